Background: an optimization exercise with open tools, aiming at small area, a short achievable clock period and few clock cycles. Do not read the settings as production practice.
RTL that was checked went through simulation tests only; none was proved equivalent to the original.
Order is by start time. A run may have started before the one above it ended, and the first run may already hold edits.
Not every run is shown, and edits may drop behaviour that the tests do not exercise.
Only the layout flow was run in run 2; the RTL was not checked for function there.
No activity file was given, so power comes from the tool's default toggle rates.

==> flow/run.sh <==
#!/bin/bash
# synth_recipe.tcl (not shown) runs the flow's synth.tcl, then flattens the netlist and writes it again
# the make line also repeats each setting of config.mk as NAME=value (left out here)
make -C /OpenROAD-flow-scripts/flow DESIGN_CONFIG=/design/flow/config.mk WORK_HOME=/design/flow/orfs CLKGATE_MAP_FILE= SYNTH_SCRIPT=/design/flow/synth_recipe.tcl finish
==> flow/config.mk <==
export PLATFORM = sky130hd
export DESIGN_NAME = serial_sorter
export DESIGN_NICKNAME = serial_sorter
export VERILOG_FILES = /design/flow/design.v
export SDC_FILE = /design/flow/constraint.sdc
export NUM_CORES = 4
export LEC_CHECK = 0
export CAP_MARGIN = 20
export CORE_MARGIN = 2
export CORE_UTILIZATION = 40
export SETUP_SLACK_MARGIN = 3
export SLEW_MARGIN = 20
==> flow/constraint.sdc <==
create_clock -name core_clock -period 5.0 [get_ports {clk}]
set_input_delay 1.0000 -clock core_clock [delete_from_list [all_inputs] [get_ports {clk}]]
set_output_delay 1.0000 -clock core_clock [all_outputs]
set_load 0.01 [all_outputs]
==> flow/design.v <==
module serial_sorter #(
  parameter int unsigned WIDTH  = 32,
  parameter int unsigned DEPTH  = 16,
  parameter bit          SIGNED = 1'b1
) (
  input  logic             clk,
  input  logic             rst_n,
  input  logic [WIDTH-1:0] data_serial_i,
  input  logic             data_valid_i,
  input  logic             data_last_i,
  input  logic             descending_i,
  output logic             data_ready_o,
  input  logic             out_ready_i,
  output logic [WIDTH-1:0] data_serial_o,
  output logic             data_valid_o,
  output logic             data_last_o,
  output logic             busy_o
);
  logic             in_v_q;
  logic [WIDTH-1:0] in_d_q;
  logic             in_last_q;
  logic             in_desc_q;
  logic [DEPTH-1:0][WIDTH-1:0] c_q;
  logic [DEPTH-1:0] occ_q;    
  logic [DEPTH-1:0] open_q;   
  logic [DEPTH-1:0] last_q;   
  logic             desc_q;   
  logic             run_q;    
  logic             pop, room, ins, close, accept, core_ready;
  logic [DEPTH-1:0] after;    
  logic [DEPTH-1:0] mv;       
  logic [DEPTH-1:0] put;      
  function automatic logic goes_after(input logic [WIDTH-1:0] a,
                                      input logic [WIDTH-1:0] b,
                                      input logic             desc);
    logic [WIDTH-1:0] ua, ub, g, l;
    ua = a;
    ub = b;
    if (SIGNED) begin
      ua[WIDTH-1] = ~a[WIDTH-1];
      ub[WIDTH-1] = ~b[WIDTH-1];
    end
    g = ua & ~ub;
    l = ~ua & ub;
    for (int s = 1; s < int'(WIDTH); s = s * 2) begin
      for (int j = 0; j + s < int'(WIDTH); j = j + 2 * s) begin
        g[j] = g[j+s] | (~l[j+s] & g[j]);
        l[j] = l[j+s] | (~g[j+s] & l[j]);
      end
    end
    goes_after = g[0] ^ desc;
  endfunction
  assign data_valid_o  = occ_q[DEPTH-1] & ~open_q[DEPTH-1];
  assign data_serial_o = c_q[DEPTH-1];
  assign data_last_o   = last_q[DEPTH-1];
  assign pop        = data_valid_o & out_ready_i;
  assign room       = ~(&occ_q) | pop;
  assign ins        = in_v_q & room;
  assign close      = ins & (in_last_q | open_q[DEPTH-2]);
  assign core_ready = ~in_v_q | room;
  assign data_ready_o = run_q & core_ready;
  assign busy_o       = run_q & ~core_ready;
  assign accept     = data_valid_i & data_ready_o;
  logic [DEPTH-1:0] hole_above;  
  logic [DEPTH-1:0] from_below;   
  logic [DEPTH-1:0] keep;         
  always_comb begin
    for (int i = 0; i < int'(DEPTH); i++)
      after[i] = open_q[i] & goes_after(c_q[i], in_d_q, desc_q);
    hole_above[DEPTH-1] = 1'b0;
    for (int i = int'(DEPTH) - 2; i >= 0; i--)
      hole_above[i] = hole_above[i+1] | ~occ_q[i+1];
    for (int i = 0; i < int'(DEPTH); i++)
      mv[i] = occ_q[i] & (open_q[i] ? (ins & ~after[i]) : (hole_above[i] | pop));
    put[0] = ins & ~after[0];
    for (int i = 1; i < int'(DEPTH); i++)
      put[i] = ins & after[i-1] & ~after[i];
    from_below[0] = 1'b0;
    for (int i = 1; i < int'(DEPTH); i++)
      from_below[i] = mv[i-1];
    keep = ~(from_below | put);
  end
  always_ff @(posedge clk or negedge rst_n) begin
    if (!rst_n) begin
      run_q  <= 1'b0;
      in_v_q <= 1'b0;
      occ_q  <= '0;
      open_q <= '0;
      desc_q <= 1'b0;
    end else begin
      run_q <= 1'b1;
      if (accept)   in_v_q <= 1'b1;
      else if (ins) in_v_q <= 1'b0;
      if (ins && !open_q[0]) desc_q <= in_desc_q;
      occ_q  <= from_below | put | (occ_q & ~mv);
      open_q <= ((from_below & (open_q << 1)) | put | (open_q & ~mv)) & {DEPTH{~close}};
    end
  end
  always_ff @(posedge clk) begin
    if (accept) begin
      in_d_q    <= data_serial_i;
      in_last_q <= data_last_i;
      in_desc_q <= descending_i;
    end
    for (int i = 0; i < int'(DEPTH); i++) begin
      c_q[i] <= ({WIDTH{from_below[i]}} & c_q[(i + int'(DEPTH) - 1) % int'(DEPTH)])
              | ({WIDTH{put[i]}}        & in_d_q)
              | ({WIDTH{keep[i]}}       & c_q[i]);
    end
    last_q <= (from_below & (last_q << 1))
            | (put & {{(DEPTH-1){1'b0}}, close})
            | (keep & (last_q | {{(DEPTH-1){1'b0}}, close}));
  end
endmodule
==> results of run 1 <==
[path summary, 6_finish.rpt]
check                      startpoint  slack, ns    endpoint
min reg2reg                last_q[11]       0.47  last_q[12]
max in group asynchronous       rst_n       3.73    occ_q[7]
min                        last_q[11]       0.47  last_q[12]
max reg2reg                 in_d_q[4]       1.00    c_q[305]
max                         in_d_q[4]       1.00    c_q[305]
min in group asynchronous       rst_n       0.53       run_q
[stage by stage]
step	cells	setup WS, ns	cell area [µm²]	utilization
after floorplan	3854	1.533	36460	-
after global placement	4863	0.6255	37240	0.4374
after detailed placement	4863	0.6739	37240	0.4374
after CTS	5347	1.168	46670	0.5481
after global routing	5473	0.9308	49950	0.5866
final	5473	1.004	49950	0.5866
[cell type report]
class,count,area [µm²]
well taps,1144,1431
flip-flops and latches,597,12900
clock buffers,125,2352
repair buffers,683,9417
inverters,261,1081
clock inverters,6,36.28
fillers,6899,35200
repair inverters,3,32.53
multi-input cells,2654,22700
[synthesized netlist by cell type (13+ instances only)]
cell type    n
dfxtp_1    496
o21ai_0    191
a22o_1     168
o22ai_1     33
a22oi_1     86
o311ai_2    13
nor2_1     197
maj3_2      23
a21o_1     170
buf_4       51
a31oi_1     21
clkbuf_1   178
xnor2_1     14
o211ai_1    15
dfrtp_1     35
a221oi_1    16
buf_2       95
buf_6       19
edfxtp_1    66
nand2b_1   154
maj3_1     351
o221ai_1    51
o31ai_1     56
o311ai_1    19
nor4_1      24
o21a_1      17
nor2b_1    139
nand3_1     87
a221o_1    187
and2_1      44
nand2_1    146
nor3_1      92
buf_1       20
a21oi_1    144
inv_1      243
[cells by family (layout without fill, tap and decap cells)]
logic type | after synthesis | count (layout) | share of synthesized area
xor+xnor | 15 | 15 | 0.004366
fa+ha+maj | 374 | 374 | 0.1097
mux | 12 | 12 | 0.003638
other cells | 1 | 1 | 0.0001090
compound gates | 1303 | 1309 | 0.2903
simple gates | 927 | 943 | 0.1387
flops | 597 | 597 | 0.3718
buf+inv | 625 | 1078 | 0.08141
[timing repair]
item / CTS / global route
endpoints found under the setup margin: 632 / 631
setup buffers: 259 / 91
cloned: 94 / 35
pin swaps: 153 / 176
resized for setup: 836 / 365
[state kept, by name (all words and copies together) (netlist names), named ones only]
register   count
in_last_q      1
last_q        16
in_d_q        32
in_v_q         1
open_q        16
desc_q         1
in_desc_q      1
run_q          1
occ_q         16
c_q          480
[worst max-delay path, delay by kind of cell (launching register included)]
| kind | cells | cell delay [ns] |
|---|---|---|
| flip-flops | 1 | 0.39 |
| AND/OR/NAND/NOR | 3 | 0.27 |
| buffers and inverters | 4 | 0.66 |
| adder cells (fa/ha/maj) | 2 | 0.58 |
| AO/OA/AOI/OAI | 6 | 1.79 |
| XOR/XNOR | 1 | 0.20 |
[routing by layer]
metal | vias to the layer above | track usage | share of wire
met1 | 17110 | 0.4124 | 0.42
met3 | 487 | 0.05361 | 0.10
met4 | 0 | 0.1304 | 0.055
met5 | - | 0 | 0
met2 | 2046 | 0.4579 | 0.43
li1 | 15260 | - | -
[report_power, final]
| part | internal [mW] | switching (mW) |
|---|---|---|
| Combinational | 8.33 | 8.30 |
| Sequential | 6.77 | 1.98 |
| Clock | 3.19 | 2.24 |
| Total | 18.3 | 12.5 |
==> flow_summary.ini, run 1 <==
[synth]
yosys.area.top_type = dfxtp_1
yosysWarnings = 1
netlist_instances = 3854
ys.flop_type = dfxtp_1
synth_area_mm2 = 0.03439
synth_edf_count = 66
ys_ff_latch = 597
synth_area_leaders = dfxtp_1, maj3_1, edfxtp_1
ys_seq_area_frac = 0.3718
ys_types = 103
synth_top_area_frac = 0.2887
syn_area_per_cell_um2 = 8.924
syn_nets = 3892
synthArstFlopShare = 0.05863

[timing]
holdWs_ns = 0.4661
hold_viol = 0
skew_ns = 0.03441
setup_tns_ns = 0
final_max_slew_viol_count = 0
max_clock_freq_ghz = 0.2502
setup_violations = 0
fin_crit_ns = 3.996
worstMarginPinSlew_ns = 1.059
fin_crit_sh = 0.7992
relSlewSlack = 0.2886
rsz0062_at_grt = yes

[finish]
mostFrequentLayoutCells = dfxtp_1, maj3_1, buf_4
layout.nets = 4311
mostFrequentLayoutCell = dfxtp_1
syn_to_final_growth_pct = 45.21
num_antenna_cells = 0
drive_gt1_frac = 0.3421

[worst_setup_path]
path_class = reg -> reg
start_kind = flip-flop
endpoint_kind = flip-flop
cp_max_fo = 7
slowest_delay_ns = 0.40
worstPathRequired_ns = 5.51
ff2ff_path_depth = 16
crit_path_top_delay_cell = a221o_1
cp_data_arrival_time_ns = 4.51
path_cells = buf_6 -> buf_6 -> nor2b_2 -> maj3_2 -> maj3_2 -> a221o_1 -> a221oi_2 -> o221ai_2 -> a211oi_2 -> xnor2_2 -> nand2_4 -> a211oi_4 -> buf_8 -> nor2_4 -> clkbuf_16 -> a21o_1

[global_routing]
grt_overflow = 0
grt_pass1_wl_mm = 205.6
grt_pass1_vias = 32280
antenna_found_initial = 1
grt_usage = 0.2993
grt_max_degree = 39

[floorplanning]
num_rows = 107
dieWidth_um = 297.2
coreArea_mm2 = 0.08515
io_pins = 74
start_util = 0.4039
fp.dieArea_mm2 = 0.08835
die_h_um = 297.2

[drt]
dr.pass1.iters = 7
vias = 34900
routed_wl_mm = 148.2
ant_nets = 0
wl_per_cell_um = 27.08
drt-vias-per-instance = 6.376
drc = 0
drtIter0Drc = 4091

[place]
dp_hpwl_mm = 79.15
gp_congestion = 0.8806
port_buffers = 73

[clock_tree]
clk_latency_ns = 0.65
cts_buffer_depth = 3
root_buffer = clkbuf_16
ctsHoldBuffers = 0
clk_pin_slew_ns = 0.06
htree_num_levels = 3
tritoncts = done
clkSinkCount = 597
cts_buffers = 73

[power_and_ir_drop]
power.density_mw_per_mm2 = 616.8
total_power_mw = 30.80
p_leak_nw = 19.51
vdd_ir_drop_max_mv = 0.3077

[job]
maxCapViolations = 0

[status]
status = finished clean

[worst_hold_path]
hold_depth = 2
min_path_type = reg -> reg
Testbench counts, summed over its fixed seeds: cycles 3,992.
==> inputs of run 2 (changes only) <==
--- a/flow/design.v
+++ b/flow/design.v
@@ -16,23 +16,32 @@
   output logic             data_last_o,
   output logic             busy_o
 );
+  logic             pre_v_q;
+  logic [WIDTH-1:0] pre_d_q;
+  logic             pre_last_q;
+  logic             pre_desc_q;
   logic             in_v_q;
   logic [WIDTH-1:0] in_d_q;
   logic             in_last_q;
   logic             in_desc_q;
+  logic [DEPTH-1:0] gt_q;     
   logic [DEPTH-1:0][WIDTH-1:0] c_q;
   logic [DEPTH-1:0] occ_q;    
   logic [DEPTH-1:0] open_q;   
   logic [DEPTH-1:0] last_q;   
   logic             desc_q;   
   logic             run_q;    
-  logic             pop, room, ins, close, accept, core_ready;
-  logic [DEPTH-1:0] after;    
-  logic [DEPTH-1:0] mv;       
-  logic [DEPTH-1:0] put;      
-  function automatic logic goes_after(input logic [WIDTH-1:0] a,
-                                      input logic [WIDTH-1:0] b,
-                                      input logic             desc);
+  logic             pop, room, ins, adv, close, accept, core_ready, gt_in;
+  logic [DEPTH-1:0] gt_pre;       
+  logic [DEPTH-1:0] gt_src;
+  logic [DEPTH-1:0] after;        
+  logic [DEPTH-1:0] mv;           
+  logic [DEPTH-1:0] put;          
+  logic [DEPTH-1:0] hole_above;   
+  logic [DEPTH-1:0] from_below;   
+  logic [DEPTH-1:0] keep;         
+  function automatic logic greater(input logic [WIDTH-1:0] a,
+                                   input logic [WIDTH-1:0] b);
     logic [WIDTH-1:0] ua, ub, g, l;
     ua = a;
     ub = b;
@@ -48,7 +57,7 @@
         l[j] = l[j+s] | (~g[j+s] & l[j]);
       end
     end
-    goes_after = g[0] ^ desc;
+    greater = g[0];
   endfunction
   assign data_valid_o  = occ_q[DEPTH-1] & ~open_q[DEPTH-1];
   assign data_serial_o = c_q[DEPTH-1];
@@ -56,17 +65,18 @@
   assign pop        = data_valid_o & out_ready_i;
   assign room       = ~(&occ_q) | pop;
   assign ins        = in_v_q & room;
+  assign adv        = pre_v_q & (~in_v_q | room);
   assign close      = ins & (in_last_q | open_q[DEPTH-2]);
-  assign core_ready = ~in_v_q | room;
+  assign core_ready = ~pre_v_q | ~in_v_q | room;
   assign data_ready_o = run_q & core_ready;
   assign busy_o       = run_q & ~core_ready;
   assign accept     = data_valid_i & data_ready_o;
-  logic [DEPTH-1:0] hole_above;  
-  logic [DEPTH-1:0] from_below;   
-  logic [DEPTH-1:0] keep;         
+  assign gt_in      = greater(in_d_q, pre_d_q);
   always_comb begin
-    for (int i = 0; i < int'(DEPTH); i++)
-      after[i] = open_q[i] & goes_after(c_q[i], in_d_q, desc_q);
+    for (int i = 0; i < int'(DEPTH); i++) begin
+      gt_pre[i] = greater(c_q[i], pre_d_q);
+      after[i]  = open_q[i] & (gt_q[i] ^ desc_q);
+    end
     hole_above[DEPTH-1] = 1'b0;
     for (int i = int'(DEPTH) - 2; i >= 0; i--)
       hole_above[i] = hole_above[i+1] | ~occ_q[i+1];
@@ -79,17 +89,21 @@
     for (int i = 1; i < int'(DEPTH); i++)
       from_below[i] = mv[i-1];
     keep = ~(from_below | put);
+    gt_src = adv ? gt_pre : gt_q;
   end
   always_ff @(posedge clk or negedge rst_n) begin
     if (!rst_n) begin
-      run_q  <= 1'b0;
-      in_v_q <= 1'b0;
-      occ_q  <= '0;
-      open_q <= '0;
-      desc_q <= 1'b0;
+      run_q   <= 1'b0;
+      pre_v_q <= 1'b0;
+      in_v_q  <= 1'b0;
+      occ_q   <= '0;
+      open_q  <= '0;
+      desc_q  <= 1'b0;
     end else begin
       run_q <= 1'b1;
-      if (accept)   in_v_q <= 1'b1;
+      if (accept)   pre_v_q <= 1'b1;
+      else if (adv) pre_v_q <= 1'b0;
+      if (adv)      in_v_q <= 1'b1;
       else if (ins) in_v_q <= 1'b0;
       if (ins && !open_q[0]) desc_q <= in_desc_q;
       occ_q  <= from_below | put | (occ_q & ~mv);
@@ -98,10 +112,16 @@
   end
   always_ff @(posedge clk) begin
     if (accept) begin
-      in_d_q    <= data_serial_i;
-      in_last_q <= data_last_i;
-      in_desc_q <= descending_i;
+      pre_d_q    <= data_serial_i;
+      pre_last_q <= data_last_i;
+      pre_desc_q <= descending_i;
     end
+    if (adv) begin
+      in_d_q    <= pre_d_q;
+      in_last_q <= pre_last_q;
+      in_desc_q <= pre_desc_q;
+    end
+    gt_q <= (from_below & (gt_src << 1)) | (put & {DEPTH{gt_in}}) | (keep & gt_src);
     for (int i = 0; i < int'(DEPTH); i++) begin
       c_q[i] <= ({WIDTH{from_below[i]}} & c_q[(i + int'(DEPTH) - 1) % int'(DEPTH)])
               | ({WIDTH{put[i]}}        & in_d_q)
--- a/flow/config.mk
+++ b/flow/config.mk
@@ -8,5 +8,5 @@
 export CAP_MARGIN = 20
 export CORE_MARGIN = 2
 export CORE_UTILIZATION = 40
-export SETUP_SLACK_MARGIN = 3
+export SETUP_SLACK_MARGIN = 2.5
 export SLEW_MARGIN = 20
==> run 2 against run 1 <==
  * The layout now fails its checks (max-capacitance violations, max-slew violations)
  * Global-route usage is 8.3 points higher
  * Die area is 4.1% higher
  * Maximum frequency is 2.5% lower
  * First-iteration DRC count is 68% higher
  * Largest cell class unchanged
  * Register-to-register slack worse by 0.10 ns
  * Sequential power is 19% higher
  * Worst setup slack worse by 0.10 ns
  * Routed wire length is 40% higher
==> flow_summary.ini, run 2 <==
[timing]
setup_violations = 0
worstMarginPinSlew_ns = 2.890
skew_ns = 0.04078
relSlewSlack = -0.9467
max_clock_freq_ghz = 0.2441
fin_crit_ns = 4.097
fin_crit_sh = 0.8193
final_max_slew_viol_count = 7
setup_slack_ns = 0.9034
hold_viol = 0
rsz0062_at_grt = yes
setup_tns_ns = 0

[clock_tree]
clk_latency_ns = 0.68
clkSinkCount = 648
root_buffer = clkbuf_16
htree_num_levels = 3
cts_buffers = 76
clk_pin_slew_ns = 0.07
cts_buffer_depth = 3
tritoncts = done
ctsHoldBuffers = 0

[worst_setup_path]
crit_path_top_delay_cell = o21ai_0
cp_max_fo = 7
crit_family = compound AO/OA/AOI/OAI gates
worstPathRequired_ns = 5.56
endpoint_kind = flip-flop
cp_common_cell = nand2_1
slowest_delay_ns = 2.15
crit-reg2reg-launch = open_q[7]
start_kind = flip-flop
path_class = reg -> reg
cp_data_arrival_time_ns = 4.66
path_buf_inv = 2
path_cells = nand2_1 -> nand2_1 -> o21ai_0 -> and3_4 -> nor2_4 -> buf_8 -> buf_6 -> a22oi_2 -> nand2_1
critical_path.startpoint = open_q[7]

[job]
maxCapViolations = 2

[floorplanning]
start_util = 0.4046
die_h_um = 303.2
fp.dieArea_mm2 = 0.09195
dieWidth_um = 303.2
io_pins = 74
num_rows = 109
coreArea_mm2 = 0.08851

[finish]
mostFrequentLayoutCell = nand2_1
reg_top3 = c_q x480, in_d_q x32, pre_d_q x32
drive_gt1_frac = 0.3242
largest-register = c_q
layout.nets = 4858
mostFrequentLayoutCells = nand2_1, dfxtp_1, a22oi_2
syn_to_final_growth_pct = 41.21
largest_register_ffs = 480

[drt]
drt-vias-per-instance = 6.833
dr.pass1.iters = 9
routed_wl_mm = 206.8
drc = 0
drtIter0Drc = 6864
ant_nets = 0
wl_per_cell_um = 34.15
vias = 41380

[worst_hold_path]
min_path_type = reg -> reg
min_from = pre_desc_q

[status]
status = failed layout checks
so_faults = max-capacitance violations, max-slew violations

[synth]
ys_types = 96
syn_area_per_cell_um2 = 7.936
ys.flop_type = dfxtp_1
yosys.area.top_type = dfxtp_1
ys_seq_area_frac = 0.3952
syn_nets = 4551
ys_ff_latch = 648
synth_top_area_frac = 0.2862
yosysMostFrequentCell = nand2_1
synth_area_mm2 = 0.03581
netlist_instances = 4513
synth_edf_count = 100
synthArstFlopShare = 0.05556
yosysWarnings = 1
synth_commonest_cells = nand2_1, dfxtp_1, a22oi_1
synth_area_leaders = dfxtp_1, nand2_1, a22oi_1

[global_routing]
grt_pass1_wl_mm = 256.2
grt_overflow = 0
grt_usage = 0.3824
grt_max_degree = 39
antenna_found_initial = 19
grt_pass1_vias = 35870

[power_and_ir_drop]
p_leak_nw = 19.94
total_power_mw = 33.12
vdd_ir_drop_max_mv = 0.3345
power.density_mw_per_mm2 = 655.0

[place]
dp_hpwl_mm = 105.8
gp_congestion = 1.022
dpl_worst_slack_ns = 0.2237
port_buffers = 73
[run 2: cell count changes after synthesis, moves of 40 or more]
| cell | delta |
|---|---|
| maj3_1 | -223 |
| nand2_1 | +893 |
| o21ai_0 | +62 |
| a21o_1 | -122 |
| inv_1 | -40 |
| o22ai_1 | +51 |
| a22o_1 | -153 |
| a22oi_1 | +385 |
| a221o_1 | -113 |
| nand2b_1 | -72 |
| nor2_1 | -66 |
| a21oi_1 | +141 |
| nand3_1 | -65 |
| nor2b_1 | -68 |
[run 2: worst reg2reg max path, cell delays in order, from the launching register on]
cell,delay [ns]
dfrtp_1,0.52
nand2_1,0.13
nand2_1,0.06
o21ai_0,2.15
and3_4,0.55
nor2_4,0.08
buf_8,0.17
buf_6,0.15
a22oi_2,0.12
nand2_1,0.06
[run 2: layer usage]
| metal | vias up | GRT usage | wire length [µm] |
|---|---|---|---|
| met5 | - | 0 | 606 |
| met4 | 24 | 0.3048 | 23560 |
| met3 | 1249 | 0.1106 | 34070 |
| met2 | 3509 | 0.5444 | 78770 |
| met1 | 19600 | 0.4818 | 69770 |
| li1 | 16990 | - | - |
[run 2: timing repair]
item,4_1_cts,5_1_grt
pin swaps,94,309
gates resized for setup,492,721
setup endpoints to repair,677,645
setup buffers,171,101
cloned,54,46
[run 2: report_power, final]
| group | switching (mW) | internal [mW] | leakage, nW | total, mW |
|---|---|---|---|---|
| combinational | 9.77 | 7.00 | 13.0 | 16.8 |
| clock | 2.52 | 3.42 | 1.26 | 5.94 |
| sequential | 3.05 | 7.37 | 5.63 | 10.4 |
[run 2: final cells by class]
class | instances | area [µm²]
Antenna cell | 7 | 17.52
Clock buffer | 111 | 2270
Clock inverter | 30 | 305.3
Fill cell | 7437 | 37940
Inverter | 213 | 874.6
Multi-Input combinational cell | 3274 | 23310
Sequential cell | 648 | 14210
Tap cell | 1165 | 1458
Timing Repair Buffer | 605 | 8114
Timing Repair inverter | 2 | 8.758
[run 2: metrics by stage]
| stage | instances | area [µm²] | hold WS (ns) | util |
|---|---|---|---|---|
| after floorplan | 4513 | 37950 | 0.4003 | - |
| after global placement | 5535 | 38790 | 0.4165 | 0.4382 |
| after detailed placement | 5535 | 38790 | 0.4221 | 0.4382 |
| after CTS | 5901 | 45970 | 0.4366 | 0.5194 |
| after global routing | 6051 | 50560 | 0.4562 | 0.5713 |
| final | 6055 | 50570 | 0.4366 | 0.5714 |
[run 2: final timing paths]
| check | end | slack (ns) | depth (start not counted) |
|---|---|---|---|
| min | in_desc_q | 0.44 | 0 |
| min in group asynchronous | open_q[4] | 0.47 | 1 |
| max reg2reg | gt_q[7] | 0.90 | 9 |
| max in group asynchronous | desc_q | 3.83 | 1 |
| max | gt_q[7] | 0.90 | 9 |
| min reg2reg | in_desc_q | 0.44 | 0 |
[run 2: logic make-up after synthesis]
family,synth area share
AOI/OAI and AO/OA,0.3055
and+or+nand+nor,0.1819
DFF,0.3952
buffers and inverters,0.07438
adders and majority gates,0.03860
xor gates and xnor gates,0.003913
other,0.0001047
muxes,0.0003144
==> inputs of run 3 (changes only) <==
==> flow/design.v: back to that of run 1 <==
--- a/flow/config.mk
+++ b/flow/config.mk
@@ -8,5 +8,5 @@
 export CAP_MARGIN = 20
 export CORE_MARGIN = 2
 export CORE_UTILIZATION = 40
-export SETUP_SLACK_MARGIN = 2.5
+export SETUP_SLACK_MARGIN = 2
 export SLEW_MARGIN = 20
==> run 3 against run 2 <==
  * The run now finishes clean
  * Clock power fell by 7.9%
  * Area after synthesis fell by 4.0%
  * Worst hold slack improved by 0.029 ns
  * First-iteration DRC count fell by 47%
  * Final area fell by 3.3%
  * Die area fell by 3.9%
  * Routed wire length fell by 30%
  * Combinational power fell by 4%
  * Critical path depth rose by 9
  * Maximum frequency rose by 3.4%
  * Sequential share of layout area fell by 1.9 points
  * Final cell count fell by 11%
  * Critical path type unchanged
  * Largest cell class unchanged
  * Largest power group unchanged
  * Highest routed layer unchanged
==> flow_summary.ini, run 3 <==
[status]
status = finished clean

[place]
gp_congestion = 0.9077
dp.cells = 4860
dp_hpwl_mm = 81.54
dpl_worst_slack_ns = 0.6893
port_buffers = 73

[finish]
syn_to_final_growth_pct = 42.13
mostFrequentLayoutCell = dfxtp_1
drive_gt1_frac = 0.3213
reg_top3 = c_q x480, in_d_q x32
mostFrequentLayoutCells = dfxtp_1, maj3_1, inv_1
largest-register = c_q
largest_register_ffs = 480
layout.nets = 4236
instances_no_fill = 5403

[clock_tree]
htree_num_levels = 3
tritoncts = done
cts_buffer_depth = 3
clkSinkCount = 597
ctsHoldBuffers = 0
cts_buffers = 72
clk_latency_ns = 0.64
root_buffer = clkbuf_16
clk_pin_slew_ns = 0.06

[power_and_ir_drop]
total_power_mw = 30.47
vdd_ir_drop_max_mv = 0.3352
p_leak_nw = 18.87
power.density_mw_per_mm2 = 623.4

[timing]
rsz0062_at_grt = yes
fin_crit_ns = 3.964
setup_tns_ns = 0
relSlewSlack = 0.1978
hold_viol = 0
max_clock_freq_ghz = 0.2523
setup_slack_ns = 1.036
worstMarginPinSlew_ns = 1.203
fin_crit_sh = 0.7927
setup_violations = 0
holdWs_ns = 0.4653
final_max_slew_viol_count = 0
skew_ns = 0.02726

[floorplanning]
io_pins = 74
num_rows = 107
dieWidth_um = 297.2
fp.dieArea_mm2 = 0.08835
coreArea_mm2 = 0.08515
start_util = 0.4039
die_h_um = 297.2

[worst_setup_path]
start_kind = flip-flop
endpoint_kind = flip-flop
r2r-end = c_q[181]
cp_max_fo = 17
critical_path.startpoint = in_d_q[4]
ff2ff_path_depth = 18
worstPathRequired_ns = 5.50
cp_data_arrival_time_ns = 4.46
crit-reg2reg-launch = in_d_q[4]
path_class = reg -> reg
r2r_slack_ns = 1.04

[worst_hold_path]
min_to = last_q[0]
min_path_type = reg -> reg
hold_depth = 2
min_from = last_q[0]

[job]
maxCapViolations = 0

[global_routing]
grt_pass1_vias = 31290
grt_usage = 0.2979
grt_pass1_wl_mm = 203.0
grt_max_degree = 41
grt_overflow = 0
antenna_found_initial = 2

[synth]
synthArstFlopShare = 0.05863
yosys.area.top_type = dfxtp_1
netlist_instances = 3854
yosysMostFrequentCell = dfxtp_1
synth_top_area_frac = 0.2887
ys_seq_area_frac = 0.3718
ys.flop_type = dfxtp_1
yosysWarnings = 1
syn_area_per_cell_um2 = 8.924
ys_types = 103
syn_nets = 3892
ys_ff_latch = 597
synth_area_leaders = dfxtp_1, maj3_1, edfxtp_1
synth_edf_count = 66
synth_area_mm2 = 0.03439
synth_commonest_cells = dfxtp_1, maj3_1, inv_1

[drt]
drc = 0
routed_wl_mm = 143.7
wl_per_cell_um = 26.60
dr.pass1.iters = 6
drt-vias-per-instance = 6.294
drtIter0Drc = 3627
ant_nets = 0
vias = 34010
==> run 3: cell types whose count changed in the layout (fill, tap and decap cells not counted), sizes merged, moves of 73 or more <==
| cell | change |
|---|---|
| o21ai | -76 |
| nand2 | -894 |
| a22o | +153 |
| a22oi | -386 |
| a21o | +122 |
| nand2b | +73 |
| a21oi | -140 |
| maj3 | +237 |
| a221o | +113 |
==> run 3: worst max path at each step <==
stage	end	slack [ns]	cells after the start
final	c_q[181]	1.04	18
after global routing	c_q[178]	0.96	18
after global placement	c_q[107]	0.65	13
after detailed placement	c_q[108]	0.69	13
after floorplan	c_q[45]	1.53	14
after CTS	c_q[43]	1.14	16
==> run 3: metrics by stage <==
step                      utilization  area (µm²)
after floorplan                     -       36360
after global placement         0.4374       37240
after detailed placement       0.4374       37240
after CTS                      0.5437       46300
after global routing           0.5741       48880
final                          0.5741       48880
==> run 3: layer usage <==
| layer | part of all wire | track usage | routed length [µm] | vias up |
|---|---|---|---|---|
| met1 | 0.43 | 0.4224 | 61470 | 16940 |
| met5 | 0.000083 | 0 | 12 | - |
| li1 | - | - | - | 15050 |
| met4 | 0.038 | 0.09812 | 5457 | 2 |
| met3 | 0.098 | 0.05792 | 14140 | 305 |
| met2 | 0.44 | 0.4524 | 62640 | 1708 |
==> run 3: worst max-delay path, stage by stage (launching register included) <==
cell      delay [ns]
edfxtp_1        0.34
buf_6           0.15
buf_12          0.15
nor2b_4         0.04
maj3_2          0.30
maj3_2          0.30
maj3_2          0.30
o21a_4          0.22
o31ai_4         0.26
maj3_2          0.32
o21ai_4         0.09
a31oi_4         0.19
buf_12          0.15
buf_6           0.10
o21a_1          0.22
nor3_4          0.07
buf_12          0.14
buf_12          0.15
a221o_1         0.30
==> run 3: where the power goes <==
part,leakage (nW),internal [mW],switching (mW)
clock,1.22,3.25,2.23
sequential,5.17,6.72,2.08
combinational,12.5,8.20,8.00
total,18.9,18.2,12.3
==> run 3: cell type report <==
cell class,count,area [µm²]
well taps,1144,1431
clock buffers,115,2291
repair inverters,2,40.04
flip-flops and latches,597,12790
repair buffers,624,8656
inverters,261,1084
multi-input cells,2640,22440
diodes,1,2.502
clock inverters,19,155.1
fillers,7052,36260
==> run 3: cells by family after synthesis <==
family,after synthesis,synth area share
xor gates and xnor gates,15,0.004366
muxes,12,0.003638
buffers and inverters,625,0.08141
DFF,597,0.3718
and+or+nand+nor,927,0.1387
AOI/OAI and AO/OA,1303,0.2903
other,1,0.0001090
adders and majority gates,374,0.1097
==> run 3: what timing repair did <==
| action | CTS | global route |
|---|---|---|
| setup buffers | 234 | 64 |
| gates resized for setup | 597 | 343 |
| setup endpoints to repair | 578 | 561 |
| gates cloned | 89 | 21 |
| pin swaps | 180 | 196 |
Testbench counts for the RTL of run 3, summed over its fixed seeds: cycles 3,992.
==> inputs of run 4 (changes only) <==
==> flow/design.v (replaced) <==
module serial_sorter #(
  parameter int unsigned WIDTH  = 32,
  parameter int unsigned DEPTH  = 16,
  parameter bit          SIGNED = 1'b1
) (
  input  logic             clk,
  input  logic             rst_n,
  input  logic [WIDTH-1:0] data_serial_i,
  input  logic             data_valid_i,
  input  logic             data_last_i,
  input  logic             descending_i,
  output logic             data_ready_o,
  input  logic             out_ready_i,
  output logic [WIDTH-1:0] data_serial_o,
  output logic             data_valid_o,
  output logic             data_last_o,
  output logic             busy_o
);
  logic             pre_v_q;
  logic [WIDTH-1:0] pre_d_q;
  logic             pre_last_q;
  logic             pre_desc_q;
  logic             in_v_q;
  logic [WIDTH-1:0] in_d_q;
  logic             in_last_q;
  logic             in_desc_q;
  logic [DEPTH-1:0] hg_q, hl_q, lg_q;
  logic [DEPTH-1:0][WIDTH-1:0] c_q;
  logic [DEPTH-1:0] occ_q;    
  logic [DEPTH-1:0] open_q;   
  logic [DEPTH-1:0] last_q;   
  logic             desc_q;   
  logic             o_v_q, s_v_q;
  logic [WIDTH-1:0] o_d_q, s_d_q;
  logic             o_last_q, s_last_q;
  logic             full_q;   
  logic             ready_q, busy_q;
  logic             ins_q, adv_q;   
  logic             pop, o_free, room, ins, adv, close, accept, one_hole;
  logic             pre_v_n, in_v_n, s_v_n, full_n, ready_n;
  logic             hg_in, hl_in, lg_in;
  logic [DEPTH-1:0] hg_pre, hl_pre, lg_pre;   
  logic [DEPTH-1:0] hg_src, hl_src, lg_src;
  logic [DEPTH-1:0] after;        
  logic [DEPTH-1:0] mv;           
  logic [DEPTH-1:0] put;          
  logic [DEPTH-1:0] hole_above;   
  logic [DEPTH-1:0] from_below;   
  logic [DEPTH-1:0] keep;         
  localparam int unsigned HW = WIDTH / 2;
  function automatic logic [1:0] compare(input logic [HW-1:0] a,
                                         input logic [HW-1:0] b);
    logic [HW-1:0] g, l;
    g = a & ~b;
    l = ~a & b;
    for (int s = 1; s < int'(HW); s = s * 2) begin
      for (int j = 0; j + s < int'(HW); j = j + 2 * s) begin
        g[j] = g[j+s] | (~l[j+s] & g[j]);
        l[j] = l[j+s] | (~g[j+s] & l[j]);
      end
    end
    compare = {g[0], l[0]};
  endfunction
  function automatic logic [HW-1:0] upper(input logic [WIDTH-1:0] a);
    upper = a[WIDTH-1:HW];
    if (SIGNED) upper[HW-1] = ~a[WIDTH-1];
  endfunction
  assign data_valid_o  = o_v_q;
  assign data_serial_o = o_d_q;
  assign data_last_o   = o_last_q;
  assign pop        = occ_q[DEPTH-1] & ~s_v_q;
  assign o_free     = ~o_v_q | out_ready_i;
  assign room       = ~full_q | ~s_v_q;
  assign ins        = ins_q;    
  assign adv        = adv_q;    
  assign close      = ins & (in_last_q | open_q[DEPTH-2]);
  assign accept     = data_valid_i & ready_q;
  assign data_ready_o = ready_q;
  assign busy_o       = busy_q;
  assign pre_v_n  = accept | (pre_v_q & ~adv);
  assign in_v_n   = adv | (in_v_q & ~ins);
  assign s_v_n    = s_v_q ? ~o_free : (pop & ~o_free);
  always_comb begin
    logic [DEPTH-1:0] a1, a2;
    a1 = ~occ_q;
    a2 = '0;
    for (int s = 1; s < int'(DEPTH); s = s * 2) begin
      for (int j = 0; j + s < int'(DEPTH); j = j + 2 * s) begin
        a2[j] = a2[j] | a2[j+s] | (a1[j] & a1[j+s]);
        a1[j] = a1[j] | a1[j+s];
      end
    end
    one_hole = a1[0] & ~a2[0];
  end
  assign full_n   = full_q ? ~(pop & ~ins) : (one_hole & ins & ~pop);
  assign ready_n  = ~pre_v_n | ~in_v_n | ~full_n | ~s_v_n;
  assign {hg_in, hl_in} = compare(upper(in_d_q), upper(pre_d_q));
  assign lg_in          = compare(in_d_q[HW-1:0], pre_d_q[HW-1:0]) >> 1;
  always_comb begin
    hg_pre[DEPTH-1] = 1'b0;
    hl_pre[DEPTH-1] = 1'b0;
    lg_pre[DEPTH-1] = 1'b0;
    after[DEPTH-1]  = 1'b0;
    for (int i = 0; i < int'(DEPTH) - 1; i++) begin
      {hg_pre[i], hl_pre[i]} = compare(upper(c_q[i]), upper(pre_d_q));
      lg_pre[i] = compare(c_q[i][HW-1:0], pre_d_q[HW-1:0]) >> 1;
      after[i]  = open_q[i] & ((hg_q[i] | (~hl_q[i] & lg_q[i])) ^ desc_q);
    end
    hole_above[DEPTH-1] = 1'b0;
    for (int i = int'(DEPTH) - 2; i >= 0; i--)
      hole_above[i] = hole_above[i+1] | ~occ_q[i+1];
    for (int i = 0; i < int'(DEPTH); i++)
      mv[i] = occ_q[i] & (open_q[i] ? (ins & ~after[i]) : (hole_above[i] | pop));
    put[0] = ins & ~after[0];
    for (int i = 1; i < int'(DEPTH); i++)
      put[i] = ins & after[i-1] & ~after[i];
    from_below[0] = 1'b0;
    for (int i = 1; i < int'(DEPTH); i++)
      from_below[i] = mv[i-1];
    keep = ~(from_below | put);
    hg_src = adv ? hg_pre : hg_q;
    hl_src = adv ? hl_pre : hl_q;
    lg_src = adv ? lg_pre : lg_q;
  end
  always_ff @(posedge clk or negedge rst_n) begin
    if (!rst_n) begin
      ready_q <= 1'b0;
      busy_q  <= 1'b0;
      full_q  <= 1'b0;
      ins_q   <= 1'b0;
      adv_q   <= 1'b0;
      pre_v_q <= 1'b0;
      in_v_q  <= 1'b0;
      occ_q   <= '0;
      open_q  <= '0;
      desc_q  <= 1'b0;
      o_v_q   <= 1'b0;
      s_v_q   <= 1'b0;
    end else begin
      ready_q <= ready_n;
      busy_q  <= ~ready_n;
      full_q  <= full_n;
      ins_q   <= in_v_n & (~full_n | ~s_v_n);
      adv_q   <= pre_v_n & (~in_v_n | ~full_n | ~s_v_n);
      if (o_free) o_v_q <= s_v_q | pop;
      s_v_q   <= s_v_n;
      pre_v_q <= pre_v_n;
      in_v_q  <= in_v_n;
      if (ins && !open_q[0]) desc_q <= in_desc_q;
      occ_q  <= from_below | put | (occ_q & ~mv);
      open_q <= ((from_below & (open_q << 1)) | put | (open_q & ~mv)) & {DEPTH{~close}};
      open_q[DEPTH-1] <= 1'b0;
    end
  end
  always_ff @(posedge clk) begin
    if (accept) begin
      pre_d_q    <= data_serial_i;
      pre_last_q <= data_last_i;
      pre_desc_q <= descending_i;
    end
    if (adv) begin
      in_d_q    <= pre_d_q;
      in_last_q <= pre_last_q;
      in_desc_q <= pre_desc_q;
    end
    if (o_free) begin
      o_d_q    <= s_v_q ? s_d_q : c_q[DEPTH-1];
      o_last_q <= s_v_q ? s_last_q : last_q[DEPTH-1];
    end
    if (!s_v_q) begin
      s_d_q    <= c_q[DEPTH-1];
      s_last_q <= last_q[DEPTH-1];
    end
    hg_q <= (from_below & (hg_src << 1)) | (put & {DEPTH{hg_in}}) | (keep & hg_src);
    hl_q <= (from_below & (hl_src << 1)) | (put & {DEPTH{hl_in}}) | (keep & hl_src);
    lg_q <= (from_below & (lg_src << 1)) | (put & {DEPTH{lg_in}}) | (keep & lg_src);
    for (int i = 0; i < int'(DEPTH); i++) begin
      c_q[i] <= ({WIDTH{from_below[i]}} & c_q[(i + int'(DEPTH) - 1) % int'(DEPTH)])
              | ({WIDTH{put[i]}}        & in_d_q)
              | ({WIDTH{keep[i]}}       & c_q[i]);
    end
    last_q <= (from_below & (last_q << 1))
            | (put & {{(DEPTH-1){1'b0}}, close})
            | (keep & (last_q | {{(DEPTH-1){1'b0}}, close}));
  end
endmodule
--- a/flow/config.mk
+++ b/flow/config.mk
@@ -7,6 +7,6 @@
 export LEC_CHECK = 0
 export CAP_MARGIN = 20
 export CORE_MARGIN = 2
-export CORE_UTILIZATION = 40
-export SETUP_SLACK_MARGIN = 2
+export CORE_UTILIZATION = 55
+export SETUP_SLACK_MARGIN = 2.2
 export SLEW_MARGIN = 20
==> run 4 against run 3 <==
  * Synthesized cell count grew 21%
  * Utilization increased by 6.7 points
  * Worst hold slack got worse by 0.031 ns
  * Worst setup slack better by 1.1 ns
  * Area after synthesis up 13%
  * First-iteration DRC count increased by 61%
  * Largest cell class unchanged
  * Sequential power up 26%
==> flow_summary.ini, run 4 <==
[status]
status = finished clean

[place]
dp.cells = 5460
port_buffers = 73
gp_congestion = 0.9845
place_area_mm2 = 0.04021
dp_hpwl_mm = 100.8

[clock_tree]
clk_pin_slew_ns = 0.06
cts_buffers = 83
tritoncts = done
htree_num_levels = 3
clk_latency_ns = 0.65
cts_buffer_depth = 3
clkSinkCount = 748
root_buffer = clkbuf_16

[timing]
fin_crit_sh = 0.5637
rsz0062_at_grt = yes
setup_tns_ns = 0
fin_crit_ns = 2.819
worstMarginPinSlew_ns = 1.067
setup_violations = 0
hold_viol = 0
final_max_slew_viol_count = 0
relSlewSlack = 0.2887
skew_ns = 0.02062
holdWs_ns = 0.4340
max_clock_freq_ghz = 0.3548

[drt]
routed_wl_mm = 156.9
drtIter0Drc = 5829
wl_per_cell_um = 27.23
dr.pass1.iters = 8
vias = 38610
ant_nets = 0
drt-vias-per-instance = 6.701
drc = 0

[synth]
yosysWarnings = 1
yosys.area.top_type = dfxtp_1
ys_types = 96
ys.flop_type = dfxtp_1
syn_area_per_cell_um2 = 8.294
synth_edf_count = 133
ys_ff_latch = 748
synth_area_mm2 = 0.03882
synthArstFlopShare = 0.05481
synth_top_area_frac = 0.2960
ys_seq_area_frac = 0.4253
netlist_instances = 4681
yosysMostFrequentCell = nand2_1
synth_commonest_cells = nand2_1, dfxtp_1, a22oi_1
syn_nets = 4719
synth_area_leaders = dfxtp_1, edfxtp_1, nand2_1

[floorplanning]
io_pins = 74
start_util = 0.5554
coreArea_mm2 = 0.06991
dieWidth_um = 269.7
num_rows = 97
fp.dieArea_mm2 = 0.07273
die_h_um = 269.7

[global_routing]
antenna_found_initial = 7
grt_max_degree = 52
grt_pass1_wl_mm = 228.7
grt_usage = 0.4150
grt_overflow = 0
grt_pass1_vias = 34870

[worst_setup_path]
cp_max_fo = 30
start_kind = flip-flop
endpoint_kind = flip-flop
cp_data_arrival_time_ns = 3.40
path_class = reg -> reg
ff2ff_path_depth = 9
worstPathRequired_ns = 5.58

[finish]
layout.nets = 4787
drive_gt1_frac = 0.1252
largest-register = c_q
mostFrequentLayoutCell = nand2_1
mostFrequentLayoutCells = nand2_1, dfxtp_1, a22oi_1
fillers = 6173
fin_area_mm2 = 0.04485
largest_register_ffs = 480
syn_to_final_growth_pct = 15.53
instances_no_fill = 5761

[power_and_ir_drop]
vdd_ir_drop_max_mv = 0.4746
p_leak_nw = 17.94
total_power_mw = 30.39
power.density_mw_per_mm2 = 677.5

[job]
maxCapViolations = 0

[worst_hold_path]
min_path_type = reg -> reg
hold_depth = 0
run 4: final cells by class:
| class | instances | area [µm²] | share of cell area |
|---|---|---|---|
| repair buffers | 327 | 2957 | 0.06592 |
| diodes | 3 | 7.507 | 0.0001674 |
| flip-flops and latches | 748 | 16520 | 0.3684 |
| clock inverters | 37 | 285.3 | 0.006360 |
| inverters | 184 | 758.2 | 0.01690 |
| well taps | 940 | 1176 | 0.02622 |
| clock buffers | 117 | 2411 | 0.05375 |
| multi-input cells | 3401 | 20710 | 0.4617 |
| repair inverters | 4 | 27.53 | 0.0006137 |
run 4: per-stage QoR:
stage,setup slack (ns),util
floorplan,2.383,-
global placement,1.571,0.5752
detailed placement,1.503,0.5752
CTS,2.125,0.6267
global route,2.185,0.6415
finish,2.181,0.6416
run 4: worst max-delay path, stage by stage, from the launching register on:
cell and delay [ns]:
dfrtp_1 0.37, buf_4 0.22, or3_1 0.49, a31oi_2 0.36, o22ai_2 0.24, nor2_4 0.28, buf_4 0.15, buf_4 0.23
o211ai_1 0.23, o211ai_1 0.14
run 4: kinds of logic after synthesis:
logic type | synth area share
fa+ha+maj | 0.02672
compound gates | 0.2954
flops | 0.4253
simple gates | 0.1825
buf+inv | 0.05833
xor+xnor | 0.0004513
mux | 0.01128
run 4: routing by layer:
layer,global-route usage,wire (µm),up-vias
met5,0,27,-
met4,0.1680,7086,4
met3,0.1202,22540,388
met2,0.5831,63100,2561
met1,0.5945,64130,18430
li1,-,-,17220
run 4: final timing paths:
| path | start | endpoint | slack, ns |
|---|---|---|---|
| max in group asynchronous | rst_n | s_v_q | 3.73 |
| worst min register to register | pre_desc_q | in_desc_q | 0.43 |
| worst max register to register | desc_q | lg_q[7] | 2.18 |
| worst min-delay path | pre_desc_q | in_desc_q | 0.43 |
| worst max-delay path | desc_q | lg_q[7] | 2.18 |
| min in group asynchronous | rst_n | o_v_q | 0.52 |
run 4: what timing repair did:
item,in CTS,in global routing
hold endpoints to repair,0,0
setup buffers,68,65
hold buffers,0,0
cloned,10,1
endpoints found under the setup margin,436,284
pin swaps,11,19
gates resized for setup,63,94
run 4: report_power, final:
group          switching [mW]  internal, mW
combinational            8.15          4.94
sequential               2.50          8.64
clock                    2.68          3.48
total                    13.3          17.1
Testbench counts for the RTL of run 4, summed over its fixed seeds: cycles 4,008.
==> inputs of run 5 (changes only) <==
--- a/flow/design.v
+++ b/flow/design.v
@@ -30,14 +30,16 @@
   logic [DEPTH-1:0] open_q;   
   logic [DEPTH-1:0] last_q;   
   logic             desc_q;   
-  logic             o_v_q, s_v_q;
-  logic [WIDTH-1:0] o_d_q, s_d_q;
-  logic             o_last_q, s_last_q;
-  logic             full_q;   
+  logic             s_v_q;
+  logic [WIDTH-1:0] s_d_q;
+  logic             s_last_q;
   logic             ready_q, busy_q;
   logic             ins_q, adv_q;   
-  logic             pop, o_free, room, ins, adv, close, accept, one_hole;
-  logic             pre_v_n, in_v_n, s_v_n, full_n, ready_n;
+  logic             pop, take, top_free, room, ins, adv, close, accept;
+  logic             top_in_v, top_in_last;   
+  logic [WIDTH-1:0] top_in_d;
+  logic             pre_v_n, in_v_n, s_v_n, ready_n;
+  logic [DEPTH-1:0] occ_n;
   logic             hg_in, hl_in, lg_in;
   logic [DEPTH-1:0] hg_pre, hl_pre, lg_pre;   
   logic [DEPTH-1:0] hg_src, hl_src, lg_src;
@@ -65,12 +67,13 @@
     upper = a[WIDTH-1:HW];
     if (SIGNED) upper[HW-1] = ~a[WIDTH-1];
   endfunction
-  assign data_valid_o  = o_v_q;
-  assign data_serial_o = o_d_q;
-  assign data_last_o   = o_last_q;
-  assign pop        = occ_q[DEPTH-1] & ~s_v_q;
-  assign o_free     = ~o_v_q | out_ready_i;
-  assign room       = ~full_q | ~s_v_q;
+  assign data_valid_o  = occ_q[DEPTH-1];
+  assign data_serial_o = c_q[DEPTH-1];
+  assign data_last_o   = last_q[DEPTH-1];
+  assign pop        = ~s_v_q;
+  assign take       = occ_q[DEPTH-1] & out_ready_i;
+  assign top_free   = ~occ_q[DEPTH-1] | take;
+  assign room       = ~s_v_q;
   assign ins        = ins_q;    
   assign adv        = adv_q;    
   assign close      = ins & (in_last_q | open_q[DEPTH-2]);
@@ -79,21 +82,11 @@
   assign busy_o       = busy_q;
   assign pre_v_n  = accept | (pre_v_q & ~adv);
   assign in_v_n   = adv | (in_v_q & ~ins);
-  assign s_v_n    = s_v_q ? ~o_free : (pop & ~o_free);
-  always_comb begin
-    logic [DEPTH-1:0] a1, a2;
-    a1 = ~occ_q;
-    a2 = '0;
-    for (int s = 1; s < int'(DEPTH); s = s * 2) begin
-      for (int j = 0; j + s < int'(DEPTH); j = j + 2 * s) begin
-        a2[j] = a2[j] | a2[j+s] | (a1[j] & a1[j+s]);
-        a1[j] = a1[j] | a1[j+s];
-      end
-    end
-    one_hole = a1[0] & ~a2[0];
-  end
-  assign full_n   = full_q ? ~(pop & ~ins) : (one_hole & ins & ~pop);
-  assign ready_n  = ~pre_v_n | ~in_v_n | ~full_n | ~s_v_n;
+  assign top_in_v    = mv[DEPTH-2] | put[DEPTH-1];
+  assign top_in_d    = put[DEPTH-1] ? in_d_q : c_q[DEPTH-2];
+  assign top_in_last = ~put[DEPTH-1] & last_q[DEPTH-2];
+  assign s_v_n    = s_v_q ? ~take : (top_in_v & ~top_free);
+  assign ready_n  = ~pre_v_n | ~in_v_n | ~s_v_n;
   assign {hg_in, hl_in} = compare(upper(in_d_q), upper(pre_d_q));
   assign lg_in          = compare(in_d_q[HW-1:0], pre_d_q[HW-1:0]) >> 1;
   always_comb begin
@@ -109,8 +102,9 @@
     hole_above[DEPTH-1] = 1'b0;
     for (int i = int'(DEPTH) - 2; i >= 0; i--)
       hole_above[i] = hole_above[i+1] | ~occ_q[i+1];
-    for (int i = 0; i < int'(DEPTH); i++)
+    for (int i = 0; i < int'(DEPTH) - 1; i++)
       mv[i] = occ_q[i] & (open_q[i] ? (ins & ~after[i]) : (hole_above[i] | pop));
+    mv[DEPTH-1] = take;
     put[0] = ins & ~after[0];
     for (int i = 1; i < int'(DEPTH); i++)
       put[i] = ins & after[i-1] & ~after[i];
@@ -118,6 +112,8 @@
     for (int i = 1; i < int'(DEPTH); i++)
       from_below[i] = mv[i-1];
     keep = ~(from_below | put);
+    occ_n = from_below | put | (occ_q & ~mv);
+    occ_n[DEPTH-1] = s_v_q | top_in_v | ~top_free;
     hg_src = adv ? hg_pre : hg_q;
     hl_src = adv ? hl_pre : hl_q;
     lg_src = adv ? lg_pre : lg_q;
@@ -126,7 +122,6 @@
     if (!rst_n) begin
       ready_q <= 1'b0;
       busy_q  <= 1'b0;
-      full_q  <= 1'b0;
       ins_q   <= 1'b0;
       adv_q   <= 1'b0;
       pre_v_q <= 1'b0;
@@ -134,20 +129,17 @@
       occ_q   <= '0;
       open_q  <= '0;
       desc_q  <= 1'b0;
-      o_v_q   <= 1'b0;
       s_v_q   <= 1'b0;
     end else begin
       ready_q <= ready_n;
       busy_q  <= ~ready_n;
-      full_q  <= full_n;
-      ins_q   <= in_v_n & (~full_n | ~s_v_n);
-      adv_q   <= pre_v_n & (~in_v_n | ~full_n | ~s_v_n);
-      if (o_free) o_v_q <= s_v_q | pop;
+      ins_q   <= in_v_n & ~s_v_n;
+      adv_q   <= pre_v_n & (~in_v_n | ~s_v_n);
       s_v_q   <= s_v_n;
       pre_v_q <= pre_v_n;
       in_v_q  <= in_v_n;
       if (ins && !open_q[0]) desc_q <= in_desc_q;
-      occ_q  <= from_below | put | (occ_q & ~mv);
+      occ_q  <= occ_n;
       open_q <= ((from_below & (open_q << 1)) | put | (open_q & ~mv)) & {DEPTH{~close}};
       open_q[DEPTH-1] <= 1'b0;
     end
@@ -163,24 +155,24 @@
       in_last_q <= pre_last_q;
       in_desc_q <= pre_desc_q;
     end
-    if (o_free) begin
-      o_d_q    <= s_v_q ? s_d_q : c_q[DEPTH-1];
-      o_last_q <= s_v_q ? s_last_q : last_q[DEPTH-1];
-    end
     if (!s_v_q) begin
-      s_d_q    <= c_q[DEPTH-1];
-      s_last_q <= last_q[DEPTH-1];
+      s_d_q    <= top_in_d;
+      s_last_q <= top_in_last;
     end
     hg_q <= (from_below & (hg_src << 1)) | (put & {DEPTH{hg_in}}) | (keep & hg_src);
     hl_q <= (from_below & (hl_src << 1)) | (put & {DEPTH{hl_in}}) | (keep & hl_src);
     lg_q <= (from_below & (lg_src << 1)) | (put & {DEPTH{lg_in}}) | (keep & lg_src);
-    for (int i = 0; i < int'(DEPTH); i++) begin
+    for (int i = 0; i < int'(DEPTH) - 1; i++) begin
       c_q[i] <= ({WIDTH{from_below[i]}} & c_q[(i + int'(DEPTH) - 1) % int'(DEPTH)])
               | ({WIDTH{put[i]}}        & in_d_q)
               | ({WIDTH{keep[i]}}       & c_q[i]);
     end
-    last_q <= (from_below & (last_q << 1))
-            | (put & {{(DEPTH-1){1'b0}}, close})
-            | (keep & (last_q | {{(DEPTH-1){1'b0}}, close}));
+    last_q[DEPTH-2:0] <= (from_below[DEPTH-2:0] & (last_q[DEPTH-2:0] << 1))
+                       | (put[DEPTH-2:0] & {{(DEPTH-2){1'b0}}, close})
+                       | (keep[DEPTH-2:0] & (last_q[DEPTH-2:0] | {{(DEPTH-2){1'b0}}, close}));
+    if (top_free) begin
+      c_q[DEPTH-1]    <= s_v_q ? s_d_q : top_in_d;
+      last_q[DEPTH-1] <= s_v_q ? s_last_q : top_in_last;
+    end
   end
 endmodule
--- a/flow/config.mk
+++ b/flow/config.mk
@@ -8,5 +8,7 @@
 export CAP_MARGIN = 20
 export CORE_MARGIN = 2
 export CORE_UTILIZATION = 55
+export CTS_CLUSTER_DIAMETER = 80
+export CTS_CLUSTER_SIZE = 30
 export SETUP_SLACK_MARGIN = 2.2
 export SLEW_MARGIN = 20
==> run 5 against run 4 <==
  * Still clean
  * Worst hold slack improved by 0.012 ns
  * Register-to-register slack got worse by 0.11 ns
  * Critical path type unchanged
  * Area after synthesis fell by 6.2%
  * Global-route usage fell by 0.99 points
  * Routed wire length fell by 8.2%
  * Final cell count fell by 7.0%
  * Final area fell by 9.0%
==> flow_summary.ini, run 5 <==
[status]
status = finished clean

[clock_tree]
cts_buffers = 37
htree_num_levels = 2
root_buffer = clkbuf_16
clk_pin_slew_ns = 0.11
ctsHoldBuffers = 0
clk_latency_ns = 0.64
tritoncts = done
cts_buffer_depth = 3
clkSinkCount = 713

[synth]
synth_area_leaders = dfxtp_1, edfxtp_1, a22oi_1
ys.flop_type = dfxtp_1
syn_nets = 4516
yosysWarnings = 1
yosys.area.top_type = dfxtp_1
synth_commonest_cells = nand2_1, dfxtp_1, a22oi_1
netlist_instances = 4478
yosysMostFrequentCell = nand2_1
synth_area_mm2 = 0.03643
ys_ff_latch = 713
synth_top_area_frac = 0.2973
ys_seq_area_frac = 0.4337
ys_types = 70
syn_area_per_cell_um2 = 8.135
synthArstFlopShare = 0.05470
synth_edf_count = 133

[timing]
setup_tns_ns = 0
skew_ns = 0.03585
worstMarginPinSlew_ns = 1.082
relSlewSlack = 0.2764
fin_crit_sh = 0.5866
setup_violations = 0
fin_crit_ns = 2.933
final_max_slew_viol_count = 0
max_clock_freq_ghz = 0.3410
rsz0062_at_grt = yes
holdWs_ns = 0.4461
hold_viol = 0

[worst_hold_path]
min_to = in_last_q
hold_depth = 0
min_from = pre_last_q
min_path_type = reg -> reg

[global_routing]
grt_max_degree = 71
grt_pass1_wl_mm = 206.8
grt_overflow = 0
busiest_layer = met2
use_met3 = 0.1192
grt_usage = 0.4051
use_met2 = 0.5924
met1_usage = 0.5618
antenna_found_initial = 6
grt_pass1_vias = 31570

[floorplanning]
io_pins = 74
start_util = 0.5551
num_rows = 94
die_h_um = 261.4
fp.dieArea_mm2 = 0.06831
coreArea_mm2 = 0.06563
dieWidth_um = 261.4

[place]
port_buffers = 73
dp.cells = 5179
gp_congestion = 1.009
dp_hpwl_mm = 91.13

[drt]
vias = 35180
drtIter0Drc = 4744
dr.pass1.iters = 6
routed_wl_mm = 144.1
drt-vias-per-instance = 6.569
wl_per_cell_um = 26.90
drc = 0
ant_nets = 0

[job]
maxCapViolations = 0

[worst_setup_path]
path_cells = buf_6 -> nor3b_4 -> a2bb2oi_2 -> maj3_2 -> maj3_2 -> a221o_1 -> o211ai_2 -> o41a_2 -> a2111oi_4 -> or2_4 -> a221o_1
ff2ff_path_depth = 11
r2r-end = lg_q[12]
path_buf_inv = 1
crit_cells = 11
start_kind = flip-flop
path_class = reg -> reg
slowest_delay_ns = 0.48
cp_max_fo = 8
worstPathRequired_ns = 5.51
crit-reg2reg-launch = pre_d_q[1]
endpoint_kind = flip-flop
crit_path_top_delay_cell = edfxtp_1
crit_family = compound AO/OA/AOI/OAI gates
r2r_slack_ns = 2.07
cp_data_arrival_time_ns = 3.45

[power_and_ir_drop]
power.density_mw_per_mm2 = 738.5
p_leak_nw = 16.23
vdd_ir_drop_max_mv = 0.3955

[finish]
instances_no_fill = 5356
syn_to_final_growth_pct = 12.08
largest_register_ffs = 480
drive_gt1_frac = 0.1036
largest-register = c_q
mostFrequentLayoutCells = nand2_1, dfxtp_1, a22oi_1
layout.nets = 4499
fillers = 5947
mostFrequentLayoutCell = nand2_1
==> run 5: cell types whose count changed after synthesis, moves of 57 or more <==
cell and change:
a21oi_1 +111, maj3_1 +126, buf_2 -98, nand2b_1 -64
a31oi_1 -57, nand2_1 -63, inv_1 +96, o21ai_0 +130
clkbuf_1 +108
==> run 5: stage by stage <==
stage | setup WS (ns) | power [mW] | utilization | instance area (µm²)
floorplan | 2.224 | 19.08 | - | 36430
global placement | 1.538 | 24.40 | 0.5778 | 37920
detailed placement | 1.464 | 24.61 | 0.5781 | 37940
CTS | 2.037 | 28.89 | 0.6105 | 40070
global route | 2.020 | 31.50 | 0.6221 | 40830
finish | 2.067 | 30.15 | 0.6222 | 40830
==> run 5: cell type report <==
class	instances	area, µm²	share of cell area
clock buffer	43	1044	0.02556
timing repair inverter	3	22.52	0.0005516
antenna	2	5.005	0.0001226
inverter	271	1059	0.02592
timing repair buffer	297	2689	0.06585
sequential	713	15810	0.3873
tap	864	1081	0.02648
clock inverter	25	242.7	0.005945
multi-input combinational	3138	18870	0.4623
==> run 5: routing by layer <==
| metal | share of wire | up-vias | wire length [µm] |
|---|---|---|---|
| met5 | 0.00040 | - | 57 |
| met4 | 0.043 | 4 | 6147 |
| met3 | 0.13 | 346 | 19320 |
| met2 | 0.42 | 2242 | 59960 |
| met1 | 0.41 | 16710 | 58580 |
| li1 | - | 15880 | - |
==> run 5: how the worst max path moves through the flow <==
stage,start,to
floorplan,in_d_q[0],lg_q[11]
global placement,pre_d_q[24],hl_q[1]
detailed placement,pre_d_q[24],hl_q[12]
CTS,pre_d_q[1],lg_q[12]
global route,pre_d_q[1],lg_q[3]
finish,pre_d_q[1],lg_q[12]
==> run 5: logic make-up after synthesis <==
| logic type | after synthesis | share of synthesized area |
|---|---|---|
| AOI/OAI and AO/OA | 1544 | 0.2728 |
| and+or+nand+nor | 1307 | 0.1478 |
| DFF | 713 | 0.4337 |
| buffers and inverters | 634 | 0.06911 |
| adders and majority gates | 226 | 0.06217 |
| muxes | 40 | 0.01109 |
| xor gates and xnor gates | 14 | 0.003366 |
==> run 5: what timing repair did <==
action / CTS / global route
setup buffers: 66 / 29
setup endpoints to repair: 425 / 339
gates resized for setup: 71 / 133
pin swaps: 24 / 40
gates cloned: 9 / 3
==> run 5: power breakdown <==
part / internal [mW] / leakage (nW) / switching (mW) / total [mW]
Sequential: 8.44 / 6.29 / 2.49 / 10.9
Combinational: 5.37 / 9.31 / 10.0 / 15.4
Clock: 1.60 / 0.628 / 2.22 / 3.82
Total: 15.4 / 16.2 / 14.7 / 30.2
Testbench counts for the RTL of run 5, summed over its fixed seeds: cycles 4,000.
==> inputs of run 6 (changes only) <==
--- a/flow/config.mk
+++ b/flow/config.mk
@@ -7,8 +7,9 @@
 export LEC_CHECK = 0
 export CAP_MARGIN = 20
 export CORE_MARGIN = 2
-export CORE_UTILIZATION = 55
+export CORE_UTILIZATION = 65
 export CTS_CLUSTER_DIAMETER = 80
 export CTS_CLUSTER_SIZE = 30
+export PLACE_DENSITY = 0.8
 export SETUP_SLACK_MARGIN = 2.2
 export SLEW_MARGIN = 20
==> run 6 against run 5 <==
  * Clock-buffer cell count shrank 1
  * Routed wire length shrank 1.2%
  * Synthesized cell count unchanged
  * Area after synthesis is the same
  * Worst hold slack worse by 0.0033 ns
  * Sequential share of layout area fell by 0.33 points
  * Critical path type unchanged
==> flow_summary.ini, run 6 <==
[worst_hold_path]
min_path_type = reg -> reg

[finish]
largest_register_ffs = 480
mostFrequentLayoutCells = nand2_1, dfxtp_1, a22oi_1
drive_gt1_frac = 0.1128
layout.nets = 4534
syn_to_final_growth_pct = 13.04
largest-register = c_q
mostFrequentLayoutCell = nand2_1

[global_routing]
grt_pass1_wl_mm = 202.0
grt_max_degree = 82
grt_overflow = 0
antenna_found_initial = 10
grt_pass1_vias = 32550
grt_usage = 0.4649

[drt]
ant_nets = 0
drtIter0Drc = 6125
vias = 36820
dr.pass1.iters = 12
wl_per_cell_um = 26.97
drt-vias-per-instance = 6.979
drc = 0
routed_wl_mm = 142.3

[place]
gp_congestion = 1.077
port_buffers = 73
dp_hpwl_mm = 85.24
dpl_worst_slack_ns = 1.342

[floorplanning]
fp.dieArea_mm2 = 0.05795
num_rows = 86
die_h_um = 240.7
io_pins = 74
dieWidth_um = 240.7
start_util = 0.6599
coreArea_mm2 = 0.05520

[job]
maxCapViolations = 0

[worst_setup_path]
critical_path.startpoint = pre_d_q[9]
cp_max_fo = 12
start_kind = flip-flop
worstPathRequired_ns = 5.52
slowest_delay_ns = 0.45
cp-endpoint = lg_q[13]
cp_data_arrival_time_ns = 3.51
path_buf_inv = 2
crit_cells = 10
crit-reg2reg-launch = pre_d_q[9]
r2r_slack_ns = 2.01
r2r-end = lg_q[13]
path_cells = clkinvlp_4 -> buf_4 -> maj3_2 -> a2111oi_4 -> o31ai_2 -> o21ai_1 -> maj3_2 -> o21ai_1 -> a31o_2 -> a221o_1
ff2ff_path_depth = 10
crit_path_top_delay_cell = edfxtp_1
path_class = reg -> reg
crit_family = compound AO/OA/AOI/OAI gates
endpoint_kind = flip-flop

[clock_tree]
clk_pin_slew_ns = 0.11
clk_latency_ns = 0.63
clkSinkCount = 713
root_buffer = clkbuf_16
cts_buffers = 37
tritoncts = done
htree_num_levels = 2
cts_buffer_depth = 3

[timing]
rsz0062_at_grt = yes
setup_tns_ns = 0
setup_slack_ns = 2.008
final_max_slew_viol_count = 0
fin_crit_sh = 0.5985
fin_crit_ns = 2.992
worstMarginPinSlew_ns = 1.383
setup_violations = 0
max_clock_freq_ghz = 0.3342
relSlewSlack = 0.07714
skew_ns = 0.02501
hold_viol = 0

[synth]
ys.flop_type = dfxtp_1
synth_commonest_cells = nand2_1, dfxtp_1, a22oi_1
ys_types = 70
synth_top_area_frac = 0.2973
yosys.area.top_type = dfxtp_1
synth_area_mm2 = 0.03643
yosysWarnings = 1
synth_area_leaders = dfxtp_1, edfxtp_1, a22oi_1
yosysMostFrequentCell = nand2_1
syn_area_per_cell_um2 = 8.135
synth_edf_count = 133
ys_seq_area_frac = 0.4337
netlist_instances = 4478
synthArstFlopShare = 0.05470
syn_nets = 4516
ys_ff_latch = 713

[power_and_ir_drop]
power.density_mw_per_mm2 = 752.7
vdd_ir_drop_max_mv = 0.6583
p_seq_frac = 0.354
p_sw_mw = 15.19
switching_share = 0.4902
clockPowerShare = 0.124
pwr-share-comb = 0.522
p_leak_nw = 16.43
p_int_mw = 15.80

[status]
status = finished clean
run 6: cell type report:
class                      instances  area (µm²)
inverter                         271        1075
clock buffer                      42       985.9
tap                              748       935.9
multi-input combinational       3148       19030
antenna                            6       15.01
timing repair inverter             5       32.53
sequential                       713       15810
fill                            4191       14020
timing repair buffer             320        2994
clock inverter                    23       299.0
run 6: worst register-to-register path: stages, from the launching register on:
cell	delay (ns)
edfxtp_1	0.45
clkinvlp_4	0.15
buf_4	0.20
maj3_2	0.41
a2111oi_4	0.37
o31ai_2	0.24
o21ai_1	0.16
maj3_2	0.24
o21ai_1	0.08
a31o_2	0.25
a221o_1	0.34
run 6: worst min path at each step:
stage	from	endpoint	slack [ns]	cells after the start
floorplan	pre_desc_q	in_desc_q	0.40	0
global placement	pre_last_q	in_last_q	0.41	0
detailed placement	pre_desc_q	in_desc_q	0.41	0
CTS	pre_last_q	in_last_q	0.44	0
global route	pre_last_q	in_last_q	0.46	0
finish	pre_desc_q	in_desc_q	0.44	0
run 6: cell families after synthesis:
logic type	share of synthesized area
XOR/XNOR	0.003366
buffers and inverters	0.06911
multiplexers	0.01109
flip-flops	0.4337
adder cells (fa/ha/maj)	0.06217
AO/OA/AOI/OAI	0.2728
AND/OR/NAND/NOR	0.1478
run 6: power by group through the flow:
stage,clock [mW],sequential (mW),combinational [mW]
after floorplan,0,9.97,9.11
after global placement,0,11.0,12.8
after detailed placement,0,11.1,13.1
after CTS,3.79,10.8,14.2
after global routing,3.99,11.2,16.9
final,3.83,11.0,16.2
run 6: repair_timing:
item                                   CTS  global route
endpoints found under the hold margin    0             0
setup endpoints to repair              499           349
cloned                                  13            10
pin swaps                               25            50
hold buffers                             0             0
setup buffers                           87            55
gates resized for setup                 87           125
run 6: per-layer routing:
metal | vias to the layer above | wire length [µm] | track usage | part of all wire
li1 | 15950 | - | - | -
met1 | 17080 | 50170 | 0.6038 | 0.35
met2 | 3074 | 56860 | 0.6582 | 0.40
met3 | 704 | 25140 | 0.1948 | 0.18
met4 | 8 | 9916 | 0.2400 | 0.070
met5 | - | 176 | 0.01684 | 0.0012
run 6: per-stage QoR:
stage,cells,hold slack (ns),power [mW],instance area [µm²],util
floorplan,4478,0.4003,19.08,36430,-
global placement,5038,0.4097,23.79,37610,0.6813
detailed placement,5040,0.4068,24.20,37660,0.6823
CTS,5205,0.4417,28.79,40110,0.7266
global route,5271,0.4551,32.08,41170,0.7458
finish,5276,0.4428,31.00,41180,0.7460
==> inputs of run 7 (changes only) <==
--- a/flow/design.v
+++ b/flow/design.v
@@ -46,7 +46,6 @@
   logic [DEPTH-1:0] after;        
   logic [DEPTH-1:0] mv;           
   logic [DEPTH-1:0] put;          
-  logic [DEPTH-1:0] hole_above;   
   logic [DEPTH-1:0] from_below;   
   logic [DEPTH-1:0] keep;         
   localparam int unsigned HW = WIDTH / 2;
@@ -99,11 +98,8 @@
       lg_pre[i] = compare(c_q[i][HW-1:0], pre_d_q[HW-1:0]) >> 1;
       after[i]  = open_q[i] & ((hg_q[i] | (~hl_q[i] & lg_q[i])) ^ desc_q);
     end
-    hole_above[DEPTH-1] = 1'b0;
-    for (int i = int'(DEPTH) - 2; i >= 0; i--)
-      hole_above[i] = hole_above[i+1] | ~occ_q[i+1];
     for (int i = 0; i < int'(DEPTH) - 1; i++)
-      mv[i] = occ_q[i] & (open_q[i] ? (ins & ~after[i]) : (hole_above[i] | pop));
+      mv[i] = occ_q[i] & (open_q[i] ? (ins & ~after[i]) : pop);
     mv[DEPTH-1] = take;
     put[0] = ins & ~after[0];
     for (int i = 1; i < int'(DEPTH); i++)
--- a/flow/config.mk
+++ b/flow/config.mk
@@ -7,9 +7,8 @@
 export LEC_CHECK = 0
 export CAP_MARGIN = 20
 export CORE_MARGIN = 2
-export CORE_UTILIZATION = 65
+export CORE_UTILIZATION = 55
 export CTS_CLUSTER_DIAMETER = 80
 export CTS_CLUSTER_SIZE = 30
-export PLACE_DENSITY = 0.8
 export SETUP_SLACK_MARGIN = 2.2
 export SLEW_MARGIN = 20
==> run 7 against run 6 <==
  * Clock power up 4%
  * Routed wire length down 7.3%
  * Global-route usage down 11 points
  * First-iteration DRC count down 24%
  * Critical path depth up 1
  * Maximum frequency down 0.66%
  * Via count down 3.8%
  * Non-clock buffer count down 24
  * Sequential power about the same
  * Area after synthesis up 2.0%
  * Worst setup slack worse by 0.020 ns
  * Worst hold slack worse by 0.089 ns
  * Critical endpoint is now lg_q[6]
  * Largest power group unchanged
==> flow_summary.ini, run 7 <==
[status]
status = finished clean

[synth]
synth_area_mm2 = 0.03716
ys_seq_area_frac = 0.4252
synthArstFlopShare = 0.05470
ys.flop_type = dfxtp_1
yosysMostFrequentCell = nand2_1
yosys.area.top_type = dfxtp_1
yosysWarnings = 1
synth_commonest_cells = nand2_1, dfxtp_1, a22oi_1
ys_types = 70
synth_top_area_frac = 0.2914
syn_nets = 4583
syn_area_per_cell_um2 = 8.177
ys_ff_latch = 713
netlist_instances = 4545
synth_area_leaders = dfxtp_1, edfxtp_1, nand2_1
synth_edf_count = 133

[worst_setup_path]
worstPathRequired_ns = 5.52
path_cells = buf_6 -> nor2_1 -> buf_4 -> a21oi_1 -> nor2_1 -> a2111oi_0 -> o21ai_0 -> nand3_1 -> a31oi_1 -> a22o_1 -> a21o_1
cp_data_arrival_time_ns = 3.53
path_class = reg -> reg
crit_path_top_delay_cell = a2111oi_0
endpoint_kind = flip-flop
cp_max_fo = 16
slowest_delay_ns = 0.61
cp_common_cell = nor2_1
start_kind = flip-flop

[drt]
dr.pass1.iters = 8
drtIter0Drc = 4647
drt-vias-per-instance = 6.561
vias = 35420
wl_per_cell_um = 24.43
routed_wl_mm = 131.8
ant_nets = 0
drc = 0

[clock_tree]
cts_buffer_depth = 3
tritoncts = done
ctsHoldBuffers = 0
clkSinkCount = 713
clk_pin_slew_ns = 0.11
cts_buffers = 39
clk_latency_ns = 0.62
root_buffer = clkbuf_16
htree_num_levels = 2

[power_and_ir_drop]
p_sw_mw = 13.75
p_seq_frac = 0.369
switching_share = 0.4663
pwr-share-comb = 0.496
power.density_mw_per_mm2 = 709.2
total_power_mw = 29.49
vdd_ir_drop_max_mv = 0.4957
p_int_mw = 15.74
p_leak_nw = 16.45
clockPowerShare = 0.135

[floorplanning]
start_util = 0.5543
dieWidth_um = 263.9
coreArea_mm2 = 0.06704
fp.dieArea_mm2 = 0.06966
die_h_um = 263.9
io_pins = 74
num_rows = 95

[timing]
hold_viol = 0
skew_ns = 0.03206
setup_tns_ns = 0
worstMarginPinSlew_ns = 0.9812
fin_crit_sh = 0.6025
max_clock_freq_ghz = 0.3320
rsz0062_at_grt = yes
relSlewSlack = 0.3459
fin_crit_ns = 3.012
final_max_slew_viol_count = 0
setup_violations = 0

[global_routing]
grt_pass1_vias = 30820
antenna_found_initial = 3
grt_max_degree = 72
grt_pass1_wl_mm = 193.3
grt_usage = 0.3572
grt_overflow = 0

[finish]
syn_to_final_growth_pct = 11.87
num_antenna_cells = 0
layout.nets = 4533
multi_input_area_mm2 = 0.01960
drive_gt1_frac = 0.1017
largest-register = c_q
mostFrequentLayoutCells = nand2_1, dfxtp_1, a22oi_1
fillers = 6014
mostFrequentLayoutCell = nand2_1
ff_latch_area_mm2 = 0.01581
largest_register_ffs = 480

[worst_hold_path]
min_path_type = in -> async

[place]
gp_congestion = 0.9270
dp_hpwl_mm = 87.17
port_buffers = 73

[job]
maxCapViolations = 0
run 7: changes by cell type after synthesis, sizes merged, moves of 27 or more:
cell and change:
a221o +72, nand2b +39, a21boi +29, nor2b +35, nor3 +77, inv -54, a22oi -120, nand3 +45
a31oi +41, nand2 -90, maj3 -60, o21ai -70, o22ai -27
run 7: area by class of cell:
type	count	area share
clock buffer	48	0.02681
clock inverter	23	0.006741
inverter	220	0.02113
multi-input combinational	3223	0.4715
sequential	713	0.3803
tap	873	0.02627
timing repair buffer	296	0.06693
timing repair inverter	2	0.0003611
run 7: worst max-delay path: cells and delay by family, from the launching register on:
family / cells / cell delay, ns
compound gates: 6 / 1.55
buf+inv: 2 / 0.53
flops: 1 / 0.50
simple gates: 3 / 0.32
run 7: final timing paths:
kind                       slack, ns  cells past startpoint   endpoint       start
max                             1.99                     11    lg_q[6]  pre_d_q[6]
max reg2reg                     1.99                     11    lg_q[6]  pre_d_q[6]
min                             0.35                      1  occ_q[15]       rst_n
min reg2reg                     0.44                      0  in_desc_q  pre_desc_q
max in group asynchronous       4.20                      1      adv_q       rst_n
min in group core_clock         0.44                      0  in_desc_q  pre_desc_q
run 7: through the flow:
| step | std cells | worst slack, ns | area [µm²] | hold WS, ns | util |
|---|---|---|---|---|---|
| global placement | 5211 | 1.537 | 38380 | 0.4255 | 0.5725 |
| global route | 5398 | 1.974 | 41570 | 0.3911 | 0.6202 |
| finish | 5398 | 1.988 | 41570 | 0.3536 | 0.6202 |
| floorplan | 4545 | 2.210 | 37170 | 0.4003 | - |
| detailed placement | 5211 | 1.435 | 38390 | 0.4093 | 0.5726 |
| CTS | 5334 | 2.058 | 40500 | 0.4454 | 0.6042 |
run 7: metal layers:
| layer | vias up | wire (µm) | track usage |
|---|---|---|---|
| li1 | 16280 | - | - |
| met1 | 16900 | 59500 | 0.5568 |
| met2 | 2033 | 52740 | 0.5019 |
| met3 | 198 | 16640 | 0.07084 |
| met4 | 4 | 2944 | 0.08308 |
| met5 | - | 22 | 0 |
run 7: repair_timing:
item | CTS | global route
setup endpoints to repair | 525 | 190
cloned | 5 | 10
pin swaps | 15 | 20
hold endpoints to repair | 0 | 0
setup buffers | 47 | 54
resized for setup | 83 | 114
run 7: power by group through the flow:
stage / Sequential, mW / Combinational (mW) / Clock (mW)
final: 10.9 / 14.6 / 3.98
after global routing: 11.1 / 15.9 / 4.18
after CTS: 10.8 / 13.5 / 4.00
after detailed placement: 11.0 / 12.9 / 0
after global placement: 11.0 / 12.7 / 0
after floorplan: 9.84 / 9.64 / 0
run 7: cell families (layout without fill, tap and decap cells):
logic type,Yosys count,in the layout,share of synthesized area
flops,713,713,0.4252
mux,25,25,0.006801
compound gates,1557,1558,0.2819
simple gates,1461,1467,0.1735
xor+xnor,7,7,0.001650
buf+inv,616,589,0.06619
fa+ha+maj,166,166,0.04485
Testbench counts for the RTL of run 7, summed over its fixed seeds: cycles 4,000.
==> inputs of run 8 (changes only) <==
--- a/flow/design.v
+++ b/flow/design.v
@@ -46,6 +46,7 @@
   logic [DEPTH-1:0] after;        
   logic [DEPTH-1:0] mv;           
   logic [DEPTH-1:0] put;          
+  logic [DEPTH-1:0] hole_above;   
   logic [DEPTH-1:0] from_below;   
   logic [DEPTH-1:0] keep;         
   localparam int unsigned HW = WIDTH / 2;
@@ -98,8 +99,11 @@
       lg_pre[i] = compare(c_q[i][HW-1:0], pre_d_q[HW-1:0]) >> 1;
       after[i]  = open_q[i] & ((hg_q[i] | (~hl_q[i] & lg_q[i])) ^ desc_q);
     end
+    hole_above[DEPTH-1] = 1'b0;
+    for (int i = int'(DEPTH) - 2; i >= 0; i--)
+      hole_above[i] = hole_above[i+1] | ~occ_q[i+1];
     for (int i = 0; i < int'(DEPTH) - 1; i++)
-      mv[i] = occ_q[i] & (open_q[i] ? (ins & ~after[i]) : pop);
+      mv[i] = occ_q[i] & (open_q[i] ? (ins & ~after[i]) : (hole_above[i] | pop));
     mv[DEPTH-1] = take;
     put[0] = ins & ~after[0];
     for (int i = 1; i < int'(DEPTH); i++)
--- a/flow/config.mk
+++ b/flow/config.mk
@@ -7,8 +7,8 @@
 export LEC_CHECK = 0
 export CAP_MARGIN = 20
 export CORE_MARGIN = 2
-export CORE_UTILIZATION = 55
-export CTS_CLUSTER_DIAMETER = 80
+export CORE_UTILIZATION = 50
+export CTS_CLUSTER_DIAMETER = 70
 export CTS_CLUSTER_SIZE = 30
-export SETUP_SLACK_MARGIN = 2.2
+export SETUP_SLACK_MARGIN = 2.3
 export SLEW_MARGIN = 20
==> run 8 against run 7 <==
  * Area after synthesis is 2.0% lower
  * Final area is 0.80% higher
  * Final cell count is 1.7% higher
  * Still clean
  * Sequential power hardly changed
==> flow_summary.ini, run 8 <==
[floorplanning]
num_rows = 98
fp.dieArea_mm2 = 0.07503
coreArea_mm2 = 0.07185
io_pins = 74
die_h_um = 273.9
start_util = 0.5070
dieWidth_um = 273.9

[timing]
final_max_slew_viol_count = 0
rsz0062_at_grt = yes
skew_ns = 0.02663
setup_violations = 0
setup_tns_ns = 0
setup_slack_ns = 1.916
worstMarginPinSlew_ns = 1.107
relSlewSlack = 0.2618
hold_viol = 0
fin_crit_sh = 0.6169
fin_crit_ns = 3.084
max_clock_freq_ghz = 0.3242

[synth]
synth_top_area_frac = 0.2973
synth_area_leaders = dfxtp_1, edfxtp_1, a22oi_1
yosys.area.top_type = dfxtp_1
ys.flop_type = dfxtp_1
synth_commonest_cells = nand2_1, dfxtp_1, a22oi_1
synth_edf_count = 133
ys_seq_area_frac = 0.4337
netlist_instances = 4478
syn_area_per_cell_um2 = 8.135
ys_ff_latch = 713
yosysWarnings = 1
ys_types = 70
syn_nets = 4516
synthArstFlopShare = 0.05470
synth_area_mm2 = 0.03643
yosysMostFrequentCell = nand2_1

[drt]
dr.pass1.iters = 9
drt-vias-per-instance = 6.349
drc = 0
ant_nets = 0
drtIter0Drc = 4479
wl_per_cell_um = 26.16
vias = 34850
routed_wl_mm = 143.5

[worst_setup_path]
cp-endpoint = lg_q[11]
start_kind = flip-flop
crit-reg2reg-launch = pre_d_q[1]
critical_path.startpoint = pre_d_q[1]
ff2ff_path_depth = 11
worstPathRequired_ns = 5.54
cp_data_arrival_time_ns = 3.62
endpoint_kind = flip-flop
r2r-end = lg_q[11]
path_class = reg -> reg
cp_max_fo = 8
r2r_slack_ns = 1.92

[place]
gp_congestion = 0.9544
dp_hpwl_mm = 90.44
port_buffers = 73
dp.cells = 5251
dpl_worst_slack_ns = 1.467

[finish]
drive_gt1_frac = 0.1164
mostFrequentLayoutCells = nand2_1, dfxtp_1, a22oi_1
syn_to_final_growth_pct = 15.04
layout.nets = 4535
mostFrequentLayoutCell = nand2_1
largest-register = c_q
instances_no_fill = 5488
largest_register_ffs = 480

[clock_tree]
tritoncts = done
htree_num_levels = 2
cts_buffer_depth = 3
clk_latency_ns = 0.64
clkSinkCount = 713
cts_buffers = 48
ctsHoldBuffers = 0
root_buffer = clkbuf_16
clk_pin_slew_ns = 0.10

[worst_hold_path]
min_path_type = reg -> reg
hold_depth = 0

[global_routing]
grt_pass1_vias = 31900
antenna_found_initial = 9
grt_max_degree = 71
grt_pass1_wl_mm = 207.8
grt_usage = 0.3681
grt_overflow = 0

[job]
maxCapViolations = 0

[power_and_ir_drop]
power.density_mw_per_mm2 = 748.1
p_leak_nw = 16.63
vdd_ir_drop_max_mv = 0.5219

[status]
status = finished clean
run 8: cell count changes in the layout (fill, tap and decap cells not counted), moves of 32 or more:
cell / before / now
a221o_1: 105 / 33
inv_1: 201 / 253
nand2_1: 847 / 936
nand2b_1: 101 / 61
o21ai_0: 305 / 362
a21boi_0: 37 / 3
a22oi_1: 383 / 496
nand3_1: 53 / 6
o22ai_1: 65 / 97
maj3_1: 160 / 215
nor2b_1: 95 / 62
nor3_1: 101 / 25
run 8: per-stage QoR:
step                      hold WS [ns]  area, µm²  total power, mW  utilization
final                           0.4397      41910            31.35       0.5832
after detailed placement        0.4077      37980            24.48       0.5285
after floorplan                 0.4003      36450            19.10            -
after global placement          0.4058      37980            24.32       0.5285
after global routing            0.4537      41900            32.90       0.5831
after CTS                       0.4483      41030            29.97       0.5710
run 8: cell families after synthesis:
kind of cell	synth area share
AOI/OAI and AO/OA	0.2728
and+or+nand+nor	0.1478
DFF	0.4337
buffers and inverters	0.06911
adders and majority gates	0.06217
muxes	0.01109
xor gates and xnor gates	0.003366
run 8: worst min path at each step:
stage               startpoint         to  slack [ns]
floorplan           pre_desc_q  in_desc_q        0.40
global placement    pre_last_q  in_last_q        0.41
detailed placement  pre_last_q  in_last_q        0.41
CTS                 pre_last_q  in_last_q        0.45
global route        pre_desc_q  in_desc_q        0.45
finish              pre_desc_q  in_desc_q        0.44
run 8: final cells by class:
cell class / count / area, µm²
fillers: 6619 / 29950
multi-input cells: 3144 / 19100
flip-flops and latches: 713 / 15810
repair buffers: 314 / 2970
clock buffers: 56 / 1358
well taps: 950 / 1189
inverters: 271 / 1079
clock inverters: 32 / 365.4
repair inverters: 5 / 27.53
diodes: 3 / 7.507
run 8: critical path, stage by stage, from the launching register on:
cell and delay (ns):
edfxtp_1 0.55, buf_6 0.18, nor3b_2 0.05, a2bb2oi_2 0.14, maj3_2 0.30, maj3_2 0.35, a221o_1 0.35, o211ai_2 0.11
o41a_2 0.21, a2111oi_4 0.04, or2_4 0.34, a221o_1 0.37
run 8: routing by layer:
metal / part of all wire / vias to the layer above / track usage
met5: 0.00079 / - / 0
met4: 0.040 / 10 / 0.1333
met3: 0.12 / 334 / 0.1042
met2: 0.42 / 1963 / 0.5524
met1: 0.42 / 16590 / 0.5043
li1: - / 15950 / -
run 8: repair_timing:
action                                  in CTS  in global routing
setup buffers                               95                 32
cloned                                      11                  7
resized for setup                          117                151
endpoints found under the setup margin     581                374
pin swaps                                   48                 48
run 8: where the power goes:
part | switching (mW) | internal [mW] | total [mW]
logic | 10.2 | 5.71 | 15.9
clock network | 2.41 | 2.13 | 4.54
registers | 2.44 | 8.45 | 10.9
Testbench counts for the RTL of run 8, summed over its fixed seeds: cycles 4,000.
==> inputs of run 9 (changes only) <==
--- a/flow/design.v
+++ b/flow/design.v
@@ -18,6 +18,7 @@
 );
   logic             pre_v_q;
   logic [WIDTH-1:0] pre_d_q;
+  logic [WIDTH-1:0] pre_dn_q;   
   logic             pre_last_q;
   logic             pre_desc_q;
   logic             in_v_q;
@@ -30,6 +31,7 @@
   logic [DEPTH-1:0] open_q;   
   logic [DEPTH-1:0] last_q;   
   logic             desc_q;   
+  logic             ndesc_q;  
   logic             s_v_q;
   logic [WIDTH-1:0] s_d_q;
   logic             s_last_q;
@@ -46,7 +48,6 @@
   logic [DEPTH-1:0] after;        
   logic [DEPTH-1:0] mv;           
   logic [DEPTH-1:0] put;          
-  logic [DEPTH-1:0] hole_above;   
   logic [DEPTH-1:0] from_below;   
   logic [DEPTH-1:0] keep;         
   localparam int unsigned HW = WIDTH / 2;
@@ -95,15 +96,15 @@
     lg_pre[DEPTH-1] = 1'b0;
     after[DEPTH-1]  = 1'b0;
     for (int i = 0; i < int'(DEPTH) - 1; i++) begin
-      {hg_pre[i], hl_pre[i]} = compare(upper(c_q[i]), upper(pre_d_q));
-      lg_pre[i] = compare(c_q[i][HW-1:0], pre_d_q[HW-1:0]) >> 1;
-      after[i]  = open_q[i] & ((hg_q[i] | (~hl_q[i] & lg_q[i])) ^ desc_q);
+      logic [WIDTH-1:0] b;
+      b = (i < int'(DEPTH) / 2) ? pre_d_q : ~pre_dn_q;
+      {hg_pre[i], hl_pre[i]} = compare(upper(c_q[i]), upper(b));
+      lg_pre[i] = compare(c_q[i][HW-1:0], b[HW-1:0]) >> 1;
+      after[i]  = open_q[i] & ((hg_q[i] | (~hl_q[i] & lg_q[i])) ^
+                               ((i < int'(DEPTH) / 2) ? desc_q : ~ndesc_q));
     end
-    hole_above[DEPTH-1] = 1'b0;
-    for (int i = int'(DEPTH) - 2; i >= 0; i--)
-      hole_above[i] = hole_above[i+1] | ~occ_q[i+1];
     for (int i = 0; i < int'(DEPTH) - 1; i++)
-      mv[i] = occ_q[i] & (open_q[i] ? (ins & ~after[i]) : (hole_above[i] | pop));
+      mv[i] = occ_q[i] & (open_q[i] ? (ins & ~after[i]) : pop);
     mv[DEPTH-1] = take;
     put[0] = ins & ~after[0];
     for (int i = 1; i < int'(DEPTH); i++)
@@ -128,7 +129,6 @@
       in_v_q  <= 1'b0;
       occ_q   <= '0;
       open_q  <= '0;
-      desc_q  <= 1'b0;
       s_v_q   <= 1'b0;
     end else begin
       ready_q <= ready_n;
@@ -138,7 +138,6 @@
       s_v_q   <= s_v_n;
       pre_v_q <= pre_v_n;
       in_v_q  <= in_v_n;
-      if (ins && !open_q[0]) desc_q <= in_desc_q;
       occ_q  <= occ_n;
       open_q <= ((from_below & (open_q << 1)) | put | (open_q & ~mv)) & {DEPTH{~close}};
       open_q[DEPTH-1] <= 1'b0;
@@ -147,6 +146,7 @@
   always_ff @(posedge clk) begin
     if (accept) begin
       pre_d_q    <= data_serial_i;
+      pre_dn_q   <= ~data_serial_i;
       pre_last_q <= data_last_i;
       pre_desc_q <= descending_i;
     end
@@ -154,6 +154,10 @@
       in_d_q    <= pre_d_q;
       in_last_q <= pre_last_q;
       in_desc_q <= pre_desc_q;
+    end
+    if (ins && !open_q[0]) begin
+      desc_q  <= in_desc_q;
+      ndesc_q <= ~in_desc_q;
     end
     if (!s_v_q) begin
       s_d_q    <= top_in_d;
--- a/flow/config.mk
+++ b/flow/config.mk
@@ -7,8 +7,8 @@
 export LEC_CHECK = 0
 export CAP_MARGIN = 20
 export CORE_MARGIN = 2
-export CORE_UTILIZATION = 50
-export CTS_CLUSTER_DIAMETER = 70
+export CORE_UTILIZATION = 55
+export CTS_CLUSTER_DIAMETER = 80
 export CTS_CLUSTER_SIZE = 30
-export SETUP_SLACK_MARGIN = 2.3
+export SETUP_SLACK_MARGIN = 2.2
 export SLEW_MARGIN = 20
==> run 9 against run 8 <==
  * Register-to-register slack gained 0.25 ns
  * Worst setup slack gained 0.25 ns
  * Flip-flop and latch count grew 33
  * Maximum frequency grew 9.0%
  * Synthesized cell count grew 1.7%
  * Sequential power grew 6%
  * Clock power shrank 12%
  * Clock-buffer cell count shrank 13
  * Final cell count shrank 1.1%
  * Sequential share of layout area grew 2.8 points
  * Utilization grew 3.3 points
  * Highest routed layer is now met4
==> flow_summary.ini, run 9 <==
[synth]
synth_edf_count = 167
ys_seq_area_frac = 0.4479
yosys.area.top_type = dfxtp_1
synth_area_mm2 = 0.03750
synth_top_area_frac = 0.2888
syn_nets = 4591
yosysMostFrequentCell = nand2_1
ys_types = 69
synth_area_leaders = dfxtp_1, edfxtp_1, nand2_1
ys_ff_latch = 746
synth_commonest_cells = nand2_1, dfxtp_1, a22oi_1
syn_area_per_cell_um2 = 8.236
netlist_instances = 4553
ys.flop_type = dfxtp_1
yosysWarnings = 1
synthArstFlopShare = 0.05094

[drt]
routed_wl_mm = 112.9
drc = 0
dr.pass1.iters = 6
ant_nets = 0
wl_met3_mm = 7.999
top_layer = met4
wl_per_cell_um = 20.79
drt-vias-per-instance = 6.120
drtIter0Drc = 3225
wl_met2_mm = 49.24
vias = 33230
wl_met1_mm = 53.02

[worst_setup_path]
endpoint_kind = flip-flop
path_cells = clkinvlp_4 -> buf_6 -> maj3_1 -> maj3_2 -> a21oi_2 -> o32a_1 -> o221ai_2 -> a22oi_2 -> o31ai_4 -> buf_12 -> a221o_1
cp_data_arrival_time_ns = 3.34
path_buf_inv = 3
crit_family = compound AO/OA/AOI/OAI gates
slowest_delay_ns = 0.45
path_class = reg -> reg
crit_path_top_delay_cell = edfxtp_1
cp_max_fo = 8
start_kind = flip-flop
worstPathRequired_ns = 5.51

[clock_tree]
clk_latency_ns = 0.63
root_buffer = clkbuf_16
cts_buffers = 39
tritoncts = done
htree_num_levels = 2
clk_pin_slew_ns = 0.11
clkSinkCount = 746
cts_buffer_depth = 3

[worst_hold_path]
min_path_type = reg -> reg

[finish]
largest_register_ffs = 480
instances_no_fill = 5430
drive_gt1_frac = 0.09085
mostFrequentLayoutCells = nand2_1, dfxtp_1, a22oi_1
mostFrequentLayoutCell = nand2_1
layout.nets = 4566
largest-register = c_q
num_antenna_cells = 0
syn_to_final_growth_pct = 10.53
fin_area_mm2 = 0.04145

[timing]
hold_viol = 0
rsz0062_at_grt = yes
setup_tns_ns = 0
fin_crit_sh = 0.5660
final_max_slew_viol_count = 0
relSlewSlack = 0.2558
worstMarginPinSlew_ns = 1.116
setup_slack_ns = 2.170
fin_crit_ns = 2.830
setup_violations = 0
max_clock_freq_ghz = 0.3534
skew_ns = 0.03169

[floorplanning]
fp.dieArea_mm2 = 0.07028
start_util = 0.5574
io_pins = 74
die_h_um = 265.1
num_rows = 95
coreArea_mm2 = 0.06728
dieWidth_um = 265.1

[status]
status = finished clean

[place]
dpl_worst_slack_ns = 1.649
dp.cells = 5218
port_buffers = 73
dp_hpwl_mm = 78.02
gp_congestion = 0.9102
place_area_mm2 = 0.03857

[global_routing]
grt_overflow = 0
grt_usage = 0.3091
antenna_found_initial = 0
grt_pass1_wl_mm = 173.6
grt_max_degree = 66
grt_pass1_vias = 30290

[power_and_ir_drop]
total_power_mw = 28.08
vdd_ir_drop_max_mv = 0.8747
power.density_mw_per_mm2 = 677.4
p_leak_nw = 16.74

[job]
maxCapViolations = 0
## run 9: cell count changes after synthesis, sizes merged, moves of 13 or more
cell and delta:
a211oi +14, a21o -13, a221o -26, a31oi +38, edfxtp +34, inv -74
nand2 +101, nor2 +15, o22ai -47, o31ai +20
## run 9: worst paths after layout
kind                             from          to  slack (ns)  cells after the start
min in group asynchronous       rst_n  open_q[12]        0.45                      2
max reg2reg                pre_d_q[5]     lg_q[2]        2.17                     11
min reg2reg                pre_desc_q   in_desc_q        0.43                      0
max                        pre_d_q[5]     lg_q[2]        2.17                     11
max in group asynchronous       rst_n       adv_q        4.04                      2
min                        pre_desc_q   in_desc_q        0.43                      0
## run 9: timing repair
action                                  4_1_cts  5_1_grt
endpoints found under the hold margin         0        0
cloned                                        5        3
resized for setup                            41       91
hold buffers                                  0        0
setup buffers                                70       64
endpoints found under the setup margin      287      318
pin swaps                                    13       38
## run 9: area by class of cell
| type | count | area [µm²] |
|---|---|---|
| tap | 873 | 1092 |
| timing repair buffer | 286 | 2436 |
| clock inverter | 27 | 352.8 |
| sequential | 746 | 16800 |
| inverter | 199 | 770.7 |
| clock buffer | 43 | 1011 |
| fill | 6084 | 25830 |
| multi-input combinational | 3256 | 18980 |
## run 9: metal layers
metal,vias to the layer above,GRT usage
met2,1185,0.4761
met4,0,0.08169
met3,147,0.03981
li1,16220,-
met1,15680,0.4576
met5,-,0
## run 9: logic make-up after synthesis
family,Yosys count,synth area share
muxes,31,0.008275
xor gates and xnor gates,15,0.003504
DFF,746,0.4479
adders and majority gates,227,0.06069
and+or+nand+nor,1416,0.1538
AOI/OAI and AO/OA,1560,0.2660
buffers and inverters,558,0.05986
## run 9: where the power goes
| group | switching (mW) | total (mW) | leakage (nW) | internal, mW |
|---|---|---|---|---|
| Clock | 2.25 | 3.98 | 0.669 | 1.73 |
| Sequential | 2.63 | 11.5 | 6.61 | 8.83 |
| Combinational | 7.75 | 12.6 | 9.46 | 4.88 |
## run 9: metrics by stage
step                      hold WS (ns)    util
after floorplan                 0.4003       -
after global placement          0.4003  0.5733
after detailed placement        0.4075  0.5733
after CTS                       0.4286  0.6042
after global routing            0.4349  0.6161
final                           0.4322  0.6161
Testbench counts for the RTL of run 9, summed over its fixed seeds: cycles 4,000.
==> inputs of run 10 (changes only) <==
--- a/flow/config.mk
+++ b/flow/config.mk
@@ -8,7 +8,7 @@
 export CAP_MARGIN = 20
 export CORE_MARGIN = 2
 export CORE_UTILIZATION = 55
-export CTS_CLUSTER_DIAMETER = 80
+export CTS_CLUSTER_DIAMETER = 60
 export CTS_CLUSTER_SIZE = 30
 export SETUP_SLACK_MARGIN = 2.2
 export SLEW_MARGIN = 20
==> run 10 against run 9 <==
  * Still clean
  * Critical endpoint is now lg_q[5]
  * Non-clock buffer count unchanged
  * Die area is the same
  * Register-to-register slack improved by 0.07 ns
  * Clock skew grew 0.0072 ns
  * Sequential power about the same
  * Final area increased by 1.5%
  * Worst setup slack gained 0.072 ns
  * Maximum frequency up 2.6%
  * Largest cell class unchanged
  * Flip-flop and latch count unchanged
==> flow_summary.ini, run 10 <==
[drt]
drtIter0Drc = 3438
vias = 33350
drc = 0
wl_met2_mm = 49.39
wl_met3_mm = 8.699
wl_per_cell_um = 20.82
dr.pass1.iters = 6
drt-vias-per-instance = 6.104
top_layer = met5
ant_nets = 0
wl_met1_mm = 53.00
routed_wl_mm = 113.7

[worst_setup_path]
worstPathRequired_ns = 5.50
start_kind = flip-flop
path_class = reg -> reg
cp_data_arrival_time_ns = 3.26
endpoint_kind = flip-flop
cp_max_fo = 8

[timing]
hold_viol = 0
worstMarginPinSlew_ns = 1.126
final_max_slew_viol_count = 0
fin_crit_ns = 2.758
rsz0062_at_grt = yes
relSlewSlack = 0.2493
max_clock_freq_ghz = 0.3625
setup_tns_ns = 0
skew_ns = 0.03892
fin_crit_sh = 0.5517
setup_violations = 0

[status]
status = finished clean

[floorplanning]
die_h_um = 265.1
num_rows = 95
start_util = 0.5574
io_pins = 74
dieWidth_um = 265.1
fp.dieArea_mm2 = 0.07028
coreArea_mm2 = 0.06728

[global_routing]
grt_overflow = 0
grt_max_degree = 66
grt_pass1_wl_mm = 174.8
grt_pass1_vias = 30540
antenna_found_initial = 1
grt_usage = 0.3113

[synth]
syn_area_per_cell_um2 = 8.236
synthArstFlopShare = 0.05094
synthXorXnorAreaFrac = 0.003504
synth_fa_ha_area_frac = 0.06069
synth_compound_area_frac = 0.2660
synth_edf_count = 167
ys_seq_area_frac = 0.4479
synth_area_mm2 = 0.03750
synth_top_area_frac = 0.2888
synth_comb_area_leader = compound AO/OA/AOI/OAI gates
syn_nets = 4591
synth_commonest_cells = nand2_1, dfxtp_1, a22oi_1
synth.area.mux_share = 0.008275
synth_area_leaders = dfxtp_1, edfxtp_1, nand2_1
synthSimpleGateAreaFrac = 0.1538
ys_ff_latch = 746
ys_types = 69
yosysWarnings = 1
yosys.area.top_type = dfxtp_1
ys.flop_type = dfxtp_1
netlist_instances = 4553
yosysMostFrequentCell = nand2_1

[finish]
num_antenna_cells = 0
instances_no_fill = 5464
largest-register = c_q
syn_to_final_growth_pct = 12.23
drive_gt1_frac = 0.09628
largest_register_ffs = 480
fillers = 6028
layout.nets = 4583
mostFrequentLayoutCell = nand2_1
mostFrequentLayoutCells = nand2_1, dfxtp_1, a22oi_1

[power_and_ir_drop]
power.density_mw_per_mm2 = 689.1
p_leak_nw = 17.03
vdd_ir_drop_max_mv = 0.7319

[clock_tree]
cts_buffers = 56
root_buffer = clkbuf_16
clkSinkCount = 746
cts_buffer_depth = 3
ctsHoldBuffers = 0
tritoncts = done
htree_num_levels = 2
clk_latency_ns = 0.65
clk_pin_slew_ns = 0.09

[place]
dp.cells = 5218
port_buffers = 73
gp_congestion = 0.9102
dp_hpwl_mm = 78.02

[job]
maxCapViolations = 0

[worst_hold_path]
min_path_type = in -> async
==> run 10: per-stage QoR <==
step                power (mW)  cell area (µm²)  hold WS [ns]  setup WS [ns]  utilization
finish                   29.00            42080        0.4279          2.242       0.6255
global route             31.03            42080        0.4355          2.079       0.6255
CTS                      28.40            41280        0.4156          2.180       0.6136
detailed placement       23.13            38570        0.4075          1.649       0.5733
global placement         22.94            38570        0.4003          1.731       0.5733
floorplan                19.21            37500        0.4003          2.274            -
==> run 10: final timing paths <==
| path | startpoint | end | slack, ns | cells past startpoint |
|---|---|---|---|---|
| max | pre_d_q[7] | lg_q[5] | 2.24 | 10 |
| min | rst_n | ready_q | 0.43 | 2 |
| max reg2reg | pre_d_q[7] | lg_q[5] | 2.24 | 10 |
| min reg2reg | last_q[12] | last_q[13] | 0.43 | 2 |
| max in group asynchronous | rst_n | adv_q | 4.09 | 2 |
| min in group core_clock | last_q[12] | last_q[13] | 0.43 | 2 |
==> run 10: layout make-up <==
class / instances / area, µm² / area share
clock buffer: 75 / 1624 / 0.03859
timing repair buffer: 286 / 2485 / 0.05905
multi-input combinational: 3256 / 18990 / 0.4513
clock inverter: 29 / 311.5 / 0.007403
inverter: 199 / 774.5 / 0.01840
tap: 873 / 1092 / 0.02596
sequential: 746 / 16800 / 0.3993
==> run 10: cell families after synthesis <==
| kind of cell | count (synthesis) |
|---|---|
| compound gates | 1560 |
| fa+ha+maj | 227 |
| buf+inv | 558 |
| xor+xnor | 15 |
| simple gates | 1416 |
| mux | 31 |
| flops | 746 |
==> run 10: critical path, stage by stage (launching register included) <==
cell and delay [ns]:
edfxtp_1 0.58, clkinvlp_4 0.27, maj3_1 0.38, nor2_1 0.09, a2bb2oi_1 0.15, a21oi_1 0.05, a2111oi_1 0.46, o31ai_4 0.16
a31oi_1 0.19, o31a_1 0.19, o211ai_1 0.08
==> run 10: timing repair <==
action | CTS | global route
endpoints found under the setup margin | 318 | 321
setup buffers | 74 | 60
pin swaps | 23 | 39
gates cloned | 5 | 3
endpoints found under the hold margin | 0 | 0
gates resized for setup | 44 | 93
==> run 10: power by group <==
group | internal, mW | switching, mW | total [mW] | leakage [nW]
registers | 8.84 | 2.63 | 11.5 | 6.61
clock network | 2.42 | 2.41 | 4.83 | 0.942
logic | 4.90 | 7.79 | 12.7 | 9.47
==> run 10: layer usage <==
layer,track usage,vias to the layer above
met3,0.04333,155
met5,0,-
met2,0.4803,1223
met1,0.4584,15700
met4,0.08108,2
li1,-,16270
==> inputs of run 11 (changes only) <==
--- a/flow/config.mk
+++ b/flow/config.mk
@@ -7,7 +7,7 @@
 export LEC_CHECK = 0
 export CAP_MARGIN = 20
 export CORE_MARGIN = 2
-export CORE_UTILIZATION = 55
+export CORE_UTILIZATION = 50
 export CTS_CLUSTER_DIAMETER = 60
 export CTS_CLUSTER_SIZE = 30
 export SETUP_SLACK_MARGIN = 2.2
==> run 11 against run 10 <==
  * Via count fell by 0.91%
  * First-iteration DRC count fell by 13%
  * Area after synthesis did not move
  * Final area rose by 0.79%
  * Sequential power barely moved
  * Total power rose by 0.88%
  * Critical path type unchanged
  * Critical endpoint unchanged
==> flow_summary.ini, run 11 <==
[place]
gp_congestion = 0.8522
dp_hpwl_mm = 79.15
port_buffers = 73

[global_routing]
grt_pass1_vias = 30640
antenna_found_initial = 1
grt_usage = 0.2819
grt_max_degree = 70
grt_pass1_wl_mm = 174.7
grt_overflow = 0

[timing]
worstMarginPinSlew_ns = 1.110
holdWs_ns = 0.4457
skew_ns = 0.02015
hold_viol = 0
fin_crit_ns = 2.826
relSlewSlack = 0.2591
setup_tns_ns = 0
setup_violations = 0
fin_crit_sh = 0.5653
max_clock_freq_ghz = 0.3538
rsz0062_at_grt = yes
final_max_slew_viol_count = 0

[power_and_ir_drop]
clockPowerShare = 0.188
vdd_ir_drop_max_mv = 0.5280
power.density_mw_per_mm2 = 689.8
pwr-share-comb = 0.426
p_sw_mw = 12.75
p_leak_nw = 17.17
p_seq_frac = 0.385
p_int_mw = 16.51
switching_share = 0.4357

[clock_tree]
tritoncts = done
cts_buffer_depth = 3
root_buffer = clkbuf_16
clk_latency_ns = 0.62
clk_pin_slew_ns = 0.08
cts_buffers = 66
htree_num_levels = 3
clkSinkCount = 746

[drt]
drtIter0Drc = 2982
ant_nets = 0
dr.pass1.iters = 6
wl_per_cell_um = 20.27
routed_wl_mm = 113.0
vias = 33050
drt-vias-per-instance = 5.926
drc = 0

[synth]
yosys.area.top_type = dfxtp_1
synth_area_mm2 = 0.03750
syn_nets = 4591
syn_area_per_cell_um2 = 8.236
ys_ff_latch = 746
synth_top_area_frac = 0.2888
ys.flop_type = dfxtp_1
synth_area_leaders = dfxtp_1, edfxtp_1, nand2_1
synth_commonest_cells = nand2_1, dfxtp_1, a22oi_1
ys_types = 69
synthArstFlopShare = 0.05094
yosysMostFrequentCell = nand2_1
ys_seq_area_frac = 0.4479
yosysWarnings = 1
synth_edf_count = 167
netlist_instances = 4553

[worst_setup_path]
critical_path.startpoint = pre_d_q[1]
cp_data_arrival_time_ns = 3.36
path_class = reg -> reg
endpoint_kind = flip-flop
worstPathRequired_ns = 5.54
cp_max_fo = 3
start_kind = flip-flop
crit-reg2reg-launch = pre_d_q[1]

[floorplanning]
die_h_um = 277.9
fp.dieArea_mm2 = 0.07720
coreArea_mm2 = 0.07432
dieWidth_um = 277.9
num_rows = 100
io_pins = 74
start_util = 0.5045

[finish]
drive_gt1_frac = 0.09768
mostFrequentLayoutCell = nand2_1
num_antenna_cells = 0
ff_latch_area_mm2 = 0.01680
syn_to_final_growth_pct = 13.11
multi_input_area_mm2 = 0.01891
fillers = 6927
layout.nets = 4592
largest-register = c_q
mostFrequentLayoutCells = nand2_1, dfxtp_1, a22oi_1
largest_register_ffs = 480
post-route-util = 0.5707

[status]
status = finished clean

[job]
maxCapViolations = 0

[worst_hold_path]
min_from = pre_desc_q
min_path_type = reg -> reg
==> run 11: cell count changes in the layout (fill, tap and decap cells not counted), moves of 4 or more <==
cell       change
buf_4         +13
clkbuf_16      +9
inv_6          +8
clkbuf_1       -7
o21ai_2        -7
buf_6          -6
o21ai_0        +6
and2_2         -4
buf_12         -4
==> run 11: area by class of cell <==
type                    count  area share
multi-input cells        3252      0.4458
clock buffers              77     0.04313
clock inverters            44     0.01124
well taps                 969     0.02858
repair buffers            289     0.05690
flip-flops and latches    746      0.3961
inverters                 199     0.01826
==> run 11: power by group through the flow <==
stage,combinational [mW],clock (mW),sequential [mW]
floorplan,8.82,0,10.4
global placement,11.3,0,11.5
detailed placement,11.4,0,11.6
CTS,12.0,5.62,11.2
global route,13.9,5.86,11.6
finish,12.5,5.51,11.3
==> run 11: metrics by stage <==
step,worst slack [ns],std cells,instance area (µm²),power [mW]
2_1_floorplan,2.274,4553,37500,19.21
3_3_place_gp,1.772,5312,38660,22.80
3_5_place_dp,1.717,5313,38680,23.02
4_1_cts,2.146,5514,41680,28.85
5_1_grt,2.010,5576,42420,31.39
6_report,2.174,5576,42420,29.26
==> run 11: path summary, 6_finish.rpt <==
kind	to	slack, ns	depth (start not counted)
worst max-delay path	lg_q[5]	2.17	12
worst min-delay path	in_desc_q	0.45	0
worst max register to register	lg_q[5]	2.17	12
worst min register to register	in_desc_q	0.45	0
max in group asynchronous	adv_q	4.03	2
min in group asynchronous	occ_q[0]	0.46	2
==> run 11: worst max-delay path, stage by stage, from the launching register on <==
cell       delay [ns]
edfxtp_1         0.40
buf_4            0.16
buf_4            0.15
nor3b_2          0.18
a2bb2oi_2        0.15
maj3_2           0.20
o21bai_1         0.08
maj3_2           0.31
maj3_2           0.35
o31ai_4          0.20
a21oi_1          0.10
o31a_1           0.32
o211ai_1         0.16
==> run 11: per-layer routing <==
layer,routed length (µm),part of all wire,global-route usage,vias to the layer above
li1,-,-,-,16290
met1,53570,0.47,0.4146,15650
met2,49860,0.44,0.4378,995
met3,7733,0.068,0.03883,108
met4,1873,0.017,0.06542,0
met5,0,0,0,-
==> run 11: cells by family after synthesis <==
kind of cell               count (synthesis)  synth area share
AOI/OAI and AO/OA                       1560            0.2660
and+or+nand+nor                         1416            0.1538
DFF                                      746            0.4479
buffers and inverters                    558           0.05986
adders and majority gates                227           0.06069
muxes                                     31          0.008275
xor gates and xnor gates                  15          0.003504
==> run 11: repair_timing <==
action	CTS	global route
setup buffers	80	57
setup endpoints to repair	155	244
pin swaps	5	37
hold endpoints to repair	0	0
resized for setup	31	76
gates cloned	0	5
hold buffers	0	0
==> inputs of run 12 (changes only) <==
--- a/flow/config.mk
+++ b/flow/config.mk
@@ -7,8 +7,8 @@
 export LEC_CHECK = 0
 export CAP_MARGIN = 20
 export CORE_MARGIN = 2
-export CORE_UTILIZATION = 50
+export CORE_UTILIZATION = 60
 export CTS_CLUSTER_DIAMETER = 60
 export CTS_CLUSTER_SIZE = 30
-export SETUP_SLACK_MARGIN = 2.2
+export SETUP_SLACK_MARGIN = 2.3
 export SLEW_MARGIN = 20
==> run 12 against run 11 <==
  * First-iteration DRC count increased by 3.9%
  * Via count increased by 2.0%
  * Final cell count decreased by 2.7%
  * Sequential share of layout area increased by 0.26 points
  * Clock power decreased by 15%
  * Critical path depth unchanged
  * Synthesized cell count unchanged
  * Final area decreased by 0.61%
  * Worst setup slack improved by 0.044 ns
  * Flip-flop and latch count unchanged
  * Clock-buffer cell count decreased by 18
  * Maximum frequency increased by 1.6%
  * Highest routed layer unchanged
==> flow_summary.ini, run 12 <==
[worst_setup_path]
start_kind = flip-flop
crit-reg2reg-launch = pre_d_q[5]
endpoint_kind = flip-flop
ff2ff_path_depth = 12
r2r_slack_ns = 2.22
cp_data_arrival_time_ns = 3.31
cp_max_fo = 4
r2r-end = lg_q[2]
worstPathRequired_ns = 5.53
path_class = reg -> reg
critical_path.startpoint = pre_d_q[5]

[clock_tree]
clk_latency_ns = 0.64
clkSinkCount = 746
clk_pin_slew_ns = 0.09
tritoncts = done
htree_num_levels = 2
ctsHoldBuffers = 0
cts_buffer_depth = 3
cts_buffers = 49
root_buffer = clkbuf_16

[worst_hold_path]
hold_depth = 0
min_to = in_desc_q
min_from = pre_desc_q
min_path_type = reg -> reg

[timing]
final_max_slew_viol_count = 0
worstMarginPinSlew_ns = 1.038
fin_crit_sh = 0.5565
setup_violations = 0
relSlewSlack = 0.3080
skew_ns = 0.03690
holdWs_ns = 0.4387
hold_viol = 0
setup_tns_ns = 0
rsz0062_at_grt = yes
fin_crit_ns = 2.782
max_clock_freq_ghz = 0.3594

[finish]
fin_area_mm2 = 0.04216
layout.nets = 4587
syn_to_final_growth_pct = 12.43
mostFrequentLayoutCells = nand2_1, dfxtp_1, a22oi_1
largest_register_ffs = 480
largest-register = c_q
drive_gt1_frac = 0.1048
mostFrequentLayoutCell = nand2_1
num_antenna_cells = 0

[floorplanning]
num_rows = 91
coreArea_mm2 = 0.06171
io_pins = 74
dieWidth_um = 254.0
fp.dieArea_mm2 = 0.06451
start_util = 0.6076
die_h_um = 254.0

[synth]
syn_nets = 4591
syn_area_per_cell_um2 = 8.236
synthArstFlopShare = 0.05094
synth_top_area_frac = 0.2888
yosysMostFrequentCell = nand2_1
synth_edf_count = 167
yosys.area.top_type = dfxtp_1
ys_types = 69
synth_area_leaders = dfxtp_1, edfxtp_1, nand2_1
netlist_instances = 4553
ys.flop_type = dfxtp_1
synth_commonest_cells = nand2_1, dfxtp_1, a22oi_1
ys_seq_area_frac = 0.4479
ys_ff_latch = 746
yosysWarnings = 1
synth_area_mm2 = 0.03750

[drt]
drtIter0Drc = 3099
drc = 0
vias = 33720
wl_per_cell_um = 20.38
drt-vias-per-instance = 6.212
routed_wl_mm = 110.6
ant_nets = 0
dr.pass1.iters = 9

[power_and_ir_drop]
power.density_mw_per_mm2 = 683.2
vdd_ir_drop_max_mv = 0.5138
p_leak_nw = 17.07

[status]
status = finished clean

[global_routing]
grt_max_degree = 60
grt_overflow = 0
grt_usage = 0.3346
antenna_found_initial = 0
grt_pass1_wl_mm = 171.2
grt_pass1_vias = 30270

[place]
dp_hpwl_mm = 75.31
port_buffers = 73
place_area_mm2 = 0.03847
gp_congestion = 0.8964

[job]
maxCapViolations = 0
==> run 12: cell types whose count changed in the layout (fill, tap and decap cells not counted), sizes merged <==
cell | before | now
and2 | 17 | 18
clkbuf | 79 | 59
inv | 209 | 204
bufinv | 4 | 3
dlygate4sd2 | 1 | 2
a21oi | 317 | 318
clkinv | 20 | 15
buf | 215 | 225
clkinvlp | 10 | 12
clkdlybuf4s50 | 71 | 68
nor2 | 181 | 180
dlymetal6s2s | 0 | 3
==> run 12: cell type report <==
type	instances	area (µm²)
timing repair buffer	298	2540
clock buffer	59	1401
multi-input combinational	3253	19160
sequential	746	16810
timing repair inverter	2	10.01
inverter	199	778.2
tap	837	1047
fill	5200	19550
clock inverter	33	414.1
==> run 12: metal layers <==
layer  up-vias  wire length (µm)  GRT usage
met2      1273             48240     0.5080
met3       162              9272    0.04630
met1     16040             50310     0.4969
li1      16240                 -          -
met4         0              2785    0.09311
met5         -                 0          0
==> run 12: worst max path at each step <==
stage,slack [ns],to,depth (start not counted)
floorplan,2.40,occ_q[1],10
global placement,1.58,lg_q[1],10
detailed placement,1.45,lg_q[1],10
CTS,2.19,lg_q[3],11
global route,2.10,lg_q[2],12
finish,2.22,lg_q[2],12
==> run 12: kinds of logic (layout without fill, tap and decap cells) <==
group / count (synthesis) / after routing / synth area share
xor+xnor: 15 / 15 / 0.003504
fa+ha+maj: 227 / 227 / 0.06069
buf+inv: 558 / 591 / 0.05986
mux: 31 / 31 / 0.008275
simple gates: 1416 / 1419 / 0.1538
flops: 746 / 746 / 0.4479
compound gates: 1560 / 1561 / 0.2660
==> run 12: critical path, stage by stage (launching register included) <==
cell	delay (ns)
edfxtp_1	0.45
clkinvlp_4	0.18
buf_6	0.15
maj3_2	0.29
maj3_2	0.31
a21oi_2	0.10
o32a_1	0.19
o221ai_2	0.12
a22oi_2	0.19
o31ai_4	0.11
buf_6	0.16
buf_6	0.13
a221o_1	0.30
==> run 12: report_power, final <==
| group | switching, mW | internal, mW | total (mW) | leakage [nW] |
|---|---|---|---|---|
| combinational | 7.90 | 4.97 | 12.9 | 9.58 |
| sequential | 2.47 | 8.80 | 11.3 | 6.61 |
| clock | 2.39 | 2.28 | 4.66 | 0.879 |
| total | 12.8 | 16.0 | 28.8 | 17.1 |
==> run 12: metrics by stage <==
| stage | power [mW] | cells | worst slack, ns | util |
|---|---|---|---|---|
| after global placement | 22.53 | 5178 | 1.581 | 0.6234 |
| after CTS | 28.12 | 5381 | 2.194 | 0.6713 |
| after detailed placement | 22.80 | 5178 | 1.453 | 0.6234 |
| after global routing | 30.78 | 5427 | 2.100 | 0.6831 |
| after floorplan | 19.21 | 4553 | 2.403 | - |
| final | 28.80 | 5427 | 2.218 | 0.6831 |
==> run 12: timing repair <==
| action | 4_1_cts | 5_1_grt |
|---|---|---|
| setup buffers | 106 | 44 |
| gates resized for setup | 88 | 116 |
| setup endpoints to repair | 460 | 335 |
| cloned | 5 | 2 |
| hold endpoints to repair | 0 | 0 |
| pin swaps | 40 | 51 |

-- what the ideal ports hide --
The results above use ideal ports. As a check the final layouts listed here were re-extracted and re-timed, cells and wires unchanged. Step 1: set_driving_cell puts a clkbuf_16 on clk and a buf_2 on each other input, an assumption about the parent block. Step 2 times the ports against the registers' clock, not the clock port: input delays grow and output delays shrink by t, the midpoint of the rising clock arrivals with the driver on. Three values: ideal ports, drivers, drivers and shift; two values: the first two.
run | t (ns) | setup slack, ns | worst data-port slew with drivers (ns) | cell pins on the clock port's net
run 1 | 0.699 | 1.004 / 1.004 / 1.004 | 0.05 | 1
run 2 | 0.726 | 0.903 / 0.903 / 0.903 | 0.06 | 1
run 3 | 0.690 | 1.036 / 1.036 / 0.619 | 0.06 | 1
run 4 | 0.710 | 2.181 / 2.181 / 2.085 | 0.04 | 1
run 5 | 0.691 | 2.067 / 2.067 / 2.067 | 0.05 | 1
run 6 | 0.687 | 2.008 / 2.008 / 2.008 | 0.04 | 1
run 7 | 0.672 | 1.988 / 1.988 / 1.988 | 0.04 | 1
run 8 | 0.698 | 1.916 / 1.916 / 1.916 | 0.04 | 1
run 9 | 0.683 | 2.170 / 2.170 / 2.017 | 0.05 | 1
run 10 | 0.701 | 2.242 / 2.209 / 1.997 | 0.05 | 1
run 11 | 0.681 | 2.174 / 2.174 / 2.044 | 0.13 | 1
run 12 | 0.690 | 2.218 / 2.218 / 2.036 | 0.05 | 1
The setup slack of run 3, which loses most, moves by 0.000 ns with the drivers and by -0.417 ns with both steps.
